Source: an optimization exercise on an open RTL-to-GDS flow (aim: small area and a short achievable clock period). Production flows keep margins and buffers that such runs may drop. At most, simulation tests tie the RTL to the original design; equivalence was not proved. Runs are listed by start time; runs that overlapped did not see each other's results, and the first one shown may already differ from the original design. Not every run is shown, and edits may drop behaviour that the tests do not exercise. Function not checked in runs 1 to 4, 7 and 10: the RTL went through the layout flow alone. Power and IR drop assume default switching activity.

==> flow/design.v <==
package pkt_router_pkg;
  localparam int unsigned DEF_PKT_BITS  = 72;
  localparam int unsigned DEF_KEY_BITS  = 32;
  localparam int unsigned DEF_KEY_LSB   = 8;
  localparam int unsigned DEF_NUM_CHANS = 8;
  localparam int unsigned DEF_NUM_RREGS = 16;
  localparam int unsigned MAX_RREGS = 64;
  localparam int unsigned CNT_DROP   = 0;
  localparam int unsigned CNT_ROUTED = 1;
endpackage
module pkt_router_lookup
#(
  parameter int unsigned KEY_BITS  = pkt_router_pkg::DEF_KEY_BITS,
  parameter int unsigned NUM_CHANS = pkt_router_pkg::DEF_NUM_CHANS,
  parameter int unsigned NUM_RREGS = pkt_router_pkg::DEF_NUM_RREGS
) (
  input  logic [KEY_BITS-1:0]            key,
  input  logic [NUM_RREGS*KEY_BITS-1:0]  reg_key,
  input  logic [NUM_RREGS*KEY_BITS-1:0]  reg_mask,
  input  logic [NUM_RREGS*NUM_CHANS-1:0] reg_route,
  output logic [NUM_CHANS-1:0]           route
);
  logic found;
  always_comb begin
    route = '0;
    found = 1'b0;
    for (int unsigned i = 0; i < NUM_RREGS; i++) begin
      if (!found && ((key & reg_mask[i*KEY_BITS +: KEY_BITS]) == reg_key[i*KEY_BITS +: KEY_BITS])) begin
        route = reg_route[i*NUM_CHANS +: NUM_CHANS];
        found = 1'b1;
      end
    end
  end
endmodule
module pkt_router_mc
#(
  parameter int unsigned PKT_BITS  = pkt_router_pkg::DEF_PKT_BITS,
  parameter int unsigned KEY_BITS  = pkt_router_pkg::DEF_KEY_BITS,
  parameter int unsigned KEY_LSB   = pkt_router_pkg::DEF_KEY_LSB,
  parameter int unsigned NUM_CHANS = pkt_router_pkg::DEF_NUM_CHANS,
  parameter int unsigned NUM_RREGS = pkt_router_pkg::DEF_NUM_RREGS
) (
  input  logic                           clk,
  input  logic                           reset,
  input  logic [31:0]                    drop_wait_in,
  input  logic [NUM_RREGS*KEY_BITS-1:0]  reg_key_in,
  input  logic [NUM_RREGS*KEY_BITS-1:0]  reg_mask_in,
  input  logic [NUM_RREGS*NUM_CHANS-1:0] reg_route_in,
  input  logic [PKT_BITS-1:0]            pkt_in_data_in,
  input  logic                           pkt_in_vld_in,
  output logic                           pkt_in_rdy_out,
  output logic [NUM_CHANS*PKT_BITS-1:0]  pkt_out_data_out,
  output logic [NUM_CHANS-1:0]           pkt_out_vld_out,
  input  logic [NUM_CHANS-1:0]           pkt_out_rdy_in,
  output logic [1:0]                     rt_cnt_out
);
  logic                          l_vld;
  logic [PKT_BITS-1:0]           l_data;
  logic [NUM_CHANS-1:0]          l_route;
  logic [31:0]                   wait_cnt;
  logic [NUM_CHANS-1:0]          out_vld;
  logic [NUM_CHANS*PKT_BITS-1:0] out_data;
  logic [NUM_CHANS-1:0] route_lu;
  logic [NUM_CHANS-1:0] ch_free;
  logic                 dispatch;
  logic                 blocked;
  logic                 drop;
  logic                 accept;
  pkt_router_lookup #(
    .KEY_BITS (KEY_BITS),
    .NUM_CHANS(NUM_CHANS),
    .NUM_RREGS(NUM_RREGS)
  ) u_lookup (
    .key      (pkt_in_data_in[KEY_LSB +: KEY_BITS]),
    .reg_key  (reg_key_in),
    .reg_mask (reg_mask_in),
    .reg_route(reg_route_in),
    .route    (route_lu)
  );
  always_comb begin
    ch_free  = ~out_vld | pkt_out_rdy_in;
    dispatch = l_vld && (l_route != '0) && ((l_route & ~ch_free) == '0);
    blocked  = l_vld && (l_route != '0) && !dispatch;
    drop     = l_vld && ((l_route == '0) || (blocked && (wait_cnt == '0)));
  end
  assign pkt_in_rdy_out   = !l_vld || dispatch || drop;
  assign accept           = pkt_in_vld_in && pkt_in_rdy_out;
  assign pkt_out_vld_out  = out_vld;
  assign pkt_out_data_out = out_data;
  assign rt_cnt_out[pkt_router_pkg::CNT_DROP]   = drop && !reset;
  assign rt_cnt_out[pkt_router_pkg::CNT_ROUTED] = dispatch && !reset;
  always_ff @(posedge clk) begin
    if (reset) begin
      l_vld    <= 1'b0;
      l_data   <= '0;
      l_route  <= '0;
      wait_cnt <= '0;
      out_vld  <= '0;
      out_data <= '0;
    end else begin
      if (accept) begin
        l_vld   <= 1'b1;
        l_data  <= pkt_in_data_in;
        l_route <= route_lu;
      end else if (dispatch || drop) begin
        l_vld <= 1'b0;
      end
      wait_cnt <= (blocked && (wait_cnt != '0)) ? wait_cnt - 32'd1 : drop_wait_in;
      for (int unsigned c = 0; c < NUM_CHANS; c++) begin
        if (dispatch && l_route[c]) begin
          out_vld[c]                         <= 1'b1;
          out_data[c*PKT_BITS +: PKT_BITS] <= l_data;
        end else if (pkt_out_rdy_in[c]) begin
          out_vld[c] <= 1'b0;
        end
      end
    end
  end
endmodule
==> flow/run.sh <==
#!/bin/bash
# synth_recipe.tcl (not shown) runs the flow's synth.tcl, then flattens the netlist and writes it again
# the make line also repeats each setting of config.mk as NAME=value (left out here)
make -C /OpenROAD-flow-scripts/flow DESIGN_CONFIG=/design/flow/config.mk WORK_HOME=/design/flow/orfs CLKGATE_MAP_FILE= SYNTH_SCRIPT=/design/flow/synth_recipe.tcl finish
==> flow/config.mk <==
export PLATFORM = sky130hd
export DESIGN_NAME = pkt_router_mc
export DESIGN_NICKNAME = pkt_router_mc
export VERILOG_FILES = /design/flow/design.v
export SDC_FILE = /design/flow/constraint.sdc
export NUM_CORES = 4
export LEC_CHECK = 0
export CAP_MARGIN = 20
export CORE_AREA = 10 10 650 650
export DIE_AREA = 0 0 660 660
export SLEW_MARGIN = 20
==> flow/constraint.sdc <==
create_clock -name core_clock -period 6.0 [get_ports {clk}]
set_input_delay 1.2000 -clock core_clock [delete_from_list [all_inputs] [get_ports {clk}]]
set_output_delay 1.2000 -clock core_clock [all_outputs]
set_load 0.01 [all_outputs]
==> results of run 1 <==
## cell type report
class / count / area [µm²] / area share
Clock inverter: 24 / 300 / 0.00468
Multi-Input combinational cell: 3703 / 19900 / 0.310
Antenna cell: 225 / 563 / 0.00878
Clock buffer: 125 / 2480 / 0.0386
Timing Repair Buffer: 2030 / 20000 / 0.312
Sequential cell: 697 / 14000 / 0.218
Tap cell: 5428 / 6790 / 0.106
Inverter: 33 / 124 / 0.00193
## per-layer routing
layer	share of wire	wire length (µm)
met5	0.0023	1080
met4	0.066	31600
met3	0.077	36600
met2	0.52	249000
met1	0.33	157000
## cells in the mapped netlist (4+ instances only)
cell      count  share of area
xor2_1       61          0.015
a211o_1       6         0.0015
o22a_1      106          0.026
a21boi_0    106          0.023
nor2_1       77         0.0082
nor3_1       20         0.0028
a22o_1        5         0.0012
buf_2        82          0.012
buf_1         5        0.00053
a21oi_1     898           0.13
or3_1        13         0.0023
mux2i_1       4         0.0011
mux2_2        4         0.0013
nand4_1      73          0.013
buf_4         4        0.00085
xnor2_1      55          0.014
nor4_1       36         0.0064
a21o_1      108          0.023
nand2_1    1437           0.15
o31ai_1       6         0.0013
and3b_1     105          0.026
inv_1        33         0.0035
nand3_1     112          0.016
or4_1         7         0.0015
a221o_1       4         0.0011
nand2b_1     17         0.0030
o21ai_0      19         0.0027
a311oi_1     11         0.0027
and3_1      208          0.037
nor4_2        6         0.0021
and2_1        8         0.0014
a211oi_1    127          0.027
clkbuf_1    310          0.033
dfxtp_1     697           0.39
a221oi_1      8         0.0020
nand3b_1      4        0.00085
## cell usage in the layout, fill, tap and decap left out, types with 20 or more instances in the layout
cell             instances
nor2_1                  76
xor2_1                  61
a21oi_1                898
a211oi_1               126
and3b_1                105
nand2_1               1428
clkbuf_16               85
dfxtp_1                690
clkdlybuf4s50_1       1820
a21o_1                 108
a21boi_0               105
buf_4                  176
clkbuf_1                20
o22a_1                 106
nand3_1                112
inv_1                   33
diode_2                225
nor4_1                  25
and3_1                 208
nand4_1                 73
buf_12                  21
clkbuf_8                20
xnor2_1                 55
## registers in the layout (all words and copies together), names as in the netlist
signal,count
l_route,8
out_data,576
l_vld,1
out_vld,8
l_data,72
wait_cnt,32
## worst max-delay path, cell delays in order
cell       delay [ns]
buf_2            0.58
buf_4            0.43
a21boi_0         0.15
a211oi_1         0.27
nand4_1          0.53
nor4_2           1.14
buf_4            0.31
nor3_1           0.13
nand3_1          0.33
nor2_1           0.17
a2111oi_0        0.84
o41ai_1          0.30
a21oi_1          0.21
## per-stage QoR
| stage | std cells | setup WS, ns | hold slack [ns] |
|---|---|---|---|
| floorplan | 4835 | 2.02 | 0.464 |
| global route | 12174 | 0.305 | 0.462 |
| global placement | 11890 | -0.671 | 0.441 |
| detailed placement | 11891 | -0.566 | 0.445 |
| CTS | 12040 | 0.162 | 0.454 |
| finish | 12265 | 0.161 | 0.452 |
## power by group through the flow
stage                     Combinational [mW]  Sequential [mW]  Clock (mW)
final                                   2.18             4.84        5.33
after global routing                    2.27             4.85        5.66
after CTS                               2.18             4.85        5.52
after detailed placement                2.17             4.95           0
after global placement                  2.17             4.95           0
after floorplan                        0.647             4.80           0
## kinds of logic (layout without fill, tap and decap cells)
group	Yosys count	count (layout)
AND/OR/NAND/NOR	2140	2140
XOR/XNOR	116	116
flip-flops	697	697
multiplexers	8	8
AO/OA/AOI/OAI	1437	1437
adder cells (fa/ha/maj)	2	2
other	0	225
buffers and inverters	435	2212
## how the worst max path moves through the flow
| stage | from | end | slack (ns) | cells past startpoint |
|---|---|---|---|---|
| after floorplan | pkt_in_data_in[9] | l_route[0] | 2.02 | 13 |
| final | pkt_in_data_in[34] | l_route[2] | 0.16 | 13 |
| after global routing | l_route[0] | rt_cnt_out[0] | 0.30 | 7 |
| after global placement | pkt_in_data_in[34] | l_route[2] | -0.67 | 12 |
| after detailed placement | pkt_in_data_in[34] | l_route[2] | -0.57 | 12 |
| after CTS | l_route[0] | rt_cnt_out[0] | 0.16 | 7 |
==> impl_metrics.tcl, run 1 <==
set metrics [dict create \
    period_needed_ns 5.84 \
    antenna_found_initial 572 \
    r2r_end "l_data[13]" \
    io_pins 1854 \
    fin_crit_sh 0.973 \
    die_x_um 660 \
    r2r_slack_ns 1.42 \
    hold_path_class "reg -> reg" \
    yosysSeqAreaShare 0.395 \
    ctsHtreeMaxLevel 3 \
    synth_compound_area_frac 0.247 \
    clkLatencyLatePin_ns 0.84 \
    r2r_cells 10 \
    post-dp-hpwl_um 416000 \
    p_int_mw 8.83 \
    top_usage_layer "met2" \
    slew_headroom 0.185 \
    synth_cells 4835 \
    first_global_vias 42652 \
    totalPowerFinal_mw 12.3 \
    wl_per_cell_um 38.8 \
    avgSynthCellArea_um2 7.31 \
    worst_slew_pin_slew_ns 1.22 \
    nNetsFinal 7818 \
    worst-path-max-fanout 18 \
    routed_wl_um 476000 \
    pwr_density_cell_nw_per_um2 193 \
    num_vias 48129 \
    hp-start "out_data[520]" \
    cts_resized 0 \
    p_seq_frac 0.392 \
    die_height_um 660 \
    synthXorXnorAreaFrac 0.0288 \
    rows 234 \
    drc 0 \
    ant_nets 0 \
    synth_enable_flop_cells 0 \
    synthSimpleGateAreaFrac 0.277 \
    syn-cell-area_um2 35300 \
    viasPerCell 3.92 \
    start_util 0.0868 \
    ys_types 65 \
    port_buffers 1853 \
    max_freq_mhz 171 \
    async_flop_share 0 \
    post_cts_buffers 0 \
    drive_gt1_frac 0.0605 \
    drt_iter0_drc 5173 \
    use_met2 0.394 \
    synth_comb_area_leader "simple AND/OR/NAND/NOR gates" \
    max_cap_viol_count 0 \
    place.gp.congestion 1.00 \
    start_kind "input pin" \
    holdPathStages 2 \
    worstPathArrival_ns 6.61 \
    fin_skew_ns 0.107 \
    cts_tree "built" \
    status "complete, no violations" \
    grt.overflow.total 0 \
    ir_drop_uv 203 \
    drtPass1Iterations 6 \
    clockRootBuffer "clkbuf_16" \
    cts_made_buffers 84 \
    synth-main-ff-cell "dfxtp_1" \
    syn_nets 6104 \
    cts_sinks 697 \
    synth-seq-cells 697 \
    fp.coreArea_um2 407000 \
    worstPathRequired_ns 6.77 \
    combPwrFrac 0.176 \
    synthToLayoutAreaGrowth_pct 81.5 \
    clockBufferDepth 4 \
    min_to "out_data[520]" \
    setup_tns_ns 0 \
    reg2reg_from "l_route[0]" \
    p_clk_frac 0.431 \
    cp-end-kind "register" \
    rsz0062_at_grt "false" \
    fin_area_um2 64100 \
    use_met1 0.202 \
    grt_first_pass_wirelength_um 567000 \
    yosys_warnings 2 \
    placed_cell_area_um2 60800 \
    use_met3 0.0584 \
    p_switching_mw 3.52 \
    synth.mux.area_fraction 0.00241 \
    fin_util 0.157 \
    netSwitchingFraction 0.285 \
    finalMaxSlewViolations 0 \
    hold_buffers 0 \
    final_hold_viol_count 0 \
    grtUsageTotal 0.206 \
    final-setup-viol-count 0 \
    die_area_um2 436000 \
    leakagePower_nw 22.0 \
    path_class "in -> reg" \
    nFillCells 46312 \
    synth_fa_ha_area_frac 0.000708 \
    grt_max_degree 217 \
    clkTransAtPathRegs_ns 0.07 \
]
==> run 2, diff against run 1 <==
--- a/flow/design.v
+++ b/flow/design.v
@@ -22,12 +22,28 @@
 );
-  logic found;
+  localparam int unsigned LVLS = $clog2(NUM_RREGS);
+  localparam int unsigned N2   = 1 << LVLS;
+  logic [N2-1:0]           f   [LVLS+1];
+  logic [NUM_CHANS-1:0]    r   [LVLS+1][N2];
   always_comb begin
-    route = '0;
-    found = 1'b0;
-    for (int unsigned i = 0; i < NUM_RREGS; i++) begin
-      if (!found && ((key & reg_mask[i*KEY_BITS +: KEY_BITS]) == reg_key[i*KEY_BITS +: KEY_BITS])) begin
-        route = reg_route[i*NUM_CHANS +: NUM_CHANS];
-        found = 1'b1;
+    for (int unsigned i = 0; i < N2; i++) begin
+      if (i < NUM_RREGS) begin
+        f[0][i] = ((key & reg_mask[i*KEY_BITS +: KEY_BITS]) == reg_key[i*KEY_BITS +: KEY_BITS]);
+        r[0][i] = reg_route[i*NUM_CHANS +: NUM_CHANS];
+      end else begin
+        f[0][i] = 1'b0;
+        r[0][i] = '0;
       end
     end
+    for (int unsigned l = 0; l < LVLS; l++) begin
+      for (int unsigned i = 0; i < N2; i++) begin
+        if (i < (N2 >> (l + 1))) begin
+          f[l+1][i] = f[l][2*i] | f[l][2*i+1];
+          r[l+1][i] = f[l][2*i] ? r[l][2*i] : (f[l][2*i+1] ? r[l][2*i+1] : '0);
+        end else begin
+          f[l+1][i] = 1'b0;
+          r[l+1][i] = '0;
+        end
+      end
+    end
+    route = r[LVLS][0];
   end
@@ -56,3 +72,4 @@
 );
-  logic                          l_vld;
+  logic                          l_go;
+  logic                          l_zr;
   logic [PKT_BITS-1:0]           l_data;
@@ -60,2 +77,4 @@
   logic [31:0]                   wait_cnt;
+  logic                          wait_zero;
+  logic                          rdy_base;
   logic [NUM_CHANS-1:0]          out_vld;
@@ -64,2 +83,3 @@
   logic [NUM_CHANS-1:0] ch_free;
+  logic                 all_free;
   logic                 dispatch;
@@ -67,3 +87,7 @@
   logic                 drop;
+  logic                 rdy;
   logic                 accept;
+  logic                 go_nxt;
+  logic                 wz_nxt;
+  logic [31:0]          wait_nxt;
   pkt_router_lookup #(
@@ -81,8 +105,18 @@
     ch_free  = ~out_vld | pkt_out_rdy_in;
-    dispatch = l_vld && (l_route != '0) && ((l_route & ~ch_free) == '0);
-    blocked  = l_vld && (l_route != '0) && !dispatch;
-    drop     = l_vld && ((l_route == '0) || (blocked && (wait_cnt == '0)));
+    all_free = ((l_route & ~ch_free) == '0);
+    dispatch = l_go && all_free;
+    blocked  = l_go && !all_free;
+    drop     = l_zr || (blocked && wait_zero);
+    rdy      = rdy_base || all_free;
+    accept   = pkt_in_vld_in && rdy;
+    go_nxt   = rdy ? (pkt_in_vld_in && (route_lu != '0)) : l_go;
+    if (blocked && !wait_zero) begin
+      wait_nxt = wait_cnt - 32'd1;
+      wz_nxt   = (wait_cnt == 32'd1);
+    end else begin
+      wait_nxt = drop_wait_in;
+      wz_nxt   = (drop_wait_in == '0);
+    end
   end
-  assign pkt_in_rdy_out   = !l_vld || dispatch || drop;
-  assign accept           = pkt_in_vld_in && pkt_in_rdy_out;
+  assign pkt_in_rdy_out   = rdy;
   assign pkt_out_vld_out  = out_vld;
@@ -93,24 +127,13 @@
     if (reset) begin
-      l_vld    <= 1'b0;
-      l_data   <= '0;
-      l_route  <= '0;
-      wait_cnt <= '0;
+      l_go     <= 1'b0;
+      l_zr     <= 1'b0;
+      rdy_base <= 1'b1;
       out_vld  <= '0;
-      out_data <= '0;
     end else begin
-      if (accept) begin
-        l_vld   <= 1'b1;
-        l_data  <= pkt_in_data_in;
-        l_route <= route_lu;
-      end else if (dispatch || drop) begin
-        l_vld <= 1'b0;
-      end
-      wait_cnt <= (blocked && (wait_cnt != '0)) ? wait_cnt - 32'd1 : drop_wait_in;
+      l_go     <= go_nxt;
+      l_zr     <= accept && (route_lu == '0);
+      rdy_base <= !go_nxt || wz_nxt;
       for (int unsigned c = 0; c < NUM_CHANS; c++) begin
-        if (dispatch && l_route[c]) begin
-          out_vld[c]                         <= 1'b1;
-          out_data[c*PKT_BITS +: PKT_BITS] <= l_data;
-        end else if (pkt_out_rdy_in[c]) begin
-          out_vld[c] <= 1'b0;
-        end
+        if (dispatch && l_route[c]) out_vld[c] <= 1'b1;
+        else if (pkt_out_rdy_in[c]) out_vld[c] <= 1'b0;
       end
@@ -118,2 +141,13 @@
   end
+  always_ff @(posedge clk) begin
+    wait_cnt  <= wait_nxt;
+    wait_zero <= wz_nxt;
+    if (rdy) begin
+      l_data  <= pkt_in_data_in;
+      l_route <= route_lu;
+    end
+    for (int unsigned c = 0; c < NUM_CHANS; c++) begin
+      if (ch_free[c]) out_data[c*PKT_BITS +: PKT_BITS] <= l_data;
+    end
+  end
 endmodule
==> flow/flow/run.sh (new file) <==
#!/bin/bash
# Standard ORFS layout with smaller (buf_1) port buffers and denser pin
# placement, so the die can shrink. Make output goes to flow_make.log; ORFS
# keeps each step's tool log under orfs/logs.
set -euo pipefail
bash standard.sh \
  'BUFFER_PORTS_ARGS=-buffer_cell sky130_fd_sc_hd__buf_1' \
  'PLACE_PINS_ARGS=-min_distance 1 -min_distance_in_tracks' \
  finish > flow_make.log 2>&1
==> flow/standard.sh (new file) <==
#!/bin/bash
# synth_recipe.tcl (not shown) runs the flow's synth.tcl, then flattens the netlist and writes it again
# the make line also repeats each setting of config.mk as NAME=value (left out here)
make -C /OpenROAD-flow-scripts/flow DESIGN_CONFIG=/design/flow/config.mk WORK_HOME=/design/flow/orfs CLKGATE_MAP_FILE= SYNTH_SCRIPT=/design/flow/synth_recipe.tcl "${@:-finish}"
--- a/flow/config.mk
+++ b/flow/config.mk
@@ -8,4 +8,4 @@
 export CAP_MARGIN = 20
-export CORE_AREA = 10 10 650 650
-export DIE_AREA = 0 0 660 660
+export CORE_AREA = 2 2 318 318
+export DIE_AREA = 0 0 320 320
 export SLEW_MARGIN = 20
removed: flow/run.sh
==> run 2 against run 1 <==
  * The run now fails in global routing
  * Area after synthesis shrank 6.5%
  * Synthesized cell count is 46% lower
==> impl_metrics.tcl, run 2 <==
set metrics [dict create \
    place.gp.congestion 1.19 \
    post-dp-hpwl_um 189000 \
    die_x_um 320 \
    lastStage "global routing" \
    status "aborted with a tool error" \
    synth-main-ff-cell "edfxtp_1" \
    clockRootBuffer "clkbuf_16" \
    avgSynthCellArea_um2 12.7 \
    yosys_warnings 4 \
    syn_nets 3877 \
    ys_top_cells_by_count "edfxtp_1 (656), a21oi_1 (286), and3_1 (257), nand3_1 (133)" \
    post_cts_buffers 0 \
    grt_first_pass_wirelength_um 310000 \
    grt_max_degree 53 \
    clockBufferDepth 3 \
    yosys-top-cells-area "edfxtp_1 (60%), and3_1 (4.9%), a21oi_1 (4.3%)" \
    start_util 0.335 \
    synth_cells 2608 \
    grt.overflow.total 14 \
    syn-cell-area_um2 33000 \
    cts_made_buffers 60 \
    ctsHtreeMaxLevel 2 \
    rows 115 \
    synth_top_area_cell "edfxtp_1" \
    cts_sinks 700 \
    yosysMostFrequentCell "edfxtp_1" \
    async_flop_share 0 \
    hold_buffers 0 \
    grtUsageTotal 0.456 \
    synth_enable_flop_cells 656 \
    cts_resized 0 \
    synth-seq-cells 700 \
    stop_error "[ERROR GRT-0116] Global routing finished with congestion. Check the congestion regions in the DRC Viewer." \
    die_height_um 320 \
    yosys.area.top_type_share 0.596 \
    first_global_vias 33887 \
    io_pins 1854 \
    port_buffers 1853 \
    ys_types 59 \
    yosysSeqAreaShare 0.623 \
]
==> run 2: changes by cell type after synthesis, moves of 46 or more <==
cell	delta
nand2_1	-1357
edfxtp_1	+656
dfxtp_1	-653
a21oi_1	-612
clkbuf_1	-291
nor2_1	-55
xor2_1	-53
and3_1	+49
o21ai_0	+46
==> run 2: cell families after synthesis <==
| logic type | share of synthesized area |
|---|---|
| compound gates | 0.190 |
| simple gates | 0.152 |
| flops | 0.623 |
| buf+inv | 0.0266 |
| xor+xnor | 0.00743 |
| fa+ha+maj | 0.000758 |
==> run 2: worst max path at each step <==
stage / slack (ns) / depth (start not counted) / endpoint / from
2_1_floorplan: 0.02 / 5 / pkt_in_rdy_out / pkt_out_rdy_in[4]
4_1_cts: 0.65 / 14 / rdy_base / pkt_in_data_in[17]
3_5_place_dp: 0.02 / 14 / rdy_base / pkt_in_data_in[17]
3_3_place_gp: 0.03 / 14 / rdy_base / pkt_in_data_in[17]
==> run 2: per-stage QoR <==
step	hold slack, ns	std cells	area [µm²]	utilization	setup slack (ns)
after detailed placement	0.475	5711	41700	0.422	0.0224
after global placement	0.473	5711	41700	0.422	0.0279
after floorplan	0.443	2608	33000	-	0.0224
after CTS	0.496	5821	43600	0.442	0.649
==> run 2: power groups by stage <==
stage               clock network (mW)  logic [mW]  registers, mW
floorplan                            0       0.452           5.89
global placement                     0        1.40           5.80
detailed placement                   0        1.41           5.81
CTS                               3.84        1.41           5.71
==> run 2: metal layers <==
metal  track usage  GRT overflow
met1         0.466             2
met2         0.667             8
met3         0.218             0
met4         0.462             4
met5        0.0279             0
==> run 3, diff against run 2 <==
--- a/flow/config.mk
+++ b/flow/config.mk
@@ -8,4 +8,4 @@
 export CAP_MARGIN = 20
-export CORE_AREA = 2 2 318 318
-export DIE_AREA = 0 0 320 320
+export CORE_AREA = 2 2 278 278
+export DIE_AREA = 0 0 280 280
 export SLEW_MARGIN = 20
==> run 3 against run 2 <==
  * The run again fails in global routing
  * Synthesized cell count unchanged
  * Area after synthesis did not move
==> impl_metrics.tcl, run 3 <==
set metrics [dict create \
    port_buffers 1853 \
    avgSynthCellArea_um2 12.7 \
    grt_first_pass_wirelength_um 308000 \
    grt_max_degree 67 \
    post-dp-hpwl_um 178000 \
    ctsHtreeMaxLevel 2 \
    synth-seq-cells 700 \
    synth_top_area_cell "edfxtp_1" \
    start_util 0.436 \
    yosys_warnings 4 \
    grt.overflow.total 61 \
    numPlacedInstances 5404 \
    dp_worst_setup_slack_ns 0.376 \
    syn-cell-area_um2 33000 \
    cts_made_buffers 59 \
    hold_buffers 0 \
    status "aborted with a tool error" \
    stop_error "[ERROR GRT-0116] Global routing finished with congestion. Check the congestion regions in the DRC Viewer." \
    io_pins 1854 \
    place.gp.congestion 1.16 \
    first_global_vias 34025 \
    yosys.area.top_type_share 0.596 \
    yosysMostFrequentCell "edfxtp_1" \
    synth-main-ff-cell "edfxtp_1" \
    grtUsageTotal 0.593 \
    cts_sinks 700 \
    syn_nets 3877 \
    synth_cells 2608 \
    die_x_um 280 \
    clockRootBuffer "clkbuf_16" \
    async_flop_share 0 \
    die_height_um 280 \
    ys_top_cells_by_count "edfxtp_1 (656), a21oi_1 (286), and3_1 (257), nand3_1 (133)" \
    ys_types 59 \
    yosys-top-cells-area "edfxtp_1 (60%), and3_1 (4.9%), a21oi_1 (4.3%)" \
    placed_cell_area_um2 41300 \
    rows 101 \
    cts_resized 0 \
    clockBufferDepth 3 \
    post_cts_buffers 0 \
    synth_enable_flop_cells 656 \
    yosysSeqAreaShare 0.623 \
    lastStage "global routing" \
]
-- run 3: power groups by stage --
stage / Combinational (mW) / Sequential [mW] / Clock (mW)
after floorplan: 0.452 / 5.89 / 0
after detailed placement: 1.38 / 5.80 / 0
after global placement: 1.37 / 5.80 / 0
after CTS: 1.39 / 5.70 / 3.70
-- run 3: how the worst max path moves through the flow --
stage	from	endpoint	slack, ns	cells after the start
after CTS	pkt_in_data_in[34]	rdy_base	0.99	13
after global placement	pkt_in_data_in[34]	rdy_base	0.39	13
after detailed placement	pkt_in_data_in[34]	rdy_base	0.38	13
after floorplan	pkt_out_rdy_in[4]	pkt_in_rdy_out	0.02	5
-- run 3: cells by family after synthesis --
| group | Yosys count | share of synthesized area |
|---|---|---|
| compound gates | 924 | 0.190 |
| simple gates | 801 | 0.152 |
| flops | 700 | 0.623 |
| buf+inv | 153 | 0.0266 |
| xor+xnor | 28 | 0.00743 |
| fa+ha+maj | 2 | 0.000758 |
-- run 3: metal layers --
metal	global-route usage	GRT overflow
met5	0.0769	0
met4	0.545	20
met1	0.627	0
met2	0.788	41
met3	0.382	0
==> run 4, diff against run 3 <==
--- a/flow/flow/run.sh
+++ b/flow/flow/run.sh
@@ -7,2 +7,3 @@
   'BUFFER_PORTS_ARGS=-buffer_cell sky130_fd_sc_hd__buf_1' \
+  'ROUTING_LAYER_ADJUSTMENT=0.1' \
   'PLACE_PINS_ARGS=-min_distance 1 -min_distance_in_tracks' \
--- a/flow/config.mk
+++ b/flow/config.mk
@@ -8,4 +8,4 @@
 export CAP_MARGIN = 20
-export CORE_AREA = 2 2 278 278
-export DIE_AREA = 0 0 280 280
+export CORE_AREA = 2 2 318 318
+export DIE_AREA = 0 0 320 320
 export SLEW_MARGIN = 20
==> run 4 against run 3 <==
  * The run again fails in global routing
  * Synthesized cell count is the same
  * Area after synthesis is the same
==> impl_metrics.tcl, run 4 <==
set metrics [dict create \
    place.gp.congestion 1.19 \
    yosys.area.top_type_share 0.596 \
    synth_enable_flop_cells 656 \
    ys_types 59 \
    yosysSeqAreaShare 0.623 \
    yosysMostFrequentCell "edfxtp_1" \
    grt_max_degree 53 \
    hold_buffers 0 \
    io_pins 1854 \
    grt_first_pass_wirelength_um 310000 \
    ctsHtreeMaxLevel 2 \
    grt.overflow.total 14 \
    synth_cells 2608 \
    syn-cell-area_um2 33000 \
    synth-seq-cells 700 \
    cts_resized 0 \
    stop_error "[ERROR GRT-0116] Global routing finished with congestion. Check the congestion regions in the DRC Viewer." \
    status "aborted with a tool error" \
    lastStage "global routing" \
    cts_sinks 700 \
    avgSynthCellArea_um2 12.7 \
    first_global_vias 33887 \
    post-dp-hpwl_um 189000 \
    rows 115 \
    grtUsageTotal 0.456 \
    yosys-top-cells-area "edfxtp_1 (60%), and3_1 (4.9%), a21oi_1 (4.3%)" \
    syn_nets 3877 \
    synth_top_area_cell "edfxtp_1" \
    placed_cell_area_um2 41700 \
    start_util 0.335 \
    clockRootBuffer "clkbuf_16" \
    ys_top_cells_by_count "edfxtp_1 (656), a21oi_1 (286), and3_1 (257), nand3_1 (133)" \
    async_flop_share 0 \
    synth-main-ff-cell "edfxtp_1" \
    post_cts_buffers 0 \
    clockBufferDepth 3 \
    yosys_warnings 4 \
    port_buffers 1853 \
    cts_made_buffers 60 \
    die_height_um 320 \
    numPlacedInstances 5711 \
    die_x_um 320 \
]
==> run 4: cell counts after synthesis <==
Identical to the previous run, type by type.
==> run 4: power by group through the flow <==
stage / Sequential (mW) / Clock [mW] / Combinational, mW
2_1_floorplan: 5.89 / 0 / 0.452
3_3_place_gp: 5.80 / 0 / 1.40
3_5_place_dp: 5.81 / 0 / 1.41
4_1_cts: 5.71 / 3.84 / 1.41
==> run 4: cell families after synthesis <==
kind of cell               share of synthesized area
adders and majority gates                   0.000758
buffers and inverters                         0.0266
and+or+nand+nor                                0.152
xor gates and xnor gates                     0.00743
DFF                                            0.623
AOI/OAI and AO/OA                              0.190
==> run 4: worst min path at each step <==
stage	end	from	slack, ns
after global placement	out_vld[7]	l_route[7]	0.47
after detailed placement	out_vld[6]	l_route[6]	0.48
after CTS	out_vld[6]	l_route[6]	0.50
after floorplan	out_vld[0]	l_route[0]	0.44
==> run 4: stage by stage <==
step	worst slack, ns	hold slack (ns)
after floorplan	0.0224	0.443
after CTS	0.649	0.496
after global placement	0.0279	0.473
after detailed placement	0.0224	0.475
==> run 4: metal layers <==
metal / track usage / GRT overflow
met3: 0.218 / 0
met4: 0.462 / 4
met5: 0.0279 / 0
met1: 0.466 / 2
met2: 0.667 / 8
==> run 5, diff against run 4 <==
--- a/flow/design.v
+++ b/flow/design.v
@@ -10,2 +10,30 @@
 endpackage
+module pkt_router_bitcmp (
+  input  logic k,
+  input  logic m,
+  input  logic rk,
+  output logic mism
+);
+  assign mism = (k & m) ^ rk;
+endmodule
+module pkt_router_entry
+#(
+  parameter int unsigned KEY_BITS = pkt_router_pkg::DEF_KEY_BITS
+) (
+  input  logic [KEY_BITS-1:0] key,
+  input  logic [KEY_BITS-1:0] mask,
+  input  logic [KEY_BITS-1:0] rkey,
+  output logic                hit
+);
+  logic [KEY_BITS-1:0] mism;
+  for (genvar b = 0; b < KEY_BITS; b++) begin : g_bit
+    pkt_router_bitcmp u_bit (
+      .k   (key[b]),
+      .m   (mask[b]),
+      .rk  (rkey[b]),
+      .mism(mism[b])
+    );
+  end
+  assign hit = ~|mism;
+endmodule
 module pkt_router_lookup
@@ -22,28 +50,49 @@
 );
-  localparam int unsigned LVLS = $clog2(NUM_RREGS);
-  localparam int unsigned N2   = 1 << LVLS;
-  logic [N2-1:0]           f   [LVLS+1];
-  logic [NUM_CHANS-1:0]    r   [LVLS+1][N2];
+  logic [NUM_RREGS-1:0] hit;
+  for (genvar i = 0; i < NUM_RREGS; i++) begin : g_ent
+    pkt_router_entry #(
+      .KEY_BITS(KEY_BITS)
+    ) u_ent (
+      .key (key),
+      .mask(reg_mask[i*KEY_BITS +: KEY_BITS]),
+      .rkey(reg_key[i*KEY_BITS +: KEY_BITS]),
+      .hit (hit[i])
+    );
+  end
   always_comb begin
-    for (int unsigned i = 0; i < N2; i++) begin
-      if (i < NUM_RREGS) begin
-        f[0][i] = ((key & reg_mask[i*KEY_BITS +: KEY_BITS]) == reg_key[i*KEY_BITS +: KEY_BITS]);
-        r[0][i] = reg_route[i*NUM_CHANS +: NUM_CHANS];
-      end else begin
-        f[0][i] = 1'b0;
-        r[0][i] = '0;
-      end
-    end
-    for (int unsigned l = 0; l < LVLS; l++) begin
-      for (int unsigned i = 0; i < N2; i++) begin
-        if (i < (N2 >> (l + 1))) begin
-          f[l+1][i] = f[l][2*i] | f[l][2*i+1];
-          r[l+1][i] = f[l][2*i] ? r[l][2*i] : (f[l][2*i+1] ? r[l][2*i+1] : '0);
-        end else begin
-          f[l+1][i] = 1'b0;
-          r[l+1][i] = '0;
-        end
-      end
-    end
-    route = r[LVLS][0];
+    route = '0;
+    for (int i = NUM_RREGS - 1; i >= 0; i--) begin
+      if (hit[i]) route = reg_route[i*NUM_CHANS +: NUM_CHANS];
+    end
+  end
+endmodule
+module pkt_router_ctl
+#(
+  parameter int unsigned NUM_CHANS = pkt_router_pkg::DEF_NUM_CHANS
+) (
+  input  logic                 reset,
+  input  logic                 l_vld,
+  input  logic [NUM_CHANS-1:0] l_route,
+  input  logic [NUM_CHANS-1:0] out_vld,
+  input  logic [NUM_CHANS-1:0] out_rdy,
+  input  logic                 wait_zero,
+  output logic                 rdy,
+  output logic                 dispatch,
+  output logic                 count,
+  output logic [1:0]           cnt_pulse
+);
+  logic route_nz;
+  logic all_free;
+  logic blocked;
+  logic drop;
+  always_comb begin
+    route_nz = (l_route != '0);
+    all_free = ((l_route & out_vld & ~out_rdy) == '0);
+    dispatch = l_vld && route_nz && all_free;
+    blocked  = l_vld && !all_free;
+    drop     = l_vld && (!route_nz || (blocked && wait_zero));
+    rdy      = !l_vld || wait_zero || all_free;
+    count    = blocked && !wait_zero;
+    cnt_pulse[pkt_router_pkg::CNT_DROP]   = drop && !reset;
+    cnt_pulse[pkt_router_pkg::CNT_ROUTED] = dispatch && !reset;
   end
@@ -72,4 +121,3 @@
 );
-  logic                          l_go;
-  logic                          l_zr;
+  logic                          l_vld;
   logic [PKT_BITS-1:0]           l_data;
@@ -78,3 +126,2 @@
   logic                          wait_zero;
-  logic                          rdy_base;
   logic [NUM_CHANS-1:0]          out_vld;
@@ -83,11 +130,5 @@
   logic [NUM_CHANS-1:0] ch_free;
-  logic                 all_free;
   logic                 dispatch;
-  logic                 blocked;
-  logic                 drop;
   logic                 rdy;
-  logic                 accept;
-  logic                 go_nxt;
-  logic                 wz_nxt;
-  logic [31:0]          wait_nxt;
+  logic                 count;
   pkt_router_lookup #(
@@ -103,34 +144,39 @@
   );
-  always_comb begin
-    ch_free  = ~out_vld | pkt_out_rdy_in;
-    all_free = ((l_route & ~ch_free) == '0);
-    dispatch = l_go && all_free;
-    blocked  = l_go && !all_free;
-    drop     = l_zr || (blocked && wait_zero);
-    rdy      = rdy_base || all_free;
-    accept   = pkt_in_vld_in && rdy;
-    go_nxt   = rdy ? (pkt_in_vld_in && (route_lu != '0)) : l_go;
-    if (blocked && !wait_zero) begin
-      wait_nxt = wait_cnt - 32'd1;
-      wz_nxt   = (wait_cnt == 32'd1);
-    end else begin
-      wait_nxt = drop_wait_in;
-      wz_nxt   = (drop_wait_in == '0);
-    end
-  end
-  assign pkt_in_rdy_out   = rdy;
+  pkt_router_ctl #(
+    .NUM_CHANS(NUM_CHANS)
+  ) u_ctl_port (
+    .reset    (reset),
+    .l_vld    (l_vld),
+    .l_route  (l_route),
+    .out_vld  (out_vld),
+    .out_rdy  (pkt_out_rdy_in),
+    .wait_zero(wait_zero),
+    .rdy      (pkt_in_rdy_out),
+    .dispatch (),
+    .count    (),
+    .cnt_pulse(rt_cnt_out)
+  );
+  pkt_router_ctl #(
+    .NUM_CHANS(NUM_CHANS)
+  ) u_ctl_int (
+    .reset    (reset),
+    .l_vld    (l_vld),
+    .l_route  (l_route),
+    .out_vld  (out_vld),
+    .out_rdy  (pkt_out_rdy_in),
+    .wait_zero(wait_zero),
+    .rdy      (rdy),
+    .dispatch (dispatch),
+    .count    (count),
+    .cnt_pulse()
+  );
+  assign ch_free          = ~out_vld | pkt_out_rdy_in;
   assign pkt_out_vld_out  = out_vld;
   assign pkt_out_data_out = out_data;
-  assign rt_cnt_out[pkt_router_pkg::CNT_DROP]   = drop && !reset;
-  assign rt_cnt_out[pkt_router_pkg::CNT_ROUTED] = dispatch && !reset;
   always_ff @(posedge clk) begin
     if (reset) begin
-      l_go     <= 1'b0;
-      l_zr     <= 1'b0;
-      rdy_base <= 1'b1;
-      out_vld  <= '0;
+      l_vld   <= 1'b0;
+      out_vld <= '0;
     end else begin
-      l_go     <= go_nxt;
-      l_zr     <= accept && (route_lu == '0);
-      rdy_base <= !go_nxt || wz_nxt;
+      if (rdy) l_vld <= pkt_in_vld_in;
       for (int unsigned c = 0; c < NUM_CHANS; c++) begin
@@ -142,4 +188,9 @@
   always_ff @(posedge clk) begin
-    wait_cnt  <= wait_nxt;
-    wait_zero <= wz_nxt;
+    if (count) begin
+      wait_cnt  <= wait_cnt - 32'd1;
+      wait_zero <= (wait_cnt == 32'd1);
+    end else begin
+      wait_cnt  <= drop_wait_in;
+      wait_zero <= (drop_wait_in == '0);
+    end
     if (rdy) begin
==> flow/flow/run.sh (replaced) <==
#!/bin/bash
# Standard ORFS layout with smaller (buf_1) port buffers, denser pin
# placement and a lower global-routing layer derating, so the die can
# shrink. Make output goes to flow_make.log; ORFS keeps each step's tool log
# under orfs/logs.
set -euo pipefail
here=$(pwd)
bash standard.sh \
  'BUFFER_PORTS_ARGS=-buffer_cell sky130_fd_sc_hd__buf_1' \
  'PLACE_PINS_ARGS=-min_distance 1 -min_distance_in_tracks' \
  "FASTROUTE_TCL=$here/flow/fastroute.tcl" \
  finish > flow_make.log 2>&1
==> flow/flow/fastroute.tcl (new file) <==
set_global_routing_layer_adjustment $::env(MIN_ROUTING_LAYER)-$::env(MAX_ROUTING_LAYER) 0.1

set_routing_layers -clock $::env(MIN_CLK_ROUTING_LAYER)-$::env(MAX_ROUTING_LAYER)
set_routing_layers -signal $::env(MIN_ROUTING_LAYER)-$::env(MAX_ROUTING_LAYER)
--- a/flow/config.mk
+++ b/flow/config.mk
@@ -8,4 +8,7 @@
 export CAP_MARGIN = 20
-export CORE_AREA = 2 2 318 318
-export DIE_AREA = 0 0 320 320
+export CORE_AREA = 2 2 398 398
+export DIE_AREA = 0 0 400 400
+export SETUP_SLACK_MARGIN = 2.6
 export SLEW_MARGIN = 20
+export SYNTH_HIERARCHICAL = 1
+export SYNTH_MINIMUM_KEEP_SIZE = 0
==> run 5 against run 4 <==
  * The run now finishes clean
  * Area after synthesis is 7.1% lower
  * Synthesized cell count fell by 11%
==> impl_metrics.tcl, run 5 <==
set metrics [dict create \
    clkLatencyLatePin_ns 0.69 \
    cts_made_buffers 72 \
    max_cap_viol_count 0 \
    synth_cells 2334 \
    placed_cell_area_um2 40600 \
    layout_common_cells "buf_1 (1814), edfxtp_1 (656), nand2_1 (553)" \
    fp.coreArea_um2 156000 \
    start_kind "input pin" \
    start_util 0.197 \
    grt_first_pass_wirelength_um 288000 \
    startpoint "pkt_out_rdy_in[7]" \
    worst_slew_pin_slew_ns 1.07 \
    largest_reg_flops 576 \
    place.gp.congestion 1.20 \
    top_regs "out_data (576), l_data (72), wait_cnt (32)" \
    worst-path-max-fanout 3 \
    drtPass1Iterations 23 \
    worstPathRequired_ns 4.80 \
    reg2reg_from "l_route[4]" \
    drc 0 \
    status "complete, no violations" \
    drt_iter0_drc 4274 \
    ir_drop_uv 211 \
    cp-end-kind "output pin" \
    nNetsFinal 5566 \
    worstPathArrival_ns 2.55 \
    die_x_um 400 \
    netSwitchingFraction 0.267 \
    clockRootBuffer "clkbuf_16" \
    totalPowerFinal_mw 11.8 \
    leakagePower_nw 14.4 \
    final-setup-viol-count 0 \
    p_clk_frac 0.382 \
    grt_max_degree 64 \
    wl_per_cell_um 35.8 \
    cts_tree "built" \
    combPwrFrac 0.137 \
    final_hold_viol_count 0 \
    holdWs_ns 0.491 \
    fin_area_um2 44400 \
    pwr_density_cell_nw_per_um2 267 \
    drive_gt1_frac 0.0772 \
    first_global_vias 29275 \
    hp-start "wait_cnt[23]" \
    syn-cell-area_um2 30700 \
    grtUsageTotal 0.245 \
    fin_skew_ns 0.0514 \
    hold_path_class "reg -> reg" \
    synthToLayoutAreaGrowth_pct 44.5 \
    num_vias 32192 \
    finalMaxSlewViolations 0 \
    yosys_warnings 9 \
    nFillCells 16774 \
    path_class "in -> out" \
    avgSynthCellArea_um2 13.2 \
    syn_nets 3603 \
    cts_sinks 698 \
    ant_nets 0 \
    ctsHtreeMaxLevel 3 \
    period_needed_ns 3.75 \
    p_switching_mw 3.16 \
    layout.cells.most_common "buf_1" \
    rsz0062_at_grt "true" \
    post-dp-hpwl_um 202000 \
    rows 145 \
    clkTransAtPathRegs_ns 0.06 \
    setup_tns_ns 0 \
    hold_buffers 0 \
    p_int_mw 8.68 \
    port_buffers 1853 \
    max_freq_mhz 267 \
    p_seq_frac 0.481 \
    io_pins 1854 \
    die_area_um2 160000 \
    grt.overflow.total 0 \
    slew_headroom 0.289 \
    clockBufferDepth 3 \
    routed_wl_um 237000 \
    setup_slack_ns 2.25 \
    die_height_um 400 \
    fin_crit_sh 0.625 \
    viasPerCell 4.87 \
    top_register "out_data" \
    dp_worst_setup_slack_ns 1.02 \
    antenna_found_initial 262 \
]
## run 5: what timing repair did
item / CTS / global route
cloned: 0 / 1
setup endpoints to repair: 11 / 11
setup buffers: 6 / 14
resized for setup: 93 / 115
pin swaps: 17 / 45
## run 5: power by group through the flow
stage | Combinational (mW) | Clock (mW) | Sequential, mW
final | 1.62 | 4.52 | 5.70
after global routing | 1.66 | 4.79 | 5.73
after CTS | 1.54 | 4.62 | 5.70
after detailed placement | 1.51 | 0 | 5.80
after global placement | 1.52 | 0 | 5.79
after floorplan | 0.467 | 0 | 5.87
## run 5: cell type report
| class | instances | area, µm² | area share |
|---|---|---|---|
| timing repair buffer | 1917 | 7790 | 0.175 |
| clock inverter | 46 | 546 | 0.0123 |
| tap | 2058 | 2570 | 0.0580 |
| sequential | 698 | 20500 | 0.463 |
| inverter | 9 | 33.8 | 0.000761 |
| antenna | 208 | 520 | 0.0117 |
| multi-input combinational | 1599 | 10500 | 0.237 |
| clock buffer | 81 | 1840 | 0.0414 |
## run 5: worst max-delay path: stages
cell and delay, ns:
buf_1 0.14, o22ai_1 0.12, nor2_2 0.14, nand2_2 0.10
nor4b_4 0.59, buf_2 0.25
## run 5: path summary, 6_finish.rpt
check / slack [ns] / cells past startpoint / end
worst min register to register: 0.49 / 2 / wait_cnt[23]
worst max-delay path: 2.25 / 6 / rt_cnt_out[1]
worst min-delay path: 0.49 / 2 / wait_cnt[23]
worst max register to register: 3.30 / 12 / wait_zero
## run 5: layer usage
layer,part of all wire,global-route usage,vias to the layer above
met2,0.44,0.391,3169
met4,0.11,0.216,68
met3,0.11,0.0859,1230
met5,0.0017,0,-
li1,-,-,12588
met1,0.34,0.259,15137
## run 5: per-stage QoR
step / std cells / utilization
6_report: 6616 / 0.284
3_5_place_dp: 6260 / 0.260
4_1_cts: 6393 / 0.278
3_3_place_gp: 6260 / 0.260
5_1_grt: 6555 / 0.283
2_1_floorplan: 2334 / -
==> run 6, diff against run 5 <==
--- a/flow/design.v
+++ b/flow/design.v
@@ -48,3 +48,4 @@
   input  logic [NUM_RREGS*NUM_CHANS-1:0] reg_route,
-  output logic [NUM_CHANS-1:0]           route
+  output logic [NUM_CHANS-1:0]           route,
+  output logic                           route_nz
 );
@@ -61,6 +62,32 @@
   end
+  logic [NUM_RREGS*(NUM_CHANS+1)-1:0] payload;
+  logic [NUM_CHANS:0]                 sel;
+  for (genvar i = 0; i < NUM_RREGS; i++) begin : g_pl
+    assign payload[i*(NUM_CHANS+1) +: NUM_CHANS+1] =
+      {(reg_route[i*NUM_CHANS +: NUM_CHANS] != '0), reg_route[i*NUM_CHANS +: NUM_CHANS]};
+  end
+  pkt_router_prio #(
+    .N(NUM_RREGS),
+    .W(NUM_CHANS + 1)
+  ) u_prio (
+    .hit    (hit),
+    .payload(payload),
+    .sel    (sel)
+  );
+  assign route    = sel[NUM_CHANS-1:0];
+  assign route_nz = sel[NUM_CHANS];
+endmodule
+module pkt_router_prio
+#(
+  parameter int unsigned N = 16,
+  parameter int unsigned W = 9
+) (
+  input  logic [N-1:0]   hit,
+  input  logic [N*W-1:0] payload,
+  output logic [W-1:0]   sel
+);
   always_comb begin
-    route = '0;
-    for (int i = NUM_RREGS - 1; i >= 0; i--) begin
-      if (hit[i]) route = reg_route[i*NUM_CHANS +: NUM_CHANS];
+    sel = '0;
+    for (int i = N - 1; i >= 0; i--) begin
+      if (hit[i]) sel = payload[i*W +: W];
     end
@@ -73,9 +100,15 @@
   input  logic                 reset,
+  input  logic                 in_vld,
+  input  logic [NUM_CHANS-1:0] out_rdy,
+  input  logic                 wc_one,    
+  input  logic                 dw_zero,   
   input  logic                 l_vld,
   input  logic [NUM_CHANS-1:0] l_route,
+  input  logic                 l_nz,
   input  logic [NUM_CHANS-1:0] out_vld,
-  input  logic [NUM_CHANS-1:0] out_rdy,
   input  logic                 wait_zero,
+  output logic                 l_vld_nxt,
+  output logic [NUM_CHANS-1:0] out_vld_nxt,
+  output logic                 wz_nxt,
   output logic                 rdy,
-  output logic                 dispatch,
   output logic                 count,
@@ -83,4 +116,4 @@
 );
-  logic route_nz;
   logic all_free;
+  logic dispatch;
   logic blocked;
@@ -88,7 +121,6 @@
   always_comb begin
-    route_nz = (l_route != '0);
     all_free = ((l_route & out_vld & ~out_rdy) == '0);
-    dispatch = l_vld && route_nz && all_free;
+    dispatch = l_vld && l_nz && all_free;
     blocked  = l_vld && !all_free;
-    drop     = l_vld && (!route_nz || (blocked && wait_zero));
+    drop     = l_vld && (!l_nz || (blocked && wait_zero));
     rdy      = !l_vld || wait_zero || all_free;
@@ -97,2 +129,7 @@
     cnt_pulse[pkt_router_pkg::CNT_ROUTED] = dispatch && !reset;
+    l_vld_nxt   = !reset && (rdy ? in_vld : l_vld);
+    wz_nxt      = count ? wc_one : dw_zero;
+    for (int unsigned c = 0; c < NUM_CHANS; c++) begin
+      out_vld_nxt[c] = !reset && ((dispatch && l_route[c]) || (out_vld[c] && !out_rdy[c]));
+    end
   end
@@ -121,14 +158,23 @@
 );
+  logic [NUM_CHANS-1:0]          l_route;
+  logic                          l_nz;
   logic                          l_vld;
+  logic [NUM_CHANS-1:0]          out_vld;
+  logic                          wait_zero;
+  logic                          l_vld_p;
+  logic [NUM_CHANS-1:0]          out_vld_p;
+  logic                          wait_zero_p;
   logic [PKT_BITS-1:0]           l_data;
-  logic [NUM_CHANS-1:0]          l_route;
   logic [31:0]                   wait_cnt;
-  logic                          wait_zero;
-  logic [NUM_CHANS-1:0]          out_vld;
   logic [NUM_CHANS*PKT_BITS-1:0] out_data;
   logic [NUM_CHANS-1:0] route_lu;
-  logic [NUM_CHANS-1:0] ch_free;
-  logic                 dispatch;
+  logic                 route_nz_lu;
   logic                 rdy;
   logic                 count;
+  logic                 wc_one;
+  logic                 dw_zero;
+  logic                 wz_nxt, wz_p_nxt;
+  logic                 l_vld_nxt,   l_vld_p_nxt;
+  logic [NUM_CHANS-1:0] out_vld_nxt, out_vld_p_nxt;
+  logic [NUM_CHANS-1:0] ch_free;
   pkt_router_lookup #(
@@ -142,3 +188,24 @@
     .reg_route(reg_route_in),
-    .route    (route_lu)
+    .route    (route_lu),
+    .route_nz (route_nz_lu)
+  );
+  pkt_router_ctl #(
+    .NUM_CHANS(NUM_CHANS)
+  ) u_ctl_int (
+    .reset      (reset),
+    .in_vld     (pkt_in_vld_in),
+    .out_rdy    (pkt_out_rdy_in),
+    .wc_one     (wc_one),
+    .dw_zero    (dw_zero),
+    .l_vld      (l_vld),
+    .l_route    (l_route),
+    .l_nz       (l_nz),
+    .out_vld    (out_vld),
+    .wait_zero  (wait_zero),
+    .l_vld_nxt  (l_vld_nxt),
+    .out_vld_nxt(out_vld_nxt),
+    .wz_nxt     (wz_nxt),
+    .rdy        (rdy),
+    .count      (count),
+    .cnt_pulse  ()
   );
@@ -147,28 +214,24 @@
   ) u_ctl_port (
-    .reset    (reset),
-    .l_vld    (l_vld),
-    .l_route  (l_route),
-    .out_vld  (out_vld),
-    .out_rdy  (pkt_out_rdy_in),
-    .wait_zero(wait_zero),
-    .rdy      (pkt_in_rdy_out),
-    .dispatch (),
-    .count    (),
-    .cnt_pulse(rt_cnt_out)
-  );
-  pkt_router_ctl #(
-    .NUM_CHANS(NUM_CHANS)
-  ) u_ctl_int (
-    .reset    (reset),
-    .l_vld    (l_vld),
-    .l_route  (l_route),
-    .out_vld  (out_vld),
-    .out_rdy  (pkt_out_rdy_in),
-    .wait_zero(wait_zero),
-    .rdy      (rdy),
-    .dispatch (dispatch),
-    .count    (count),
-    .cnt_pulse()
-  );
-  assign ch_free          = ~out_vld | pkt_out_rdy_in;
+    .reset      (reset),
+    .in_vld     (pkt_in_vld_in),
+    .out_rdy    (pkt_out_rdy_in),
+    .wc_one     (wc_one),
+    .dw_zero    (dw_zero),
+    .l_vld      (l_vld_p),
+    .l_route    (l_route),
+    .l_nz       (l_nz),
+    .out_vld    (out_vld_p),
+    .wait_zero  (wait_zero_p),
+    .l_vld_nxt  (l_vld_p_nxt),
+    .out_vld_nxt(out_vld_p_nxt),
+    .wz_nxt     (wz_p_nxt),
+    .rdy        (pkt_in_rdy_out),
+    .count      (),
+    .cnt_pulse  (rt_cnt_out)
+  );
+  always_comb begin
+    ch_free = ~out_vld | pkt_out_rdy_in;
+    wc_one  = (wait_cnt == 32'd1);
+    dw_zero = (drop_wait_in == '0);
+  end
   assign pkt_out_vld_out  = out_vld;
@@ -176,21 +239,9 @@
   always_ff @(posedge clk) begin
-    if (reset) begin
-      l_vld   <= 1'b0;
-      out_vld <= '0;
-    end else begin
-      if (rdy) l_vld <= pkt_in_vld_in;
-      for (int unsigned c = 0; c < NUM_CHANS; c++) begin
-        if (dispatch && l_route[c]) out_vld[c] <= 1'b1;
-        else if (pkt_out_rdy_in[c]) out_vld[c] <= 1'b0;
-      end
-    end
-  end
-  always_ff @(posedge clk) begin
-    if (count) begin
-      wait_cnt  <= wait_cnt - 32'd1;
-      wait_zero <= (wait_cnt == 32'd1);
-    end else begin
-      wait_cnt  <= drop_wait_in;
-      wait_zero <= (drop_wait_in == '0);
-    end
+    l_vld       <= l_vld_nxt;
+    out_vld     <= out_vld_nxt;
+    wait_zero   <= wz_nxt;
+    l_vld_p     <= l_vld_p_nxt;
+    out_vld_p   <= out_vld_p_nxt;
+    wait_zero_p <= wz_p_nxt;
+    wait_cnt    <= count ? wait_cnt - 32'd1 : drop_wait_in;
     if (rdy) begin
@@ -198,2 +249,3 @@
       l_route <= route_lu;
+      l_nz    <= route_nz_lu;
     end
==> flow/flow/run.sh (replaced) <==
#!/bin/bash
# Standard ORFS layout with smaller (buf_1) port buffers, denser pin
# placement with the handshake/control pins kept together, and a lower
# global-routing layer derating. Make output goes to flow_make.log; ORFS
# keeps each step's tool log under orfs/logs.
set -euo pipefail
here=$(pwd)
bash standard.sh \
  'BUFFER_PORTS_ARGS=-buffer_cell sky130_fd_sc_hd__buf_1' \
  'PLACE_PINS_ARGS=-min_distance 1 -min_distance_in_tracks -group_pins {pkt_out_rdy_in[0] pkt_out_rdy_in[1] pkt_out_rdy_in[2] pkt_out_rdy_in[3] pkt_out_rdy_in[4] pkt_out_rdy_in[5] pkt_out_rdy_in[6] pkt_out_rdy_in[7] pkt_in_rdy_out rt_cnt_out[0] rt_cnt_out[1] reset}' \
  "FASTROUTE_TCL=$here/flow/fastroute.tcl" \
  finish > flow_make.log 2>&1
--- a/flow/config.mk
+++ b/flow/config.mk
@@ -8,4 +8,4 @@
 export CAP_MARGIN = 20
-export CORE_AREA = 2 2 398 398
-export DIE_AREA = 0 0 400 400
+export CORE_AREA = 2 2 358 358
+export DIE_AREA = 0 0 360 360
 export SETUP_SLACK_MARGIN = 2.6
==> run 6 against run 5 <==
  * Critical path type is now in -> reg
  * Clock skew down 0.025 ns
  * Register-to-register slack improved by 0.09 ns
  * Utilization increased by 7.7 points
  * Power increased by 1.9%
  * Critical path depth rose by 6
  * First-iteration DRC count grew 7.4%
  * Cell count shrank 4.1%
  * Worst setup slack gained 0.31 ns
  * Still clean
  * Non-clock buffer count is 40 higher
  * Worst hold slack improved by 0.016 ns
==> impl_metrics.tcl, run 6 <==
set metrics [dict create \
    status "complete, no violations" \
    numPlacedInstances 5963 \
    layout.cells.most_common "buf_1" \
    start_util 0.251 \
    period_needed_ns 3.44 \
    die_area_um2 130000 \
    final-setup-viol-count 0 \
    max_freq_mhz 290 \
    largest_reg_flops 576 \
    path_class "in -> reg" \
    io_pins 1854 \
    clockBufferDepth 3 \
    syn_nets 3689 \
    num_vias 33377 \
    worst_slew_pin_slew_ns 1.10 \
    top_register "out_data" \
    fin_crit_sh 0.574 \
    drtPass1Iterations 23 \
    synth_cells 2420 \
    avgSynthCellArea_um2 13.0 \
    antenna_found_initial 330 \
    finalMaxSlewViolations 0 \
    fp.coreArea_um2 126000 \
    top_regs "out_data (576), l_data (72), wait_cnt (32)" \
    cts_made_buffers 70 \
    cp-end-kind "register" \
    final_cells 6343 \
    clockRootBuffer "clkbuf_16" \
    ctsHtreeMaxLevel 3 \
    max_cap_viol_count 0 \
    routed_wl_um 251000 \
    rsz0062_at_grt "true" \
    worstPathArrival_ns 3.87 \
    clkTransAtPathRegs_ns 0.06 \
    post-dp-hpwl_um 213000 \
    grt_max_degree 84 \
    setup_tns_ns 0 \
    yosys_warnings 9 \
    leakagePower_nw 15.0 \
    start_kind "input pin" \
    worst-path-max-fanout 12 \
    grt.overflow.total 0 \
    viasPerCell 5.26 \
    die_height_um 360 \
    grt_first_pass_wirelength_um 311000 \
    drive_gt1_frac 0.0903 \
    cts_tree "built" \
    port_buffers 1853 \
    layout_common_cells "buf_1 (1815), edfxtp_1 (657), nand2_1 (536)" \
    cts_sinks 709 \
    fin_util 0.361 \
    ant_nets 0 \
    nNetsFinal 5688 \
    fin_skew_ns 0.0268 \
    drt_iter0_drc 4589 \
    first_global_vias 31148 \
    slew_headroom 0.264 \
    ir_drop_uv 198 \
    hold_path_class "reg -> reg" \
    final_hold_viol_count 0 \
    wl_per_cell_um 39.5 \
    place.gp.congestion 1.10 \
    die_x_um 360 \
    clkLatencyLatePin_ns 0.65 \
    pwr_density_cell_nw_per_um2 265 \
    drc 0 \
    worstPathRequired_ns 6.42 \
    syn-cell-area_um2 31500 \
    grtUsageTotal 0.327 \
    synthToLayoutAreaGrowth_pct 44.1 \
    hold_buffers 0 \
    rows 130 \
]
run 6: final cells by class:
| cell class | instances | area [µm²] |
|---|---|---|
| antenna | 220 | 551 |
| timing repair buffer | 1957 | 8270 |
| multi-input combinational | 1668 | 11400 |
| inverter | 13 | 52.6 |
| fill | 13104 | 80300 |
| clock inverter | 43 | 434 |
| tap | 1650 | 2060 |
| clock buffer | 83 | 1920 |
| sequential | 709 | 20800 |
run 6: where the power goes:
part           internal (mW)  total, mW  switching, mW  leakage, nW
clock network           2.61       4.55           1.95         1.15
logic                  0.634       1.73           1.10         6.48
registers               5.63       5.77          0.139         7.41
total                   8.88       12.1           3.18         15.0
run 6: timing repair:
action / in CTS / in global routing
setup endpoints to repair: 12 / 12
cloned: 1 / 2
pin swaps: 33 / 55
gates resized for setup: 156 / 113
endpoints found under the hold margin: 0 / 0
setup buffers: 10 / 21
run 6: metal layers:
| layer | share of wire | global-route usage | wire (µm) |
|---|---|---|---|
| met1 | 0.34 | 0.343 | 84600 |
| met2 | 0.43 | 0.505 | 107000 |
| met3 | 0.12 | 0.135 | 29100 |
| met4 | 0.12 | 0.293 | 29000 |
| met5 | 0.0036 | 0 | 908 |
run 6: stage by stage:
stage,power [mW],hold slack [ns],setup slack [ns],area [µm²]
after detailed placement,7.46,0.486,0.879,41100
after CTS,12.0,0.499,2.58,44100
after global placement,7.47,0.483,0.874,41100
after floorplan,6.43,0.463,2.30,31600
after global routing,12.4,0.526,2.57,45300
final,12.1,0.507,2.56,45400
run 6: path summary, 6_finish.rpt:
| check | from | to | slack, ns | cells past startpoint |
|---|---|---|---|---|
| setup reg to reg | wait_cnt[17] | wait_cnt[26] | 3.39 | 4 |
| hold reg to reg | wait_cnt[31] | wait_cnt[31] | 0.51 | 2 |
| hold / removal | wait_cnt[31] | wait_cnt[31] | 0.51 | 2 |
| setup / recovery | pkt_in_data_in[8] | l_route[3] | 2.56 | 12 |
run 6: worst max-delay path, stage by stage:
cell and delay [ns]:
clkbuf_8 0.25, buf_6 0.20, nand2_1 0.08, xnor2_1 0.16
nor4_4 0.42, nand4_1 0.36, nor2_2 0.23, nor2b_4 0.26
a22oi_1 0.09, a21oi_1 0.19, nor3_1 0.09, o41ai_1 0.32
==> run 7, diff against run 6 <==
--- a/flow/design.v
+++ b/flow/design.v
@@ -36,3 +36,36 @@
   end
-  assign hit = ~|mism;
+  localparam int unsigned LV = $clog2(KEY_BITS);
+  logic [KEY_BITS-1:0] lvl [LV+1];
+  assign lvl[0] = mism;
+  for (genvar l = 0; l < LV; l++) begin : g_lvl
+    for (genvar j = 0; j < (KEY_BITS >> (l + 1)); j++) begin : g_node
+      if (l % 2 == 0) begin : g_nor
+        pkt_router_nor2 u_node (.a(lvl[l][2*j]), .b(lvl[l][2*j+1]), .y(lvl[l+1][j]));
+      end else begin : g_nand
+        pkt_router_nand2 u_node (.a(lvl[l][2*j]), .b(lvl[l][2*j+1]), .y(lvl[l+1][j]));
+      end
+    end
+    if ((KEY_BITS >> (l + 1)) < KEY_BITS) begin : g_pad
+      assign lvl[l+1][KEY_BITS-1:(KEY_BITS >> (l + 1))] = '0;
+    end
+  end
+  if (LV % 2 == 1) begin : g_odd
+    assign hit = lvl[LV][0];
+  end else begin : g_even
+    assign hit = ~lvl[LV][0];
+  end
+endmodule
+module pkt_router_nor2 (
+  input  logic a,
+  input  logic b,
+  output logic y
+);
+  assign y = ~(a | b);
+endmodule
+module pkt_router_nand2 (
+  input  logic a,
+  input  logic b,
+  output logic y
+);
+  assign y = ~(a & b);
 endmodule
@@ -88,8 +121,53 @@
 );
-  always_comb begin
-    sel = '0;
-    for (int i = N - 1; i >= 0; i--) begin
-      if (hit[i]) sel = payload[i*W +: W];
+  localparam int unsigned LV = $clog2(N);
+  logic [W-1:0] r [LV+1][N];
+  logic         f [LV+1][N];
+  for (genvar i = 0; i < N; i++) begin : g_leaf
+    assign f[0][i] = hit[i];
+    for (genvar b = 0; b < W; b++) begin : g_bit
+      pkt_router_nand2 u_and (.a(hit[i]), .b(payload[i*W+b]), .y(r[0][i][b]));
+    end
+  end
+  for (genvar l = 0; l < LV; l++) begin : g_lvl
+    for (genvar j = 0; j < (N >> (l + 1)); j++) begin : g_node
+      if (l % 2 == 0) begin : g_even
+        pkt_router_nor2 u_f (.a(f[l][2*j]), .b(f[l][2*j+1]), .y(f[l+1][j]));
+        for (genvar b = 0; b < W; b++) begin : g_bit
+          pkt_router_oai21 u_r (
+            .a1(r[l][2*j+1][b]), .a2(f[l][2*j]), .b1(r[l][2*j][b]), .y(r[l+1][j][b]));
+        end
+      end else begin : g_odd
+        pkt_router_nand2 u_f (.a(f[l][2*j]), .b(f[l][2*j+1]), .y(f[l+1][j]));
+        for (genvar b = 0; b < W; b++) begin : g_bit
+          pkt_router_aoi21 u_r (
+            .a1(r[l][2*j+1][b]), .a2(f[l][2*j]), .b1(r[l][2*j][b]), .y(r[l+1][j][b]));
+        end
+      end
+    end
+    for (genvar j = (N >> (l + 1)); j < N; j++) begin : g_pad
+      assign f[l+1][j] = 1'b0;
+      assign r[l+1][j] = '0;
     end
   end
+  if (LV % 2 == 0) begin : g_inv
+    assign sel = ~r[LV][0];
+  end else begin : g_pass
+    assign sel = r[LV][0];
+  end
+endmodule
+module pkt_router_oai21 (
+  input  logic a1,
+  input  logic a2,
+  input  logic b1,
+  output logic y
+);
+  assign y = ~((a1 | a2) & b1);
+endmodule
+module pkt_router_aoi21 (
+  input  logic a1,
+  input  logic a2,
+  input  logic b1,
+  output logic y
+);
+  assign y = ~((a1 & a2) | b1);
 endmodule
@@ -116,15 +194,45 @@
 );
-  logic all_free;
-  logic dispatch;
-  logic blocked;
-  logic drop;
+  logic [NUM_CHANS-1:0] x_n;       
+  logic [NUM_CHANS-1:0] blk;       
+  logic [3:0]           free2;     
+  logic [1:0]           some_blk;  
+  logic                 all_free;
+  logic                 dispatch;
+  logic                 blocked;
+  for (genvar c = 0; c < NUM_CHANS; c++) begin : g_blk
+    pkt_router_nand2 u_x (.a(l_route[c]), .b(out_vld[c]), .y(x_n[c]));
+    pkt_router_nor2  u_b (.a(x_n[c]), .b(out_rdy[c]), .y(blk[c]));
+  end
+  for (genvar k = 0; k < 4; k++) begin : g_free2
+    pkt_router_nor2 u_f (.a(blk[2*k]), .b(blk[2*k+1]), .y(free2[k]));
+  end
+  for (genvar k = 0; k < 2; k++) begin : g_some
+    pkt_router_nand2 u_s (.a(free2[2*k]), .b(free2[2*k+1]), .y(some_blk[k]));
+  end
+  logic rdy_en;     
+  logic disp_en_n;  
+  logic zdrop_n;    
+  logic wdrop_en;   
+  logic wdrop_n;    
+  always_comb begin
+    rdy_en    = l_vld && !wait_zero;
+    disp_en_n = !(!reset && l_vld && l_nz);
+    zdrop_n   = !(l_vld && !l_nz);
+    wdrop_en  = l_vld && wait_zero;
+  end
+  pkt_router_oai21 u_rdy (
+    .a1(some_blk[0]), .a2(some_blk[1]), .b1(rdy_en), .y(rdy));
+  pkt_router_nor3 u_disp (
+    .a(some_blk[0]), .b(some_blk[1]), .c(disp_en_n),
+    .y(cnt_pulse[pkt_router_pkg::CNT_ROUTED]));
+  pkt_router_oai21 u_wdrop (
+    .a1(some_blk[0]), .a2(some_blk[1]), .b1(wdrop_en), .y(wdrop_n));
+  pkt_router_aoi21 u_drop (
+    .a1(zdrop_n), .a2(wdrop_n), .b1(reset),
+    .y(cnt_pulse[pkt_router_pkg::CNT_DROP]));
   always_comb begin
-    all_free = ((l_route & out_vld & ~out_rdy) == '0);
+    all_free = !(some_blk[0] || some_blk[1]);
     dispatch = l_vld && l_nz && all_free;
     blocked  = l_vld && !all_free;
-    drop     = l_vld && (!l_nz || (blocked && wait_zero));
-    rdy      = !l_vld || wait_zero || all_free;
     count    = blocked && !wait_zero;
-    cnt_pulse[pkt_router_pkg::CNT_DROP]   = drop && !reset;
-    cnt_pulse[pkt_router_pkg::CNT_ROUTED] = dispatch && !reset;
     l_vld_nxt   = !reset && (rdy ? in_vld : l_vld);
@@ -256 +364,9 @@
 endmodule
+module pkt_router_nor3 (
+  input  logic a,
+  input  logic b,
+  input  logic c,
+  output logic y
+);
+  assign y = ~(a | b | c);
+endmodule
==> flow/flow/run.sh (replaced) <==
#!/bin/bash
# Standard ORFS layout with:
#  - buf_1 port buffers (every port still gets its own buffer),
#  - denser pin placement, with the handshake/control pins kept together
#    and the clock pin alone in the middle of the left edge (io_pre.tcl),
#  - a lower global-routing layer derating (fastroute.tcl),
#  - a clock tree of clkbuf_8 over sink clusters of at most 15 flops within
#    50 um, without dummy loads.
# Make output goes to flow_make.log; ORFS keeps each step's tool log under
# orfs/logs.
set -euo pipefail
here=$(pwd)
bash standard.sh \
  'BUFFER_PORTS_ARGS=-buffer_cell sky130_fd_sc_hd__buf_1' \
  'PLACE_PINS_ARGS=-min_distance 1 -min_distance_in_tracks -exclude left:175-185 -group_pins {pkt_out_rdy_in[0] pkt_out_rdy_in[1] pkt_out_rdy_in[2] pkt_out_rdy_in[3] pkt_out_rdy_in[4] pkt_out_rdy_in[5] pkt_out_rdy_in[6] pkt_out_rdy_in[7] pkt_in_rdy_out rt_cnt_out[0] rt_cnt_out[1] reset}' \
  "FASTROUTE_TCL=$here/flow/fastroute.tcl" \
  "PRE_IO_PLACEMENT_TCL=$here/flow/io_pre.tcl" \
  'CTS_ARGS=-sink_clustering_enable -repair_clock_nets -dont_use_dummy_load -sink_clustering_size 15 -sink_clustering_max_diameter 50 -buf_list {sky130_fd_sc_hd__clkbuf_8}' \
  finish > flow_make.log 2>&1
==> flow/flow/io_pre.tcl (new file) <==
# Place the clock pin by hand in the middle of the left edge, on met3 (a
# clock routing layer, so its wire needs no via stack at the pin), and keep
# every other pin at least 5 um away from it (-exclude in PLACE_PINS_ARGS):
# with neighbouring pins on adjacent tracks the router cannot clear the
# clock wire's spacing.
place_pin -pin_name clk -layer met3 -location {0 179.86} -pin_size {0.8 0.3} -force_to_die_boundary
--- a/flow/config.mk
+++ b/flow/config.mk
@@ -10,3 +10,3 @@
 export DIE_AREA = 0 0 360 360
-export SETUP_SLACK_MARGIN = 2.6
+export SETUP_SLACK_MARGIN = 3.1
 export SLEW_MARGIN = 20
==> run 7 against run 6 <==
  * Still clean
  * Worst hold slack worse by 0.0042 ns
  * Flip-flop and latch count stayed put
  * First-iteration DRC count is 0.13% lower
  * Count of clock-buffer cells in the layout is 3 lower
  * Critical path depth is 5 lower
  * Global-route usage is 3.0 points lower
==> impl_metrics.tcl, run 7 <==
set metrics [dict create \
    status "complete, no violations" \
    layout.cells.most_common "buf_1" \
    first_global_vias 31339 \
    fp.coreArea_um2 126000 \
    antenna_found_initial 279 \
    rows 130 \
    clkTransAtPathRegs_ns 0.04 \
    synth_cells 2860 \
    num_vias 34171 \
    cp_top_family "simple AND/OR/NAND/NOR gates" \
    wl_met3_um 23900 \
    r2r_slack_ns 3.58 \
    holdPathStages 2 \
    leakagePower_nw 15.0 \
    layout_common_cells "buf_1 (1814), nand2_1 (832), edfxtp_1 (657)" \
    viasPerCell 5.06 \
    clockBufferDepth 3 \
    port_buffers 1853 \
    r2r_cells 4 \
    start_kind "input pin" \
    drc 0 \
    crit_buf_inv 2 \
    drt_iter0_drc 4583 \
    met1Wirelength_um 76700 \
    slowest_stage "nor2_1" \
    max_cap_viol_count 0 \
    routed_wl_um 228000 \
    top_register "out_data" \
    syn_nets 4129 \
    worst-path-max-fanout 5 \
    nNetsFinal 6145 \
    ant_nets 0 \
    grt_first_pass_wirelength_um 286000 \
    syn-cell-area_um2 32600 \
    die_height_um 360 \
    die_area_um2 130000 \
    start_util 0.259 \
    wl_per_cell_um 33.8 \
    numPlacedInstances 6399 \
    finalMaxSlewViolations 0 \
    cts_sinks 709 \
    fin_skew_ns 0.0795 \
    slew_headroom 0.417 \
    drive_gt1_frac 0.0780 \
    setup_slack_ns 2.73 \
    max_freq_mhz 306 \
    crit_cells 7 \
    startpoint "pkt_out_rdy_in[6]" \
    reg2reg_from "wait_cnt[6]" \
    hold_path_class "reg -> reg" \
    nFillCells 13244 \
    final-setup-viol-count 0 \
    clockRootBuffer "clkbuf_8" \
    fin_crit_sh 0.544 \
    grt.overflow.total 0 \
    cp-end-kind "output pin" \
    grt_max_degree 63 \
    synthToLayoutAreaGrowth_pct 37.6 \
    grtUsageTotal 0.297 \
    ir_drop_uv 151 \
    die_x_um 360 \
    drtPass1Iterations 10 \
    slowest_delay_ns 0.17 \
    yosys_warnings 13 \
    r2r_end "wait_cnt[31]" \
    period_needed_ns 3.27 \
    rsz0062_at_grt "true" \
    largest_reg_flops 576 \
    io_pins 1854 \
    dp_worst_setup_slack_ns 0.984 \
    crit_chain "buf_2, nor2_1, nor2_1, nand2_2, o21ai_2, a21oi_2, buf_6" \
    final_cells 6749 \
    fin_util 0.356 \
    place.gp.congestion 1.13 \
    worstSetupEndpoint "rt_cnt_out[0]" \
    avgSynthCellArea_um2 11.4 \
    ctsHtreeMaxLevel 3 \
    highest_layer "met5" \
    cts_made_buffers 80 \
    pwr_density_cell_nw_per_um2 228 \
    worstPathRequired_ns 4.80 \
    cts_tree "built" \
    post-dp-hpwl_um 192000 \
    setup_tns_ns 0 \
    final_hold_viol_count 0 \
    top_regs "out_data (576), l_data (72), wait_cnt (32)" \
    worstPathArrival_ns 2.07 \
    path_class "in -> out" \
    worst_slew_pin_slew_ns 0.875 \
    routed-wl-met2_um 100000 \
    critPathMostFrequentCell "nor2_1" \
    clkLatencyLatePin_ns 0.79 \
]
## run 7: changes by cell type in the layout (fill, tap and decap cells not counted), moves of 22 or more
cell / change
clkbuf_8: +76
nor4_2: -53
a21oi_2: +45
nor2_1: +280
nand2_1: +296
a21oi_1: -22
clkbuf_16: -77
nor2_4: +29
o21ai_1: +85
nand4_1: -40
nand2_2: +23
nor4_1: -67
## run 7: report_power, final
group / leakage (nW) / internal [mW] / total [mW] / switching (mW)
combinational: 7.06 / 0.621 / 1.61 / 0.992
clock: 0.577 / 1.18 / 2.81 / 1.64
sequential: 7.41 / 5.63 / 5.77 / 0.135
total: 15.0 / 7.43 / 10.2 / 2.76
## run 7: through the flow
step | hold slack (ns) | instance area, µm² | total power, mW
after global placement | 0.484 | 42000 | 7.40
after detailed placement | 0.486 | 42100 | 7.41
final | 0.502 | 44800 | 10.2
after global routing | 0.526 | 44700 | 10.5
after CTS | 0.501 | 43800 | 10.2
after floorplan | 0.463 | 32700 | 6.47
## run 7: how the worst min path moves through the flow
stage	endpoint	slack [ns]	from
after floorplan	wait_cnt[31]	0.46	wait_cnt[31]
after global placement	wait_cnt[30]	0.48	wait_cnt[30]
after detailed placement	wait_cnt[31]	0.49	wait_cnt[31]
after CTS	l_data[44]	0.50	pkt_in_data_in[44]
after global routing	wait_cnt[31]	0.53	wait_cnt[31]
final	wait_cnt[22]	0.50	wait_cnt[22]
## run 7: cell type report
class	count	area (µm²)	area share
antenna	225	563	0.0126
clock buffer	80	1100	0.0246
inverter	12	45.0	0.00101
multi-input combinational	2130	12200	0.272
sequential	709	20800	0.464
tap	1650	2060	0.0461
timing repair buffer	1943	8070	0.180
## run 7: timing repair
action / CTS / global route
pin swaps: 21 / 18
setup buffers: 27 / 13
setup endpoints to repair: 13 / 15
resized for setup: 144 / 84
hold buffers: 0 / 0
gates cloned: 2 / 3
## run 7: layer usage
layer	vias up	global-route usage
li1	13983	-
met1	15914	0.313
met2	3113	0.459
met3	1087	0.0971
met4	74	0.301
met5	-	0
## run 7: tightest hold or removal path: cells and delay by family, from the launching register on
family         cells  cell delay [ns]
AO/OA/AOI/OAI      2             0.14
flip-flops         1             0.32
==> run 8, diff against run 7 <==
--- a/flow/design.v
+++ b/flow/design.v
@@ -36,3 +36,4 @@
   end
-  localparam int unsigned LV = $clog2(KEY_BITS);
+  localparam int unsigned LV = (KEY_BITS > 32) ? 6 : (KEY_BITS > 16) ? 5 : (KEY_BITS > 8) ? 4 :
+                               (KEY_BITS > 4) ? 3 : (KEY_BITS > 2) ? 2 : 1;
   logic [KEY_BITS-1:0] lvl [LV+1];
@@ -121,3 +122,4 @@
 );
-  localparam int unsigned LV = $clog2(N);
+  localparam int unsigned LV = (N > 32) ? 6 : (N > 16) ? 5 : (N > 8) ? 4 :
+                               (N > 4) ? 3 : (N > 2) ? 2 : 1;
   logic [W-1:0] r [LV+1][N];
==> run 8 against run 7 <==
  * Die area unchanged
  * Area after synthesis unchanged
  * Non-clock buffer count unchanged
  * Largest power group unchanged
  * Wire length unchanged
  * Sequential power about the same
  * Clock power about the same
  * Count of clock-buffer cells in the layout unchanged
  * Worst setup slack unchanged
  * Worst hold slack unchanged
  * Highest routed layer unchanged
  * Critical path depth unchanged
  * Clock skew unchanged
  * Cell count unchanged
==> impl_metrics.tcl, run 8 <==
set metrics [dict create \
    final-setup-viol-count 0 \
    worst_slew_pin_slew_ns 0.875 \
    grt_max_degree 63 \
    top_register "out_data" \
    slowest_stage "nor2_1" \
    die_area_um2 130000 \
    totalPowerFinal_mw 10.2 \
    drtPass1Iterations 10 \
    layout.cells.most_common "buf_1" \
    critPathMostFrequentCell "nor2_1" \
    leakagePower_nw 15.0 \
    fin_crit_sh 0.544 \
    rows 130 \
    die_x_um 360 \
    viasPerCell 5.06 \
    clockRootBuffer "clkbuf_8" \
    antenna_found_initial 279 \
    grtUsageTotal 0.297 \
    syn-cell-area_um2 32600 \
    period_needed_ns 3.27 \
    final_hold_viol_count 0 \
    rsz0062_at_grt "true" \
    syn_nets 4129 \
    r2r_cells 4 \
    clkTransAtPathRegs_ns 0.04 \
    hp-start "wait_cnt[22]" \
    crit_chain "buf_2, nor2_1, nor2_1, nand2_2, o21ai_2, a21oi_2, buf_6" \
    status "complete, no violations" \
    slowest_delay_ns 0.17 \
    worst-path-max-fanout 5 \
    fin_skew_ns 0.0795 \
    max_freq_mhz 306 \
    nNetsFinal 6145 \
    setup_slack_ns 2.73 \
    path_class "in -> out" \
    finalMaxSlewViolations 0 \
    ir_drop_uv 151 \
    r2r_slack_ns 3.58 \
    num_vias 34171 \
    setup_tns_ns 0 \
    routed_wl_um 228000 \
    io_pins 1854 \
    synth_cells 2860 \
    hold_path_class "reg -> reg" \
    dp_worst_setup_slack_ns 0.984 \
    avgSynthCellArea_um2 11.4 \
    first_global_vias 31339 \
    drc 0 \
    cts_tree "built" \
    reg2reg_from "wait_cnt[6]" \
    place.gp.congestion 1.13 \
    drive_gt1_frac 0.0780 \
    die_height_um 360 \
    holdPathStages 2 \
    grt.overflow.total 0 \
    final_cells 6749 \
    cp-end-kind "output pin" \
    numPlacedInstances 6399 \
    max_cap_viol_count 0 \
    start_util 0.259 \
    synthToLayoutAreaGrowth_pct 37.6 \
    largest_reg_flops 576 \
    yosys_warnings 13 \
    port_buffers 1853 \
    slew_headroom 0.417 \
    drt_iter0_drc 4583 \
    top_regs "out_data (576), l_data (72), wait_cnt (32)" \
    ctsHtreeMaxLevel 3 \
    holdWs_ns 0.502 \
    post-dp-hpwl_um 192000 \
    r2r_end "wait_cnt[31]" \
    ant_nets 0 \
    wl_per_cell_um 33.8 \
    cts_sinks 709 \
    fp.coreArea_um2 126000 \
    cts_made_buffers 80 \
    clkLatencyLatePin_ns 0.79 \
    pwr_density_cell_nw_per_um2 228 \
    worstPathRequired_ns 4.80 \
    clockBufferDepth 3 \
    grt_first_pass_wirelength_um 286000 \
    min_to "wait_cnt[22]" \
    start_kind "input pin" \
    worstPathArrival_ns 2.07 \
    layout_common_cells "buf_1 (1814), nand2_1 (832), edfxtp_1 (657)" \
]
-- run 8: repair_timing --
| item | in CTS | in global routing |
|---|---|---|
| setup buffers | 27 | 13 |
| endpoints found under the setup margin | 13 | 15 |
| pin swaps | 21 | 18 |
| resized for setup | 144 | 84 |
| hold buffers | 0 | 0 |
| cloned | 2 | 3 |
-- run 8: worst max-delay path, delay by kind of cell --
family	cells	cell delay [ns]
buffers and inverters	2	0.26
AND/OR/NAND/NOR	3	0.39
AO/OA/AOI/OAI	2	0.22
-- run 8: layout make-up --
| class | count | area [µm²] |
|---|---|---|
| Multi-Input combinational cell | 2130 | 12200 |
| Fill cell | 13244 | 80900 |
| Antenna cell | 225 | 563 |
| Clock buffer | 80 | 1100 |
| Timing Repair Buffer | 1943 | 8070 |
| Inverter | 12 | 45.0 |
| Sequential cell | 709 | 20800 |
| Tap cell | 1650 | 2060 |
-- run 8: routing by layer --
metal / GRT usage / part of all wire / up-vias
li1: - / - / 13983
met1: 0.313 / 0.34 / 15914
met2: 0.459 / 0.44 / 3113
met3: 0.0971 / 0.10 / 1087
met4: 0.301 / 0.12 / 74
met5: 0 / 0.0021 / -
-- run 8: how the worst max path moves through the flow --
stage	to	startpoint	cells past startpoint	slack [ns]
global route	rt_cnt_out[0]	l_route[6]	7	2.70
floorplan	l_vld	pkt_out_rdy_in[2]	6	2.71
global placement	l_route[0]	pkt_in_data_in[37]	13	0.99
detailed placement	l_route[0]	pkt_in_data_in[36]	13	0.98
CTS	rt_cnt_out[0]	l_route[5]	7	2.70
finish	rt_cnt_out[0]	pkt_out_rdy_in[6]	7	2.73
-- run 8: per-stage QoR --
| stage | area [µm²] | util |
|---|---|---|
| 6_report | 44800 | 0.356 |
| 5_1_grt | 44700 | 0.355 |
| 4_1_cts | 43800 | 0.349 |
| 3_5_place_dp | 42100 | 0.335 |
| 3_3_place_gp | 42000 | 0.334 |
| 2_1_floorplan | 32700 | - |
-- run 8: where the power goes --
part / internal, mW / switching, mW / leakage [nW]
sequential: 5.63 / 0.135 / 7.41
combinational: 0.621 / 0.992 / 7.06
clock: 1.18 / 1.64 / 0.577
==> run 9, diff against run 8 <==
--- a/flow/config.mk
+++ b/flow/config.mk
@@ -10,3 +10,3 @@
 export DIE_AREA = 0 0 360 360
-export SETUP_SLACK_MARGIN = 3.1
+export SETUP_SLACK_MARGIN = 2.85
 export SLEW_MARGIN = 20
==> run 9 against run 8 <==
  * Still clean
  * Global-route usage fell by 0.25 points
  * Count of clock-buffer cells in the layout rose by 2
  * Fmax grew 1.3%
  * Cell area is 0.93% lower
  * Clock power about the same
  * Combinational power barely moved
  * Highest routed layer unchanged
==> impl_metrics.tcl, run 9 <==
set metrics [dict create \
    fin_crit_sh 0.537 \
    layout_common_cells "buf_1 (1818), nand2_1 (845), edfxtp_1 (657)" \
    port_buffers 1853 \
    totalPowerFinal_mw 10.2 \
    die_x_um 360 \
    numPlacedInstances 6408 \
    first_global_vias 31413 \
    drc 0 \
    drt_iter0_drc 4425 \
    path_class "in -> out" \
    slew_headroom 0.353 \
    worst-path-max-fanout 5 \
    grtUsageTotal 0.294 \
    largest_reg_flops 576 \
    finalMaxSlewViolations 0 \
    hold_path_class "reg -> reg" \
    drive_gt1_frac 0.0699 \
    cts_sinks 709 \
    r2r_cells 7 \
    top_regs "out_data (576), l_data (72), wait_cnt (32)" \
    leakagePower_nw 14.9 \
    viasPerCell 5.05 \
    cp-end-kind "output pin" \
    wl_per_cell_um 33.5 \
    yosys_warnings 13 \
    routed_wl_um 226000 \
    final-setup-viol-count 0 \
    layout.cells.most_common "buf_1" \
    start_kind "input pin" \
    max_freq_mhz 310 \
    synth_cells 2860 \
    grt_max_degree 67 \
    clkTransAtPathRegs_ns 0.07 \
    start_util 0.259 \
    placed_cell_area_um2 42000 \
    cts_tree "built" \
    io_pins 1854 \
    fin_skew_ns 0.123 \
    r2r_end "l_data[21]" \
    setup_tns_ns 0 \
    clkLatencyLatePin_ns 0.80 \
    fin_area_um2 44400 \
    ant_nets 0 \
    antenna_found_initial 264 \
    top_register "out_data" \
    reg2reg_from "l_route[0]" \
    pwr_density_cell_nw_per_um2 229 \
    startpoint "pkt_out_rdy_in[1]" \
    syn_nets 4129 \
    ir_drop_uv 137 \
    avgSynthCellArea_um2 11.4 \
    status "complete, no violations" \
    worstPathArrival_ns 2.02 \
    die_area_um2 130000 \
    worstSetupEndpoint "rt_cnt_out[0]" \
    max_cap_viol_count 0 \
    nNetsFinal 6138 \
    cts_made_buffers 82 \
    rsz0062_at_grt "true" \
    final_hold_viol_count 0 \
    grt.overflow.total 0 \
    worst_slew_pin_slew_ns 0.967 \
    clockBufferDepth 3 \
    worstPathRequired_ns 4.80 \
    post-dp-hpwl_um 192000 \
    final_cells 6739 \
    fp.coreArea_um2 126000 \
    place.gp.congestion 1.10 \
    clockRootBuffer "clkbuf_8" \
    syn-cell-area_um2 32600 \
    ctsHtreeMaxLevel 3 \
    synthToLayoutAreaGrowth_pct 36.3 \
    rows 130 \
    holdWs_ns 0.500 \
    drtPass1Iterations 7 \
    r2r_slack_ns 3.21 \
    grt_first_pass_wirelength_um 284000 \
    period_needed_ns 3.22 \
    die_height_um 360 \
    num_vias 34021 \
]
[run 9: worst min-delay path by stage]
stage / start / to / slack, ns / cells after the start
after floorplan: wait_cnt[31] / wait_cnt[31] / 0.46 / 2
after detailed placement: wait_cnt[31] / wait_cnt[31] / 0.49 / 2
after global routing: pkt_in_data_in[48] / l_data[48] / 0.51 / 1
after CTS: pkt_in_data_in[55] / l_data[55] / 0.48 / 1
final: wait_cnt[31] / wait_cnt[31] / 0.50 / 2
after global placement: wait_cnt[27] / wait_cnt[27] / 0.48 / 2
[run 9: area by class of cell]
| cell class | count | area, µm² |
|---|---|---|
| Antenna cell | 222 | 556 |
| Clock buffer | 82 | 1130 |
| Fill cell | 13370 | 81400 |
| Inverter | 12 | 45.0 |
| Multi-Input combinational cell | 2126 | 12000 |
| Sequential cell | 709 | 20800 |
| Tap cell | 1650 | 2060 |
| Timing Repair Buffer | 1938 | 7830 |
[run 9: what timing repair did]
item                       CTS  global route
setup endpoints to repair   12            12
hold buffers                 0             0
cloned                       1             0
gates resized for setup    109            54
setup buffers               11            15
pin swaps                   12            13
[run 9: per-stage QoR]
stage,utilization,setup slack (ns)
5_1_grt,0.352,2.77
3_3_place_gp,0.334,1.13
4_1_cts,0.346,2.81
6_report,0.353,2.78
2_1_floorplan,-,2.71
3_5_place_dp,0.334,1.11
[run 9: power breakdown]
group | leakage [nW] | switching (mW) | internal (mW)
Sequential | 7.41 | 0.130 | 5.63
Combinational | 6.92 | 0.979 | 0.612
Clock | 0.591 | 1.62 | 1.20
[run 9: worst max-delay path, cell delays in order]
cell and delay, ns:
buf_4 0.15, nor2_4 0.11, nor2_2 0.04, nand2_2 0.14, o21ai_2 0.07, a21oi_2 0.17, buf_6 0.14
[run 9: per-layer routing]
layer | GRT usage | vias to the layer above | wire length (µm)
li1 | - | 13959 | -
met1 | 0.309 | 15892 | 75300
met2 | 0.460 | 3025 | 99400
met3 | 0.0928 | 1079 | 23600
met4 | 0.297 | 66 | 27400
met5 | 0 | - | 443
==> run 10, diff against run 9 <==
--- a/flow/design.v
+++ b/flow/design.v
@@ -200,2 +200,3 @@
   logic [1:0]           some_blk;  
+  logic [1:0]           some_blk_i;
   logic                 all_free;
@@ -212,2 +213,3 @@
     pkt_router_nand2 u_s (.a(free2[2*k]), .b(free2[2*k+1]), .y(some_blk[k]));
+    pkt_router_nand2 u_si (.a(free2[2*k]), .b(free2[2*k+1]), .y(some_blk_i[k]));
   end
@@ -215,5 +217,4 @@
   logic disp_en_n;  
-  logic zdrop_n;    
+  logic zdrop;      
   logic wdrop_en;   
-  logic wdrop_n;    
   always_comb begin
@@ -221,4 +222,4 @@
     disp_en_n = !(!reset && l_vld && l_nz);
-    zdrop_n   = !(l_vld && !l_nz);
-    wdrop_en  = l_vld && wait_zero;
+    zdrop     = !reset && l_vld && !l_nz;
+    wdrop_en  = !reset && l_vld && wait_zero;
   end
@@ -229,9 +230,7 @@
     .y(cnt_pulse[pkt_router_pkg::CNT_ROUTED]));
-  pkt_router_oai21 u_wdrop (
-    .a1(some_blk[0]), .a2(some_blk[1]), .b1(wdrop_en), .y(wdrop_n));
-  pkt_router_aoi21 u_drop (
-    .a1(zdrop_n), .a2(wdrop_n), .b1(reset),
-    .y(cnt_pulse[pkt_router_pkg::CNT_DROP]));
+  pkt_router_ao221 u_drop (
+    .a1(wdrop_en), .a2(some_blk[0]), .b1(wdrop_en), .b2(some_blk[1]), .c1(zdrop),
+    .x(cnt_pulse[pkt_router_pkg::CNT_DROP]));
   always_comb begin
-    all_free = !(some_blk[0] || some_blk[1]);
+    all_free = !(some_blk_i[0] || some_blk_i[1]);
     dispatch = l_vld && l_nz && all_free;
@@ -366,2 +365,12 @@
 endmodule
+module pkt_router_ao221 (
+  input  logic a1,
+  input  logic a2,
+  input  logic b1,
+  input  logic b2,
+  input  logic c1,
+  output logic x
+);
+  assign x = (a1 & a2) | (b1 & b2) | c1;
+endmodule
 module pkt_router_nor3 (
--- a/flow/config.mk
+++ b/flow/config.mk
@@ -10,3 +10,3 @@
 export DIE_AREA = 0 0 360 360
-export SETUP_SLACK_MARGIN = 2.85
+export SETUP_SLACK_MARGIN = 3.1
 export SLEW_MARGIN = 20
==> run 10 against run 9 <==
  * Still clean
  * Worst setup slack got worse by 0.10 ns
  * Die area is the same
  * Clock power about the same
  * Combinational power is essentially flat
  * Global-route usage rose by 0.32 points
  * Register-to-register slack about the same
  * Critical path depth decreased by 1
==> impl_metrics.tcl, run 10 <==
set metrics [dict create \
    ctsHtreeMaxLevel 3 \
    synthToLayoutAreaGrowth_pct 37.7 \
    cts_made_buffers 77 \
    die_x_um 360 \
    holdPathStages 2 \
    max_freq_mhz 301 \
    fin_skew_ns 0.0686 \
    ant_nets 0 \
    cts_sinks 709 \
    worst_slew_pin_slew_ns 1.07 \
    clockBufferDepth 3 \
    clkTransAtPathRegs_ns 0.09 \
    grt_first_pass_wirelength_um 287000 \
    pwr_density_cell_nw_per_um2 227 \
    worst-path-max-fanout 5 \
    first_global_vias 31209 \
    p_switching_mw 2.78 \
    max_cap_viol_count 0 \
    drive_gt1_frac 0.0809 \
    nFillCells 13297 \
    grt.overflow.total 0 \
    final_hold_viol_count 0 \
    top_register "out_data" \
    num_vias 34177 \
    r2r_cells 7 \
    slew_headroom 0.286 \
    layout_common_cells "buf_1 (1810), nand2_1 (830), edfxtp_1 (657)" \
    numPlacedInstances 6400 \
    combPwrFrac 0.159 \
    io_pins 1854 \
    path_class "in -> out" \
    syn-cell-area_um2 32600 \
    leakagePower_nw 15.1 \
    start_util 0.259 \
    fin_crit_sh 0.555 \
    place.gp.congestion 1.10 \
    crit_chain "buf_4, nor2_1, nor2_2, nand2_2, a221o_1, buf_6" \
    period_needed_ns 3.33 \
    worstPathArrival_ns 2.13 \
    p_seq_frac 0.566 \
    die_area_um2 130000 \
    rsz0062_at_grt "true" \
    final_cells 6741 \
    finalMaxSlewViolations 0 \
    wl_per_cell_um 33.9 \
    multiInputGateArea_um2 12200 \
    antenna_found_initial 278 \
    clockRootBuffer "clkbuf_8" \
    synth_cells 2863 \
    regArea_um2 20800 \
    grt_max_degree 72 \
    clkLatencyLatePin_ns 0.77 \
    fp.coreArea_um2 126000 \
    post-dp-hpwl_um 192000 \
    drtPass1Iterations 7 \
    cp-end-kind "output pin" \
    hold_path_class "reg -> reg" \
    p_clk_frac 0.275 \
    start_kind "input pin" \
    final-setup-viol-count 0 \
    setup_tns_ns 0 \
    rows 130 \
    avgSynthCellArea_um2 11.4 \
    layout.cells.most_common "buf_1" \
    largest_reg_flops 576 \
    cts_tree "built" \
    drc 0 \
    routed_wl_um 229000 \
    nNetsFinal 6153 \
    slowest_stage "a221o_1" \
    drt_iter0_drc 4522 \
    die_height_um 360 \
    syn_nets 4132 \
    status "complete, no violations" \
    grtUsageTotal 0.297 \
    p_int_mw 7.39 \
    slowest_delay_ns 0.35 \
    netSwitchingFraction 0.273 \
    yosys_warnings 15 \
    top_regs "out_data (576), l_data (72), wait_cnt (32)" \
    ir_drop_uv 143 \
    viasPerCell 5.07 \
    worstPathRequired_ns 4.80 \
    port_buffers 1853 \
]
## run 10: repair_timing
action / 4_1_cts / 5_1_grt
gates resized for setup: 160 / 84
cloned: 0 / 6
endpoints found under the setup margin: 13 / 12
hold buffers: 0 / 0
setup buffers: 32 / 17
pin swaps: 23 / 24
## run 10: final cells by class
cell class,instances,share of cell area
flip-flops and latches,709,0.463
clock buffers,77,0.0236
repair buffers,1951,0.182
inverters,12,0.00100
well taps,1650,0.0460
diodes,209,0.0117
multi-input cells,2133,0.273
## run 10: worst max-delay path: cells and delay by family
kind            cells  cell delay, ns
buf+inv             2            0.25
compound gates      1            0.35
simple gates        3            0.32
## run 10: power groups by stage
stage / sequential, mW / clock [mW] / combinational, mW
CTS: 5.76 / 2.85 / 1.56
floorplan: 5.95 / 0 / 0.525
finish: 5.76 / 2.79 / 1.62
detailed placement: 5.87 / 0 / 1.54
global route: 5.79 / 3.01 / 1.69
global placement: 5.86 / 0 / 1.54
## run 10: worst paths after layout
kind              slack [ns]               from             to
setup / recovery        2.67  pkt_out_rdy_in[4]  rt_cnt_out[0]
hold / removal          0.50       wait_cnt[30]   wait_cnt[30]
setup reg to reg        3.22         l_route[2]     l_data[26]
hold reg to reg         0.50       wait_cnt[30]   wait_cnt[30]
## run 10: routing by layer
metal  routed length [µm]  GRT usage  up-vias
li1                     -          -    13995
met1                78100      0.315    15912
met2               101000      0.475     3092
met3                23300      0.101     1112
met4                25600      0.263       66
met5                  415          0        -
## run 10: through the flow
step / hold slack [ns] / util / cell area [µm²] / power (mW) / setup WS (ns)
6_report: 0.505 / 0.357 / 44900 / 10.2 / 2.67
5_1_grt: 0.522 / 0.356 / 44800 / 10.5 / 2.65
4_1_cts: 0.501 / 0.349 / 43800 / 10.2 / 2.65
3_5_place_dp: 0.486 / 0.334 / 42100 / 7.40 / 1.21
3_3_place_gp: 0.481 / 0.334 / 42100 / 7.39 / 1.24
2_1_floorplan: 0.463 / - / 32700 / 6.47 / 2.74

## static timing again, ports no longer ideal
The flow's constraints put no driver on any port. The routed layouts listed below were extracted and timed again, unchanged, in two steps.
Step 1: set_driving_cell puts a clkbuf_16 on clk and a buf_2 on each other input, an assumption about the parent block.
Step 2 adds t to the input delays and takes it off the output delays; t is the mean of the earliest and latest rising clock arrival at the registers after step 1. Input paths then give back, and output paths get back, about the clock's delay inside the block.
Slacks: ideal / step 1 / step 2; pairs: ideal / step 1.
run | t, ns | slack for setup (ns) | hold WS [ns] | slew at the worst register clock pin (ns)
run 1 | 0.865 | 0.161 / 0.207 / -0.658 | 0.452 / 0.452 / 0.452 | 0.08 / 0.08
run 5 | 0.726 | 2.248 / 2.088 / 1.789 | 0.491 / 0.491 / 0.491 | 0.07 / 0.07
run 6 | 0.694 | 2.555 / 2.508 / 1.876 | 0.507 / 0.507 / 0.507 | 0.07 / 0.07
run 7 | 0.791 | 2.734 / 2.597 / 2.252 | 0.502 / 0.502 / 0.502 | 0.09 / 0.09
run 8 | 0.791 | 2.734 / 2.597 / 2.252 | 0.502 / 0.502 / 0.502 | 0.09 / 0.09
run 9 | 0.793 | 2.777 / 2.696 / 1.991 | 0.500 / 0.500 / 0.500 | 0.09 / 0.09
run 10 | 0.788 | 2.672 / 2.543 / 2.319 | 0.505 / 0.505 / 0.505 | 0.10 / 0.10
With both steps, setup timing fails in run 1, where it was met with ideal ports. For run 1, which loses most, drivers alone change the setup slack by +0.046 ns; drivers and shift together by -0.819 ns.
